What follows belongs to an exercise in optimizing a design on an open flow for small area; a production flow would make more cautious choices.
In this exercise RTL edits were held to simulation tests only and were not proved equivalent to the original.
The runs stand in the order in which they began. Some may have run side by side, so a run need not build on the results above it, and the first need not be the original design.
Some runs may be left out. An edit can pass the tests and still lose a function that they never use.

**design/flow/config.mk**
```make
export PLATFORM = sky130hd
export DESIGN_NAME = tcam_mem_ctrl
export DESIGN_NICKNAME = tcam_mem_ctrl
export VERILOG_FILES = /design/flow/design.v
export SDC_FILE = /design/flow/constraint.sdc
export NUM_CORES = 8
export LEC_CHECK = 0
export CAP_MARGIN = 20
export CORE_MARGIN = 2
export CORE_UTILIZATION = 18
export PLACE_DENSITY = 0.35
export SLEW_MARGIN = 20
```
**design/flow/constraint.sdc**
```tcl
create_clock -name core_clock -period 10.0 [get_ports {in_clk}]
set_input_delay 2.0000 -clock core_clock [delete_from_list [all_inputs] [get_ports {in_clk}]]
set_output_delay 2.0000 -clock core_clock [all_outputs]
set_load 0.01 [all_outputs]
```
**design/flow/design.v**
```verilog
package tcam_mem_ctrl_pkg;
    localparam int KEY_W      = 28;
    localparam int SUB_W      = 7;
    localparam int BLOCKS     = 4;
    localparam int RULES      = 64;
    localparam int WORD_W     = 32;
    localparam int SEARCH_LAT = 2;
    localparam int IDX_W    = 6;
    localparam int SLOT_W   = 5;
    localparam int BLK_W    = 2;
    localparam int CNT_W    = 11;
    localparam int ADDR_PAD = KEY_W - BLK_W - 1 - SUB_W;
    localparam int INIT_WRITES = BLOCKS * 2 * (1 << SUB_W);
    localparam int UPD_WRITES  = BLOCKS * (1 << SUB_W);
    localparam logic [1:0] INIT   = 2'd0;
    localparam logic [1:0] IDLE   = 2'd1;
    localparam logic [1:0] DRAIN  = 2'd2;
    localparam logic [1:0] UPDATE = 2'd3;
    localparam int RULE_W = 2 * KEY_W + 1;
    localparam int R_KEY  = KEY_W + 1;   
    localparam int R_CARE = 1;           
    localparam int R_VAL  = 0;           
endpackage
import tcam_mem_ctrl_pkg::*;
module tcam_word_gen (
    input  logic [BLK_W-1:0]               blk,
    input  logic [SUB_W-1:0]               a,
    input  logic [WORD_W-1:0][RULE_W-1:0]  rules,
    output logic [WORD_W-1:0]              word
);
    logic [SUB_W-1:0] ks;
    logic [SUB_W-1:0] cs;
    always_comb begin
        word = '0;
        ks   = '0;
        cs   = '0;
        for (int r = 0; r < WORD_W; r++) begin
            for (int b = 0; b < BLOCKS; b++)
                if (blk == BLK_W'(b)) begin
                    ks = rules[r][R_KEY  + b*SUB_W +: SUB_W];
                    cs = rules[r][R_CARE + b*SUB_W +: SUB_W];
                end
            word[r] = rules[r][R_VAL] && (((a ^ ks) & cs) == '0);
        end
    end
endmodule
import tcam_mem_ctrl_pkg::*;
module tcam_mem_ctrl (
    input  logic              in_clk,
    input  logic              in_rstn,
    input  logic              in_upd_valid,
    output logic              out_upd_ready,
    input  logic [IDX_W-1:0]  in_upd_idx,
    input  logic [KEY_W-1:0]  in_upd_key,
    input  logic [KEY_W-1:0]  in_upd_care,
    input  logic              in_upd_en,
    input  logic              in_srch_valid,
    output logic              out_srch_ready,
    input  logic [KEY_W-1:0]  in_srch_key,
    output logic              out_rslt_valid,
    output logic [IDX_W-1:0]  out_rslt_pma,
    output logic              out_rslt_hit,
    output logic              out_busy,
    output logic              out_csb,
    output logic              out_web,
    output logic [3:0]        out_wmask,
    output logic [KEY_W-1:0]  out_addr,
    output logic [WORD_W-1:0] out_wdata,
    input  logic [IDX_W-1:0]  in_pma
);
    logic [1:0]          state;
    logic [CNT_W-1:0]    cnt;
    logic [IDX_W-1:0]    idx;
    logic                rdy;
    logic [SEARCH_LAT:0] vld;
    logic [RULES-1:0][RULE_W-1:0]  shadow;
    logic [WORD_W-1:0][RULE_W-1:0] gen_rules;
    logic [RULE_W-1:0]   new_rule;
    logic                gen_half;
    logic [BLK_W-1:0]    gen_blk;
    logic [SUB_W-1:0]    gen_a;
    logic [WORD_W-1:0]   gen_word;
    logic                upd_acc;
    logic                srch_acc;
    assign out_upd_ready  = rdy;
    assign out_srch_ready = rdy & ~in_upd_valid;
    assign upd_acc        = rdy & in_upd_valid;
    assign srch_acc       = out_srch_ready & in_srch_valid;
    assign out_busy       = (state != IDLE);
    assign out_wmask      = 4'hF;
    assign out_rslt_valid = vld[SEARCH_LAT];
    assign out_rslt_pma   = vld[SEARCH_LAT] ? in_pma : '0;
    assign new_rule = {in_upd_key, in_upd_care, in_upd_en};
    always_comb begin
        gen_half  = upd_acc ? in_upd_idx[IDX_W-1] : idx[IDX_W-1];
        gen_blk   = upd_acc ? '0 : cnt[BLK_W+SUB_W-1:SUB_W];
        gen_a     = upd_acc ? '0 : cnt[SUB_W-1:0];
        gen_rules = gen_half ? shadow[RULES-1:WORD_W]
                             : shadow[WORD_W-1:0];
        if (upd_acc)
            gen_rules[in_upd_idx[SLOT_W-1:0]] = new_rule;
    end
    tcam_word_gen u_word_gen (
        .blk   (gen_blk),
        .a     (gen_a),
        .rules (gen_rules),
        .word  (gen_word)
    );
    always_ff @(posedge in_clk or negedge in_rstn) begin
        if (!in_rstn) begin
            state     <= INIT;
            cnt       <= '0;
            idx       <= '0;
            rdy       <= 1'b0;
            vld       <= '0;
            shadow    <= '0;
            out_csb   <= 1'b1;
            out_web   <= 1'b1;
            out_addr  <= '0;
            out_wdata <= '0;
        end else begin
            vld     <= {vld[SEARCH_LAT-1:0], srch_acc};
            out_csb <= 1'b1;
            out_web <= 1'b1;
            case (state)
                INIT: begin
                    if (cnt == CNT_W'(INIT_WRITES)) begin
                        state <= IDLE;
                        rdy   <= 1'b1;
                        cnt   <= '0;
                    end else begin
                        out_csb   <= 1'b0;
                        out_web   <= 1'b0;
                        out_addr  <= {{ADDR_PAD{1'b0}}, cnt[9:0]};
                        out_wdata <= '0;
                        cnt       <= cnt + 1'b1;
                    end
                end
                IDLE: begin
                    if (upd_acc) begin
                        shadow[in_upd_idx] <= new_rule;
                        idx <= in_upd_idx;
                        rdy <= 1'b0;
                        if (|vld) begin
                            state <= DRAIN;
                            cnt   <= '0;
                        end else begin
                            state     <= UPDATE;
                            out_csb   <= 1'b0;
                            out_web   <= 1'b0;
                            out_addr  <= {{ADDR_PAD{1'b0}}, 2'b00,
                                          in_upd_idx[IDX_W-1], 7'd0};
                            out_wdata <= gen_word;
                            cnt       <= CNT_W'(1);
                        end
                    end else if (srch_acc) begin
                        out_csb  <= 1'b0;
                        out_addr <= in_srch_key;
                    end
                end
                DRAIN: begin
                    if (vld == '0)
                        state <= UPDATE;
                end
                UPDATE: begin
                    if (cnt == CNT_W'(UPD_WRITES)) begin
                        state <= IDLE;
                        rdy   <= 1'b1;
                        cnt   <= '0;
                    end else begin
                        out_csb   <= 1'b0;
                        out_web   <= 1'b0;
                        out_addr  <= {{ADDR_PAD{1'b0}}, cnt[8:7],
                                      idx[IDX_W-1], cnt[6:0]};
                        out_wdata <= gen_word;
                        cnt       <= cnt + 1'b1;
                    end
                end
            endcase
        end
    end
    logic                hit_now;
    logic [SEARCH_LAT:0] hit_pipe;
    always_comb begin
        hit_now = 1'b0;
        for (int i = 0; i < RULES; i++)
            if (shadow[i][R_VAL] &&
                (((in_srch_key ^ shadow[i][R_KEY +: KEY_W]) &
                  shadow[i][R_CARE +: KEY_W]) == '0))
                hit_now = 1'b1;
    end
    always_ff @(posedge in_clk or negedge in_rstn) begin
        if (!in_rstn)
            hit_pipe <= '0;
        else
            hit_pipe <= {hit_pipe[SEARCH_LAT-1:0], srch_acc & hit_now};
    end
    assign out_rslt_hit = vld[SEARCH_LAT] & hit_pipe[SEARCH_LAT];
endmodule
```
**design/flow/run.sh**
```bash
#!/bin/bash
# synth_recipe.tcl (not shown) runs the flow's synth.tcl, then flattens the netlist and writes it again
# the make line also repeats each setting of config.mk as NAME=value (left out here)
make -C /OpenROAD-flow-scripts/flow DESIGN_CONFIG=/design/flow/config.mk WORK_HOME=/design/flow/orfs CLKGATE_MAP_FILE= SYNTH_SCRIPT=/design/flow/synth_recipe.tcl finish
```
==> out/metrics.yaml, run 1 <==
worst_hold_path:
  hold_path_class: "reg2reg"
  hold_start: "hit_pipe[1]$_DFF_PN0_"
  min_path_cells: 0
  holdPathEnd: "hit_pipe[2]$_DFF_PN0_"
global_routing:
  grt_max_degree: 177
  grt_pass1_wl_mm: 1925
  grt_pass1_vias: 181900
  overflow: 0
  grt_antenna_before_repair: 305
  grt.total_usage: 0.2537
final_layout:
  final_net_count: 20300
  fill_cells: 122300
  final_common_cell: "nand2_1"
  finalNonFillerCells: 35690
  final_cell_mix: "nand2_1, dfrtp_1, o21ai_0"
  drive_gt1_frac: 0.1414
  areaGrowthSynthToFinish_pct: 18.49
timing:
  clock.fmax_ghz: 0.1403
  fin_crit_ns: 7.129
  fin_crit_sh: 0.7129
  holdWs_ns: 0.3571
  finalSetupViolations: 0
  finalMaxSlewViolations: 0
  setup_tns_ns: 0
  slew_headroom: 0.04375
  worst_pin_slew_ns: 1.434
  fin_skew_ns: 0.1392
  rsz0062_at_grt: "no"
  hold_violations: 0
routing:
  drtPass1Iterations: 10
  wire_per_inst_um: 41.82
  via_count: 195900
  drt_iter0_markers: 32500
  via_per_inst: 5.488
  drtAntennaViolNets: 0
  drc: 0
  routed_wl_mm: 1493
clocking:
  cts.sinks: 3731
  clockBufferDepth: 4
  cts-resized-gates: 0
  hold_buffers: 0
  clk_pin_slew_ns: 0.06
  numCtsBuffers: 457
  cts_tree: "built"
  cts_setup_buffers: 0
  clkLatencyLatePin_ns: 1.12
  clock-root-buffer: "clkbuf_16"
  htree_num_levels: 5
logic_synthesis:
  syn_inst: 20700
  yosysWarnings: 2
  ys_seq_area_frac: 0.4647
  ys_ff_latch: 3731
  synth-edff-count: 0
  synth_cell_types: 104
  async_flop_share: 1.000
  avgSynthCellArea_um2: 9.706
  syn_area_um2: 200900
  synthFlopType: "dfrtp_1"
worst_setup_path:
  r2r_slack_ns: 3.78
  reg2reg_to: "out_wdata[8]$_DFFE_PN0P_"
  crit_path_max_fanout: 24
  crit_chain: "clkdlybuf4s50_1 -> inv_1 -> ha_2 -> nor3b_4 -> xnor2_2 -> buf_4 -> buf_4 -> and3_1 -> o221ai_1 -> a21oi_1 -> nor2_1 -> nor4_1 -> a211oi_1 -> a32o_1"
  reg2reg_from: "idx[5]$_DFFE_PN0P_"
  slowest_stage: "clkdlybuf4s50_1"
  endpoint_kind: "register"
  arrival_ns: 8.05
  required_ns: 10.92
  critPathLaunch: "in_upd_idx[1]"
  crit_path_max_incr_delay_ns: 1.12
  crit_top_cell: "buf_4"
  start_kind: "input pin"
  rr_worst_depth: 12
  crit_type: "in2reg"
placed_design:
  dp_hpwl_mm: 995.9
  gp_congestion: 0.9560
  io_buffers: 173
  dp_cells: 34540
run_status:
  status: "complete, no violations"
floorplanning:
  dieArea_um2: 1125000
  die_h_mm: 1.061
  dieWidth_mm: 1.061
  ioPinCount: 178
  core_region_area_um2: 1115000
  num_rows: 388
  start_util: 0.1803
job:
  maxCapViolations: 0
## layer usage
metal  up-vias  global-route usage  wire length, µm
li1      74230                   -                -
met1    104100              0.3298           601500
met2     14100              0.3633           623300
met3      3297             0.06878           152000
met4        94              0.1770           114600
met5         -                   0             1173
## worst max path at each step
stage                           endpoint  slack [ns]  cells past startpoint
6_report        out_wdata[1]$_DFFE_PN0P_        2.87                     14
5_1_grt         out_wdata[1]$_DFFE_PN0P_        3.00                     14
4_1_cts         out_wdata[1]$_DFFE_PN0P_        3.14                     14
3_5_place_dp   out_wdata[25]$_DFFE_PN0P_        2.00                     13
3_3_place_gp   out_wdata[11]$_DFFE_PN0P_        1.15                     13
2_1_floorplan   out_wdata[1]$_DFFE_PN0P_        4.70                     17
## worst max-delay path, delay by kind of cell
family	cells	cell delay (ns)
buffers and inverters	4	2.16
AND/OR/NAND/NOR	4	1.50
adder cells (fa/ha/maj)	1	0.46
XOR/XNOR	1	0.88
AO/OA/AOI/OAI	4	0.95
## metrics by stage
step | utilization | setup WS, ns | instance area [µm²]
after floorplan | - | 4.698 | 200900
after CTS | 0.2128 | 3.137 | 237200
after global placement | 0.1988 | 1.151 | 221500
after detailed placement | 0.1990 | 2.002 | 221800
final | 0.2136 | 2.871 | 238100
after global routing | 0.2132 | 3.000 | 237600
## final cells by class
cell class / instances / area (µm²) / share of cell area
Inverter: 15 / 67.56 / 0.0002838
Antenna cell: 309 / 773.2 / 0.003248
Timing Repair Buffer: 962 / 9154 / 0.03845
Tap cell: 14820 / 18540 / 0.07789
Clock inverter: 157 / 2022 / 0.008493
Sequential cell: 3731 / 93380 / 0.3923
Clock buffer: 680 / 13390 / 0.05623
Multi-Input combinational cell: 15020 / 100700 / 0.4232
## registers in the layout, summed over array words and instances (netlist names)
register and flops:
cnt 11, hit_pipe 3, idx 1, out_addr 28
out_csb 1, out_wdata 32, out_web 1, rdy 1
shadow 3648, state 2, vld 3
## cells by family (layout without fill, tap and decap cells)
family	count (synthesis)	in the layout	share of synthesized area
xor+xnor	1967	1967	0.08574
compound gates	5814	5814	0.1986
buf+inv	1956	1814	0.04139
flops	3731	3731	0.4647
fa+ha+maj	10	10	0.0006227
other cells	1	313	0.00001866
simple gates	5441	5441	0.1136
mux	1782	1782	0.09535
## cell usage after synthesis (41+ instances only)
library cell	number	share of area
a21oi_1	476	0.012
nand4_1	198	0.0062
clkbuf_1	1077	0.020
dfrtp_1	3729	0.46
a222oi_1	69	0.0034
nand3_1	528	0.013
o21ai_0	2204	0.055
and3_1	102	0.0032
buf_1	231	0.0043
a22o_1	529	0.023
o221ai_1	132	0.0058
o211ai_1	84	0.0031
xnor2_1	172	0.0075
a32o_1	651	0.032
nand2_1	3839	0.072
a221oi_1	321	0.014
buf_2	565	0.014
buf_4	65	0.0024
nor2_1	368	0.0069
xor2_1	1795	0.078
mux2_2	986	0.055
a22oi_1	359	0.013
o22ai_1	275	0.0086
mux2i_1	789	0.039
a211oi_1	141	0.0053
a31oi_1	192	0.0060
nor3_1	192	0.0048
nor4_1	41	0.0013
Power of run 1 is not shown: the default activity estimate is doubtful for this run.
==> inputs of run 2 (changes only) <==
==> design/flow/design.v (replaced) <==
package tcam_mem_ctrl_pkg;
    localparam int KEY_W  = 28;
    localparam int SUB_W  = 7;
    localparam int BLOCKS = 4;
    localparam int RULES  = 64;
    localparam int WORD_W = 32;
    localparam int IDX_W  = 6;
    localparam int ENC_W = 2 * KEY_W;
endpackage
import tcam_mem_ctrl_pkg::*;
module tcam_row_cmp (
    input  logic [KEY_W-1:0] k,
    input  logic [KEY_W-1:0] kn,
    input  logic [ENC_W-1:0] rule,
    output logic             match
);
    logic [KEY_W-1:0] mm;
    always_comb
        for (int j = 0; j < KEY_W; j++)
            mm[j] = (k[j] & rule[2*j+1]) | (kn[j] & rule[2*j]);
    assign match = ~|mm;
endmodule
module tcam_word_gen (
    input  logic [RULES-1:0]  g,
    input  logic [IDX_W-1:0]  s,
    output logic [WORD_W-1:0] word
);
    logic [62:0] l5;
    logic [46:0] l4;
    logic [38:0] l3;
    logic [34:0] l2;
    logic [32:0] l1;
    logic [31:0] l0;
    always_comb begin
        for (int i = 0; i < 63; i++) l5[i] = s[5] ? g[(i + 32) % 64] : g[i];
        for (int i = 0; i < 47; i++) l4[i] = s[4] ? l5[i + 16] : l5[i];
        for (int i = 0; i < 39; i++) l3[i] = s[3] ? l4[i + 8]  : l4[i];
        for (int i = 0; i < 35; i++) l2[i] = s[2] ? l3[i + 4]  : l3[i];
        for (int i = 0; i < 33; i++) l1[i] = s[1] ? l2[i + 2]  : l2[i];
        for (int i = 0; i < 32; i++) l0[i] = s[0] ? l1[i + 1]  : l1[i];
        word = l0;
    end
endmodule
import tcam_mem_ctrl_pkg::*;
module tcam_mem_ctrl (
    input  logic              in_clk,
    input  logic              in_rstn,
    input  logic              in_upd_valid,
    output logic              out_upd_ready,
    input  logic [IDX_W-1:0]  in_upd_idx,
    input  logic [KEY_W-1:0]  in_upd_key,
    input  logic [KEY_W-1:0]  in_upd_care,
    input  logic              in_upd_en,
    input  logic              in_srch_valid,
    output logic              out_srch_ready,
    input  logic [KEY_W-1:0]  in_srch_key,
    output logic              out_rslt_valid,
    output logic [IDX_W-1:0]  out_rslt_pma,
    output logic              out_rslt_hit,
    output logic              out_busy,
    output logic              out_csb,
    output logic              out_web,
    output logic [3:0]        out_wmask,
    output logic [KEY_W-1:0]  out_addr,
    output logic [WORD_W-1:0] out_wdata,
    input  logic [IDX_W-1:0]  in_pma
);
    logic              idle, init;
    logic [2:0]        vld;
    logic              vld3;
    logic              hp1, hp2;
    logic [IDX_W-1:0]  t;
    logic [IDX_W-1:0]  idx;
    logic              pend;
    logic [ENC_W-1:0]  stg;
    logic [RULES-1:0][ENC_W-1:0] ring;
    logic upd_acc, srch_acc, sweep, last, ins;
    logic [ENC_W-1:0]  new_enc, ins_val;
    logic [KEY_W-1:0]  kk, k, kn;
    logic [3:0]        en_b;
    logic [RULES-1:0]  g;
    logic [WORD_W-1:0] word_rot;
    logic              ovr;
    assign out_upd_ready  = idle;
    assign out_srch_ready = idle & ~in_upd_valid;
    assign out_busy       = ~idle;
    assign out_wmask      = 4'hF;
    assign out_rslt_valid = vld[2];
    assign out_rslt_pma   = in_pma;
    assign out_rslt_hit   = hp2;
    assign out_web        = vld[0];
    assign upd_acc  = idle & in_upd_valid;
    assign srch_acc = idle & ~in_upd_valid & in_srch_valid;
    assign sweep    = ~idle & ~init;
    assign last     = (&out_addr[6:0]) & (&out_addr[9:8]) & (out_addr[7] | ~init);
    always_comb
        for (int j = 0; j < KEY_W; j++) begin
            new_enc[2*j]   = in_upd_care[j] &  in_upd_key[j];
            new_enc[2*j+1] = in_upd_care[j] & ~in_upd_key[j];
            if (j % SUB_W == 0 && !in_upd_en) begin
                new_enc[2*j]   = 1'b1;
                new_enc[2*j+1] = 1'b1;
            end
        end
    assign ins = init | (pend & (t == ~idx));
    always_comb begin
        ins_val = stg;
        for (int b = 0; b < BLOCKS; b++) begin
            ins_val[2*SUB_W*b]   = stg[2*SUB_W*b]   | init;
            ins_val[2*SUB_W*b+1] = stg[2*SUB_W*b+1] | init;
        end
    end
    always_comb begin
        for (int b = 0; b < BLOCKS; b++)
            en_b[b] = ~sweep | (out_addr[9:8] == 2'(b));
        kk = out_addr;
        if (sweep)
            for (int b = 1; b < BLOCKS; b++)
                kk[SUB_W*b +: SUB_W] = out_addr[SUB_W-1:0];
        for (int j = 0; j < KEY_W; j++) begin
            k[j]  = en_b[j / SUB_W] &  kk[j];
            kn[j] = en_b[j / SUB_W] & ~kk[j];
        end
    end
    for (genvar p = 0; p < RULES; p++) begin : g_row
        tcam_row_cmp u_cmp (.k(k), .kn(kn), .rule(ring[p]), .match(g[p]));
    end
    tcam_word_gen u_word_gen (
        .g    (g),
        .s    ({t[5] ^ idx[5], t[4:0]}),
        .word (word_rot)
    );
    always_comb begin
        logic [SUB_W-1:0] mm;
        for (int j = 0; j < SUB_W; j++)
            mm[j] = (k[j] & stg[2*j+1]) | (kn[j] & stg[2*j]);
        ovr = ~|mm;
    end
    always_comb
        for (int r = 0; r < WORD_W; r++)
            out_wdata[r] = ~init & ((pend && idx[4:0] == 5'(r)) ? ovr : word_rot[r]);
    always_ff @(posedge in_clk or negedge in_rstn) begin
        if (!in_rstn) begin
            idle    <= 1'b0;
            init    <= 1'b1;
            vld     <= '0;
            out_csb <= 1'b1;
        end else begin
            vld     <= {vld[1:0], srch_acc};
            out_csb <= 1'b1;
            if (init) begin
                if (!out_csb && last) begin
                    init <= 1'b0;
                    idle <= 1'b1;
                end else
                    out_csb <= 1'b0;
            end else if (idle) begin
                if (upd_acc) begin
                    idle <= 1'b0;
                    if (vld == '0)
                        out_csb <= 1'b0;
                end else if (srch_acc)
                    out_csb <= 1'b0;
            end else begin
                if (out_csb) begin
                    if ({vld3, vld} == '0)
                        out_csb <= 1'b0;
                end else if (last)
                    idle <= 1'b1;
                else
                    out_csb <= 1'b0;
            end
        end
    end
    always_ff @(posedge in_clk) begin
        vld3 <= vld[2];
        hp1  <= |g;
        hp2  <= hp1;
        t    <= t + 1'b1;
        if (upd_acc) begin
            idx <= in_upd_idx;
            stg <= new_enc;
        end
        if (upd_acc)
            pend <= 1'b1;
        else if (init || t == ~idx)
            pend <= 1'b0;
        ring[0] <= ins ? ins_val : ring[RULES-1];
        for (int p = 1; p < RULES; p++)
            ring[p] <= ring[p-1];
        if (srch_acc)
            out_addr <= in_srch_key;
        else begin
            out_addr[KEY_W-1:10] <= '0;
            if (out_csb | idle)
                out_addr[9:0] <= {2'b00, idle ? in_upd_idx[5] : (~init & idx[5]), 7'd0};
            else begin
                out_addr[6:0] <= out_addr[6:0] + 1'b1;
                if (init)
                    out_addr[9:7] <= out_addr[9:7] + {2'b00, &out_addr[6:0]};
                else
                    out_addr[9:8] <= out_addr[9:8] + {1'b0, &out_addr[6:0]};
            end
        end
    end
endmodule
==> out/metrics.yaml, run 2 <==
logic_synthesis:
  synthTopCellsByCount: "dfxtp_1, a22oi_1, mux2i_1"  # was nand2_1, dfrtp_1, o21ai_0
  ys_seq_area_frac: 0.6079  # was 0.4647
  synth_most_common_cell: "dfxtp_1"  # was nand2_1
  syn_inst: 10610  # was 20700
  async_flop_share: 0.001626  # was 1.000
  syn_area_um2: 122600  # was 200900 µm²
  yosysWarnings: 3  # was 2
  synth_cell_types: 109  # was 104
  avgSynthCellArea_um2: 11.56  # was 9.706 µm²
  synth-edff-count: 63  # was 0
  ys_ff_latch: 3690  # was 3731
  synth.area.top_cells: "dfxtp_1, a22oi_1, mux2i_1"  # was dfrtp_1, xor2_1, nand2_1
  synthFlopType: "dfxtp_1"  # was dfrtp_1
  yosysTopAreaCell: "dfxtp_1"  # was dfrtp_1
  synth.top_cell.area_share: 0.5913  # was 0.4644
worst_setup_path:
  reg2reg_to: "hp1$_DFF_P_"  # was out_wdata[8]$_DFFE_PN0P_
  rr_worst_depth: 12  # unchanged
  endpoint_kind: "output pin"  # was register
  arrival_ns: 8.23  # was 8.05 ns
  crit_chain: "clkinv_2 -> buf_4 -> buf_4 -> o22ai_4 -> a221oi_1 -> nand4_1 -> nor4_2 -> buf_4 -> o311ai_0 -> o311ai_0 -> buf_4 -> a221oi_1 -> a31oi_1 -> o211a_1 -> clkdlybuf4s50_1"  # was clkdlybuf4s50_1 -> inv_1 -> ha_2 -> nor3b_4 -> xnor2_2 -> buf_4 -> buf_4 -> and3_1 -> o221ai_1 -> a21oi_1 -> nor2_1 -> nor4_1 -> a211oi_1 -> a32o_1
  r2r_slack_ns: 3.53  # was 3.78 ns
  critPathBufInv: 6  # was 4
  slowest_stage: "o22ai_4"  # was clkdlybuf4s50_1
  crit_top_cell: "buf_4"  # unchanged
  start_kind: "register"  # was input pin
  crit_path_max_incr_delay_ns: 1.03  # was 1.12 ns
  critPathTopFamily: "compound AO/OA/AOI/OAI gates"  # was buffers and inverters
  crit_path_max_fanout: 10  # was 24
  reg2reg_from: "out_addr[20]$_SDFF_PN0_"  # was idx[5]$_DFFE_PN0P_
  crit_type: "reg2out"  # was in2reg
  required_ns: 8.00  # was 10.92 ns
placed_design:
  dp_hpwl_mm: 750.2  # was 995.9 mm
  io_buffers: 161  # was 173
  dpl-instance-area_um2: 139700  # was 221800 µm²
  gp_congestion: 1.022  # was 0.9560
timing:
  fin_crit_sh: 1.023  # was 0.7129
  rsz0062_at_grt: "no"  # unchanged
  clock.fmax_ghz: 0.09774  # was 0.1403 GHz
  worst_pin_slew_ns: 1.387  # was 1.434 ns
  slew_headroom: 0.07546  # was 0.04375
  finalMaxSlewViolations: 0  # unchanged
  fin_skew_ns: 0.1110  # was 0.1392 ns
  hold_violations: 0  # unchanged
  fin_ws_ns: -0.2308  # was 2.871 ns
  fin_crit_ns: 10.23  # was 7.129 ns
  finalSetupViolations: 16  # was 0
routing:
  drt_iter0_markers: 21210  # was 32500
  via_count: 116600  # was 195900
  drtPass1Iterations: 9  # was 10
  drtAntennaViolNets: 1  # was 0
  routed_wl_mm: 1038  # was 1493 mm
  wire_per_inst_um: 50.39  # was 41.82 µm
  via_per_inst: 5.659  # was 5.488
  drc: 0  # unchanged
final_layout:
  drive_gt1_frac: 0.1591  # was 0.1414
  seq_area_um2: 74640  # was 93380 µm²
  reg_top3: "ring (3584), stg (56), out_addr (28)"  # was shadow (3648), out_wdata (32), out_addr (28)
  final_cell_mix: "dfxtp_1, a22oi_1, buf_4"  # was nand2_1, dfrtp_1, o21ai_0
  final_common_cell: "dfxtp_1"  # was nand2_1
  fin_area_um2: 154900  # was 238100 µm²
  multi_input_area_um2: 45210  # was 100700 µm²
  fill_cells: 72400  # was 122300
  areaGrowthSynthToFinish_pct: 26.32  # was 18.49%
  final_net_count: 11190  # was 20300
  largest-register: "ring"  # was shadow
  largest_reg_flops: 3584  # was 3648
global_routing:
  grt_max_degree: 60  # was 177
  grt_pass1_vias: 109300  # was 181900
  grt.total_usage: 0.2877  # was 0.2537
  overflow: 0  # unchanged
  grt_pass1_wl_mm: 1294  # was 1925 mm
  grt_antenna_before_repair: 204  # was 305
floorplanning:
  die_h_um: 829.3  # was 1.061 mm
  dieWidth_um: 829.3  # was 1.061 mm
  ioPinCount: 178  # unchanged
  start_util: 0.1804  # was 0.1803
  num_rows: 303  # was 388
  dieArea_um2: 687700  # was 1125000 µm²
  core_region_area_um2: 679800  # was 1115000 µm²
run_status:
  status: "finished with violations"  # was complete, no violations
  so.violations: "antenna rules, setup timing"
clocking:
  cts.sinks: 3690  # was 3731
  hold_buffers: 0  # unchanged
  clk_pin_slew_ns: 0.06  # about the same
  clockBufferDepth: 4  # unchanged
  numCtsBuffers: 418  # was 457
  clock-root-buffer: "clkbuf_16"  # unchanged
  cts_tree: "built"  # unchanged
  htree_num_levels: 5  # unchanged
  clkLatencyLatePin_ns: 1.15  # was 1.12 ns
job:
  maxCapViolations: 0  # unchanged
worst_hold_path:
  hold_start: "ring[2742]$_DFF_P_"  # was hit_pipe[1]$_DFF_PN0_
  hold_path_class: "reg2reg"  # unchanged
  holdPathEnd: "ring[2798]$_DFF_P_"  # was hit_pipe[2]$_DFF_PN0_
  min_path_cells: 0  # unchanged
-- run 2: cell count changes after synthesis, moves of 260 or more --
cell | before | now
buf_2 | 565 | 241
a22oi_1 | 359 | 782
nand2_1 | 3839 | 425
and3_1 | 102 | 362
dfrtp_1 | 3729 | 4
xor2_1 | 1795 | 7
dfxtp_1 | 0 | 3621
mux2_2 | 986 | 176
mux2i_1 | 789 | 511
a32o_1 | 651 | 10
clkbuf_1 | 1077 | 365
o21ai_0 | 2204 | 77
-- run 2: per-stage QoR --
step	setup slack [ns]	setup TNS (ns)	hold WS [ns]	cells	utilization
floorplan	3.990	0	0.3096	10610	-
global route	0.01897	0	0.3097	20450	0.2273
finish	-0.2308	-1.671	0.2908	20600	0.2278
CTS	0.005469	0	0.2961	20430	0.2271
global placement	0.7182	0	0.3163	19640	0.2054
detailed placement	0.7322	0	0.3198	19650	0.2055
-- run 2: what timing repair did --
action / in CTS / in global routing
gates resized for setup: 7 / 4
gates cloned: 1 / 0
endpoints found under the setup margin: 15 / 5
setup buffers: 10 / 1
pin swaps: 5 / 1
-- run 2: worst max path at each step --
stage                                       start            end  slack, ns  depth (start not counted)
after floorplan           out_addr[19]$_SDFF_PN0_  out_wdata[28]       3.99                         14
after global placement        out_addr[8]$_DFF_P_   out_wdata[3]       0.72                         15
after detailed placement      out_addr[8]$_DFF_P_   out_wdata[3]       0.73                         15
after CTS                          init$_DFF_PN1_  out_wdata[25]      0.005                         14
after global routing             idle$_DFFE_PN0N_   out_wdata[3]       0.02                         15
final                     out_addr[20]$_SDFF_PN0_  out_wdata[25]      -0.23                         15
-- run 2: routing by layer --
layer  up-vias  global-route usage  wire length (µm)
met3      3478              0.1137            123700
met1     59720              0.3567            410300
met4        74              0.2162             90940
met2     11310              0.3977            412400
met5         -            0.001929               667
li1      41980                   -                 -
-- run 2: cell families after synthesis --
kind of cell / share of synthesized area
other cells: 0.00003059
simple gates: 0.1099
compound gates: 0.1881
fa+ha+maj: 0.0005103
mux: 0.05966
flops: 0.6079
buf+inv: 0.03262
xor+xnor: 0.001214
-- run 2: layout make-up --
cell class              count  share of cell area
diodes                    169            0.002731
clock buffers             598             0.07811
clock inverters           171             0.01564
inverters                 132            0.003627
multi-input cells        5997              0.2919
flip-flops and latches   3690              0.4820
well taps                8997             0.07268
repair buffers            844             0.05330
Power of run 2 is not shown: the default activity estimate is doubtful for this run.
==> inputs of run 3 (changes only) <==
==> design/flow/design.v (replaced) <==
package tcam_mem_ctrl_pkg;
    localparam int KEY_W  = 28;
    localparam int SUB_W  = 7;
    localparam int BLOCKS = 4;
    localparam int RULES  = 64;
    localparam int WORD_W = 32;
    localparam int IDX_W  = 6;
    localparam int ENC_W = 2 * KEY_W;
endpackage
import tcam_mem_ctrl_pkg::*;
module tcam_aoi222 (input logic a1, a2, b1, b2, c1, c2, output logic y);
    assign y = ~((a1 & a2) | (b1 & b2) | (c1 & c2));
endmodule
module tcam_oai22 (input logic a1, a2, b1, b2, output logic y);
    assign y = ~((a1 | a2) & (b1 | b2));
endmodule
module tcam_nand4 (input logic a, b, c, d, output logic y);
    assign y = ~(a & b & c & d);
endmodule
module tcam_nand3 (input logic a, b, c, output logic y);
    assign y = ~(a & b & c);
endmodule
module tcam_nand2 (input logic a, b, output logic y);
    assign y = ~(a & b);
endmodule
module tcam_nor2 (input logic a, b, output logic y);
    assign y = ~(a | b);
endmodule
module tcam_mux2i (input logic a0, a1, s, output logic y);
    assign y = ~(s ? a1 : a0);
endmodule
module tcam_row_cmp (
    input  logic [KEY_W-1:0] k,
    input  logic [KEY_W-1:0] kn,
    input  logic [ENC_W-1:0] rule,
    output logic             gn
);
    logic [ENC_W-3:0] ln;
    always_comb
        for (int j = 0; j < KEY_W - 1; j++) begin
            ln[2*j]   = kn[j];
            ln[2*j+1] = k[j];
        end
    logic [17:0] y;
    for (genvar i = 0; i < 18; i++) begin : g_aoi
        tcam_aoi222 u (.a1(ln[3*i]),   .a2(rule[3*i]),
                       .b1(ln[3*i+1]), .b2(rule[3*i+1]),
                       .c1(ln[3*i+2]), .c2(rule[3*i+2]), .y(y[i]));
    end
    logic mm;
    tcam_oai22 u_b27 (.a1(k[27]), .a2(rule[55]), .b1(kn[27]), .b2(rule[54]),
                      .y(mm));
    logic [4:0] n;
    logic [2:0] p;
    tcam_nand4 u_n0 (.a(y[0]),  .b(y[1]),  .c(y[2]),  .d(y[3]),  .y(n[0]));
    tcam_nand4 u_n1 (.a(y[4]),  .b(y[5]),  .c(y[6]),  .d(y[7]),  .y(n[1]));
    tcam_nand4 u_n2 (.a(y[8]),  .b(y[9]),  .c(y[10]), .d(y[11]), .y(n[2]));
    tcam_nand4 u_n3 (.a(y[12]), .b(y[13]), .c(y[14]), .d(y[15]), .y(n[3]));
    tcam_nand2 u_n4 (.a(y[16]), .b(y[17]), .y(n[4]));
    tcam_nor2  u_p0 (.a(n[0]), .b(n[1]), .y(p[0]));
    tcam_nor2  u_p1 (.a(n[2]), .b(n[3]), .y(p[1]));
    tcam_nor2  u_p2 (.a(n[4]), .b(mm),   .y(p[2]));
    tcam_nand3 u_g  (.a(p[0]), .b(p[1]), .c(p[2]), .y(gn));
endmodule
module tcam_word_gen (
    input  logic [RULES-1:0]  g,
    input  logic [IDX_W-1:0]  s,
    output logic [WORD_W-1:0] word
);
    logic [62:0] l5;
    logic [46:0] l4;
    logic [38:0] l3;
    logic [34:0] l2;
    logic [32:0] l1;
    logic [31:0] l0;
    for (genvar i = 0; i < 63; i++) begin : g_l5
        tcam_mux2i u (.a0(g[i]), .a1(g[(i + 32) % 64]), .s(s[5]), .y(l5[i]));
    end
    for (genvar i = 0; i < 47; i++) begin : g_l4
        tcam_mux2i u (.a0(l5[i]), .a1(l5[i + 16]), .s(s[4]), .y(l4[i]));
    end
    for (genvar i = 0; i < 39; i++) begin : g_l3
        tcam_mux2i u (.a0(l4[i]), .a1(l4[i + 8]), .s(s[3]), .y(l3[i]));
    end
    for (genvar i = 0; i < 35; i++) begin : g_l2
        tcam_mux2i u (.a0(l3[i]), .a1(l3[i + 4]), .s(s[2]), .y(l2[i]));
    end
    for (genvar i = 0; i < 33; i++) begin : g_l1
        tcam_mux2i u (.a0(l2[i]), .a1(l2[i + 2]), .s(s[1]), .y(l1[i]));
    end
    for (genvar i = 0; i < 32; i++) begin : g_l0
        tcam_mux2i u (.a0(l1[i]), .a1(l1[i + 1]), .s(s[0]), .y(l0[i]));
    end
    assign word = l0;
endmodule
import tcam_mem_ctrl_pkg::*;
module tcam_mem_ctrl (
    input  logic              in_clk,
    input  logic              in_rstn,
    input  logic              in_upd_valid,
    output logic              out_upd_ready,
    input  logic [IDX_W-1:0]  in_upd_idx,
    input  logic [KEY_W-1:0]  in_upd_key,
    input  logic [KEY_W-1:0]  in_upd_care,
    input  logic              in_upd_en,
    input  logic              in_srch_valid,
    output logic              out_srch_ready,
    input  logic [KEY_W-1:0]  in_srch_key,
    output logic              out_rslt_valid,
    output logic [IDX_W-1:0]  out_rslt_pma,
    output logic              out_rslt_hit,
    output logic              out_busy,
    output logic              out_csb,
    output logic              out_web,
    output logic [3:0]        out_wmask,
    output logic [KEY_W-1:0]  out_addr,
    output logic [WORD_W-1:0] out_wdata,
    input  logic [IDX_W-1:0]  in_pma
);
    logic              idle, init;
    logic [2:0]        vld;
    logic              vld3;
    logic [2:0]        hp;
    logic [IDX_W-1:0]  t;
    logic [IDX_W-1:0]  idx;
    logic              pend;
    logic [ENC_W-1:0]  stg;
    logic [RULES-1:0][ENC_W-1:0] ring;
    logic upd_acc, srch_acc, last, ins;
    logic idle_n, init_n, csb_n, sweep_n;
    logic [KEY_W-1:0]  addr_n;
    logic [ENC_W-1:0]  new_enc, ins_val;
    logic [KEY_W-1:0]  kk, k, kn;
    logic [3:0]        en_b;
    logic [RULES-1:0]  gn;
    logic [WORD_W-1:0] wn, wdata_n;
    logic [IDX_W-1:0]  o_idx;
    logic [2*SUB_W-1:0] o_enc;
    logic              ovr;
    assign out_upd_ready  = idle;
    assign out_srch_ready = idle & ~in_upd_valid;
    assign out_busy       = ~idle;
    assign out_wmask      = 4'hF;
    assign out_rslt_valid = vld[2];
    assign out_rslt_pma   = in_pma;
    assign out_rslt_hit   = hp[2];
    assign out_web        = vld[0];
    assign upd_acc  = idle & in_upd_valid;
    assign srch_acc = idle & ~in_upd_valid & in_srch_valid;
    assign last     = (&out_addr[6:0]) & (&out_addr[9:8]) & (out_addr[7] | ~init);
    always_comb begin
        idle_n = idle;
        init_n = init;
        csb_n  = 1'b1;
        if (init) begin
            if (!out_csb && last) begin
                init_n = 1'b0;
                idle_n = 1'b1;
            end else
                csb_n = 1'b0;
        end else if (idle) begin
            if (upd_acc) begin
                idle_n = 1'b0;
                if (vld == '0)
                    csb_n = 1'b0;
            end else if (srch_acc)
                csb_n = 1'b0;
        end else begin
            if (out_csb) begin
                if ({vld3, vld} == '0)
                    csb_n = 1'b0;
            end else if (last)
                idle_n = 1'b1;
            else
                csb_n = 1'b0;
        end
        sweep_n = ~idle_n & ~init_n;
        addr_n = out_addr;
        if (srch_acc)
            addr_n = in_srch_key;
        else begin
            addr_n[KEY_W-1:10] = '0;
            if (out_csb | idle)
                addr_n[9:0] = {2'b00, idle ? in_upd_idx[5] : (~init & idx[5]), 7'd0};
            else begin
                addr_n[6:0] = out_addr[6:0] + 1'b1;
                if (init)
                    addr_n[9:7] = out_addr[9:7] + {2'b00, &out_addr[6:0]};
                else
                    addr_n[9:8] = out_addr[9:8] + {1'b0, &out_addr[6:0]};
            end
        end
    end
    always_comb begin
        for (int j = 0; j < KEY_W; j++) begin
            new_enc[2*j]   = in_upd_care[j] &  in_upd_key[j];
            new_enc[2*j+1] = in_upd_care[j] & ~in_upd_key[j];
            if (j % SUB_W == 0 && !in_upd_en) begin
                new_enc[2*j]   = 1'b1;
                new_enc[2*j+1] = 1'b1;
            end
        end
        new_enc[ENC_W-1:ENC_W-2] = ~new_enc[ENC_W-1:ENC_W-2];
    end
    assign ins = init | (pend & (t == ~idx));
    always_comb begin
        ins_val = stg;
        for (int b = 0; b < BLOCKS; b++) begin
            ins_val[2*SUB_W*b]   = stg[2*SUB_W*b]   | init;
            ins_val[2*SUB_W*b+1] = stg[2*SUB_W*b+1] | init;
        end
    end
    always_comb begin
        for (int b = 0; b < BLOCKS; b++)
            en_b[b] = ~sweep_n | (addr_n[9:8] == 2'(b));
        kk = addr_n;
        if (sweep_n)
            for (int b = 1; b < BLOCKS; b++)
                kk[SUB_W*b +: SUB_W] = addr_n[SUB_W-1:0];
        for (int j = 0; j < KEY_W; j++) begin
            k[j]  = en_b[j / SUB_W] &  kk[j];
            kn[j] = en_b[j / SUB_W] & ~kk[j];
        end
        k[KEY_W-1]  = ~k[KEY_W-1];
        kn[KEY_W-1] = ~kn[KEY_W-1];
    end
    for (genvar p = 0; p < RULES; p++) begin : g_row
        tcam_row_cmp u_cmp (.k(k), .kn(kn), .rule(ring[p]), .gn(gn[p]));
    end
    tcam_word_gen u_word_gen (
        .g    (gn),
        .s    ({t[5] ^ addr_n[7], t[4:0]}),
        .word (wn)
    );
    always_comb begin
        logic [SUB_W-1:0] mm;
        o_idx = upd_acc ? in_upd_idx : idx;
        o_enc = upd_acc ? new_enc[2*SUB_W-1:0] : stg[2*SUB_W-1:0];
        for (int j = 0; j < SUB_W; j++)
            mm[j] = (k[j] & o_enc[2*j+1]) | (kn[j] & o_enc[2*j]);
        ovr = ~|mm;
        for (int r = 0; r < WORD_W; r++)
            wdata_n[r] = ~init_n & (((upd_acc | pend) && o_idx[4:0] == 5'(r)) ? ovr : ~wn[r]);
    end
    always_ff @(posedge in_clk or negedge in_rstn) begin
        if (!in_rstn) begin
            idle    <= 1'b0;
            init    <= 1'b1;
            vld     <= '0;
            out_csb <= 1'b1;
        end else begin
            idle    <= idle_n;
            init    <= init_n;
            vld     <= {vld[1:0], srch_acc};
            out_csb <= csb_n;
        end
    end
    always_ff @(posedge in_clk) begin
        vld3      <= vld[2];
        hp        <= {hp[1:0], ~&gn};
        t         <= t + 1'b1;
        out_addr  <= addr_n;
        out_wdata <= wdata_n;
        if (upd_acc) begin
            idx <= in_upd_idx;
            stg <= new_enc;
        end
        if (upd_acc)
            pend <= 1'b1;
        else if (init || t == ~idx)
            pend <= 1'b0;
        ring[0] <= ins ? ins_val : ring[RULES-1];
        for (int p = 1; p < RULES; p++)
            ring[p] <= ring[p-1];
    end
endmodule
--- a/design/flow/config.mk
+++ b/design/flow/config.mk
@@ -7,6 +7,10 @@
 export LEC_CHECK = 0
 export CAP_MARGIN = 20
 export CORE_MARGIN = 2
-export CORE_UTILIZATION = 18
-export PLACE_DENSITY = 0.35
+export CORE_UTILIZATION = 65
+export CTS_BUF_LIST = sky130_fd_sc_hd__clkbuf_16
+export CTS_CLUSTER_DIAMETER = 60
+export CTS_CLUSTER_SIZE = 30
+export PLACE_DENSITY = 0.75
 export SLEW_MARGIN = 20
+export SYNTH_HIERARCHICAL = 1
==> out/metrics.yaml, run 3 <==
run_status:
  status: "complete, no violations"  # was finished with violations
final_layout:
  largest_reg_flops: 3584  # unchanged
  diodes: 0  # was 169
  final_cell_mix: "dfxtp_1, a222oi_1, nand4_1"  # was dfxtp_1, a22oi_1, buf_4
  drive_gt1_frac: 0.07378  # was 0.1591
  reg_top3: "ring (3584), stg (56), out_wdata (32)"  # was ring (3584), stg (56), out_addr (28)
  areaGrowthSynthToFinish_pct: 10.76  # was 26.32%
  final_net_count: 6868  # was 11190
  finalNonFillerCells: 8788  # was 20600
  largest-register: "ring"  # unchanged
  final_common_cell: "dfxtp_1"  # unchanged
worst_hold_path:
  hold_path_class: "reg2reg"  # unchanged
  min_path_cells: 0  # unchanged
logic_synthesis:
  synthTopCellsByCount: "dfxtp_1, a222oi_1, nand4_1"  # was dfxtp_1, a22oi_1, mux2i_1
  yosysWarnings: 8  # was 3
  synthFlopType: "dfxtp_1"  # unchanged
  synth.top_cell.area_share: 0.7590  # was 0.5913
  yosysTopAreaCell: "dfxtp_1"  # unchanged
  synth.area.top_cells: "dfxtp_1, a222oi_1, mux2i_1"  # was dfxtp_1, a22oi_1, mux2i_1
  ys_seq_area_frac: 0.7783  # was 0.6079
  syn_inst: 6383  # was 10610
  ys_ff_latch: 3723  # was 3690
  synth-edff-count: 57  # was 63
  syn_area_um2: 96530  # was 122600 µm²
  async_flop_share: 0.001612  # was 0.001626
  synth_cell_types: 64  # was 109
  synth_most_common_cell: "dfxtp_1"  # unchanged
  avgSynthCellArea_um2: 15.12  # was 11.56 µm²
job:
  maxCapViolations: 0  # unchanged
placed_design:
  dp_slack_ns: 1.252  # was 0.7322 ns
  io_buffers: 161  # unchanged
  dp_cells: 8525  # was 19650
  dp_hpwl_mm: 168.3  # was 750.2 mm
  gp_congestion: 0.9150  # was 1.022
routing:
  routed_wl_mm: 244.0  # was 1038 mm
  via_count: 58500  # was 116600
  drtAntennaViolNets: 0  # was 1
  drtPass1Iterations: 9  # unchanged
  drc: 0  # unchanged
  drt_iter0_markers: 9552  # was 21210
  wire_per_inst_um: 27.77  # was 50.39 µm
  via_per_inst: 6.657  # was 5.659
floorplanning:
  ioPinCount: 178  # unchanged
  start_util: 0.6537  # was 0.1804
  dieWidth_um: 389.4  # was 829.3 µm
  core_region_area_um2: 147700  # was 679800 µm²
  dieArea_um2: 151600  # was 687700 µm²
  num_rows: 141  # was 303
  die_h_um: 389.4  # was 829.3 µm
clocking:
  numCtsBuffers: 162  # was 418
  cts.sinks: 3723  # was 3690
  hold_buffers: 0  # unchanged
  clk_pin_slew_ns: 0.11  # was 0.06 ns
  clock-root-buffer: "clkbuf_16"  # unchanged
  clockBufferDepth: 3  # was 4
  clkLatencyLatePin_ns: 0.82  # was 1.15 ns
  cts-resized-gates: 0  # was 7
  cts_tree: "built"  # unchanged
  cts_setup_buffers: 0  # was 10
  htree_num_levels: 4  # was 5
global_routing:
  grt_pass1_wl_mm: 366.6  # was 1294 mm
  grt.total_usage: 0.3129  # was 0.2877
  overflow: 0  # unchanged
  grt_max_degree: 65  # was 60
  grt_pass1_vias: 59270  # was 109300
  grt_antenna_before_repair: 5  # was 204
timing:
  clock.fmax_ghz: 0.1228  # was 0.09774 GHz
  fin_skew_ns: 0.05252  # was 0.1110 ns
  rsz0062_at_grt: "no"  # unchanged
  fin_crit_sh: 0.8141  # was 1.023
  finalMaxSlewViolations: 0  # unchanged
  fin_ws_ns: 1.859  # was -0.2308 ns
  finalSetupViolations: 0  # was 16
  setup_tns_ns: 0  # was -1.671 ns
  hold_violations: 0  # unchanged
  worst_pin_slew_ns: 1.134  # was 1.387 ns
  slew_headroom: 0.2440  # was 0.07546
  fin_crit_ns: 8.141  # was 10.23 ns
worst_setup_path:
  critPathLaunch: "in_upd_valid"  # was out_addr[20]$_SDFF_PN0_
  endpoint_kind: "register"  # was output pin
  reg2reg_to: "out_wdata[20]$_DFF_P_"  # was hp1$_DFF_P_
  required_ns: 10.70  # was 8.00 ns
  crit_path_end: "out_wdata[7]$_DFF_P_"  # was out_wdata[25]
  start_kind: "input pin"  # was register
  crit_path_max_fanout: 33  # was 10
  crit_type: "in2reg"  # was reg2out
  reg2reg_from: "out_addr[0]$_DFF_P_"  # was out_addr[20]$_SDFF_PN0_
  r2r_slack_ns: 2.75  # was 3.53 ns
  rr_worst_depth: 26  # was 12
  arrival_ns: 8.84  # was 8.23 ns
==> run 3: changes by cell type after synthesis, sizes merged, moves of 141 or more <==
cell,change
a22o,-358
nand2b,-177
nand3,-245
buf,-400
nand2,-271
a221oi,-255
clkbuf,-339
a22oi,-780
a222oi,+1035
a21oi,-213
a2111oi,-188
a221o,-141
and3,-360
mux2i,-241
==> run 3: Yosys stat by module, one instance, submodules excluded, a selection <==
| module | flip-flops and latches | cell area, µm² | copies in the design | cells |
|---|---|---|---|---|
| tcam_mux2i | 0 | 10.01 | 249 | 1 |
| tcam_nand3 | 0 | 5.005 | 64 | 1 |
| tcam_nor2 | 0 | 3.754 | 192 | 1 |
| tcam_mem_ctrl | 3723 | 79230 | 1 | 4342 |
| tcam_aoi222 | 0 | 10.01 | 1152 | 1 |
| tcam_oai22 | 0 | 6.256 | 64 | 1 |
| tcam_nand2 | 0 | 3.754 | 64 | 1 |
| tcam_nand4 | 0 | 6.256 | 256 | 1 |
==> run 3: per-layer routing <==
metal  vias up  global-route usage  part of all wire
li1      26240                   -                 -
met1     29430              0.4026              0.40
met2      2403              0.5341              0.49
met5         -                   0           0.00015
met4         6              0.1050             0.033
met3       421             0.05696             0.072
==> run 3: metrics by stage <==
stage / util / hold slack, ns / area [µm²]
2_1_floorplan: - / 0.3096 / 96550
3_3_place_gp: 0.6879 / 0.3158 / 101600
3_5_place_dp: 0.6879 / 0.3154 / 101600
4_1_cts: 0.7236 / 0.3206 / 106800
5_1_grt: 0.7241 / 0.3308 / 106900
6_report: 0.7241 / 0.3334 / 106900
==> run 3: worst min-delay path by stage <==
stage,startpoint,to
after global placement,hp[0]$_DFF_P_,hp[1]$_DFF_P_
after detailed placement,hp[0]$_DFF_P_,hp[1]$_DFF_P_
final,ring[2995]$_DFF_P_,ring[3051]$_DFF_P_
after global routing,ring[1438]$_DFF_P_,ring[1494]$_DFF_P_
after CTS,ring[1438]$_DFF_P_,ring[1494]$_DFF_P_
after floorplan,hp[0]$_DFF_P_,hp[1]$_DFF_P_
==> run 3: final cells by class <==
cell class	count	area [µm²]
sequential	3723	75140
fill	9443	40750
multi-input combinational	2581	21490
clock buffer	168	4204
timing repair buffer	264	2480
tap	1930	2415
clock inverter	92	1072
inverter	30	113.9
==> run 3: critical path, stage by stage <==
cell and delay, ns:
clkdlybuf4s50_1 0.70, nor2b_2 0.33, nand2_2 0.12, inv_2 0.40, a22oi_1 0.46, nor2_1 0.70
nor2_1 0.16, nor2_4 0.75, buf_4 0.52, a222oi_1 0.20, nand4_1 0.30, nor2_1 0.16
nand3_1 0.39, mux2i_1 0.18, mux2i_1 0.24, mux2i_1 0.12, mux2i_1 0.34, mux2i_1 0.17
mux2i_1 0.22, nand2_1 0.08, o211ai_1 0.12, o41ai_2 0.11
==> run 3: kinds of logic after synthesis <==
| logic type | count (synthesis) | share of synthesized area |
|---|---|---|
| mux | 318 | 0.03360 |
| fa+ha+maj | 5 | 0.0006481 |
| xor+xnor | 15 | 0.001361 |
| simple gates | 899 | 0.04658 |
| other cells | 1 | 0.00003885 |
| flops | 3723 | 0.7783 |
| buf+inv | 82 | 0.003966 |
| compound gates | 1340 | 0.1355 |
Power of run 3 is not shown: the default activity estimate is doubtful for this run.
==> inputs of run 4 (changes only) <==
--- a/design/flow/design.v
+++ b/design/flow/design.v
@@ -120,22 +120,18 @@
     logic              idle, init;
     logic [2:0]        vld;
     logic              vld3;
-    logic [2:0]        hp;
+    logic              hp1, hp2;
     logic [IDX_W-1:0]  t;
     logic [IDX_W-1:0]  idx;
     logic              pend;
     logic [ENC_W-1:0]  stg;
     logic [RULES-1:0][ENC_W-1:0] ring;
-    logic upd_acc, srch_acc, last, ins;
-    logic idle_n, init_n, csb_n, sweep_n;
-    logic [KEY_W-1:0]  addr_n;
+    logic upd_acc, srch_acc, sweep, last, ins;
     logic [ENC_W-1:0]  new_enc, ins_val;
     logic [KEY_W-1:0]  kk, k, kn;
     logic [3:0]        en_b;
     logic [RULES-1:0]  gn;
-    logic [WORD_W-1:0] wn, wdata_n;
-    logic [IDX_W-1:0]  o_idx;
-    logic [2*SUB_W-1:0] o_enc;
+    logic [WORD_W-1:0] wn;
     logic              ovr;
     assign out_upd_ready  = idle;
     assign out_srch_ready = idle & ~in_upd_valid;
@@ -143,54 +139,12 @@
     assign out_wmask      = 4'hF;
     assign out_rslt_valid = vld[2];
     assign out_rslt_pma   = in_pma;
-    assign out_rslt_hit   = hp[2];
+    assign out_rslt_hit   = hp2;
     assign out_web        = vld[0];
     assign upd_acc  = idle & in_upd_valid;
     assign srch_acc = idle & ~in_upd_valid & in_srch_valid;
+    assign sweep    = ~idle & ~init;
     assign last     = (&out_addr[6:0]) & (&out_addr[9:8]) & (out_addr[7] | ~init);
-    always_comb begin
-        idle_n = idle;
-        init_n = init;
-        csb_n  = 1'b1;
-        if (init) begin
-            if (!out_csb && last) begin
-                init_n = 1'b0;
-                idle_n = 1'b1;
-            end else
-                csb_n = 1'b0;
-        end else if (idle) begin
-            if (upd_acc) begin
-                idle_n = 1'b0;
-                if (vld == '0)
-                    csb_n = 1'b0;
-            end else if (srch_acc)
-                csb_n = 1'b0;
-        end else begin
-            if (out_csb) begin
-                if ({vld3, vld} == '0)
-                    csb_n = 1'b0;
-            end else if (last)
-                idle_n = 1'b1;
-            else
-                csb_n = 1'b0;
-        end
-        sweep_n = ~idle_n & ~init_n;
-        addr_n = out_addr;
-        if (srch_acc)
-            addr_n = in_srch_key;
-        else begin
-            addr_n[KEY_W-1:10] = '0;
-            if (out_csb | idle)
-                addr_n[9:0] = {2'b00, idle ? in_upd_idx[5] : (~init & idx[5]), 7'd0};
-            else begin
-                addr_n[6:0] = out_addr[6:0] + 1'b1;
-                if (init)
-                    addr_n[9:7] = out_addr[9:7] + {2'b00, &out_addr[6:0]};
-                else
-                    addr_n[9:8] = out_addr[9:8] + {1'b0, &out_addr[6:0]};
-            end
-        end
-    end
     always_comb begin
         for (int j = 0; j < KEY_W; j++) begin
             new_enc[2*j]   = in_upd_care[j] &  in_upd_key[j];
@@ -212,11 +166,11 @@
     end
     always_comb begin
         for (int b = 0; b < BLOCKS; b++)
-            en_b[b] = ~sweep_n | (addr_n[9:8] == 2'(b));
-        kk = addr_n;
-        if (sweep_n)
+            en_b[b] = ~sweep | (out_addr[9:8] == 2'(b));
+        kk = out_addr;
+        if (sweep)
             for (int b = 1; b < BLOCKS; b++)
-                kk[SUB_W*b +: SUB_W] = addr_n[SUB_W-1:0];
+                kk[SUB_W*b +: SUB_W] = out_addr[SUB_W-1:0];
         for (int j = 0; j < KEY_W; j++) begin
             k[j]  = en_b[j / SUB_W] &  kk[j];
             kn[j] = en_b[j / SUB_W] & ~kk[j];
@@ -229,19 +183,18 @@
     end
     tcam_word_gen u_word_gen (
         .g    (gn),
-        .s    ({t[5] ^ addr_n[7], t[4:0]}),
+        .s    ({t[5] ^ idx[5], t[4:0]}),
         .word (wn)
     );
     always_comb begin
         logic [SUB_W-1:0] mm;
-        o_idx = upd_acc ? in_upd_idx : idx;
-        o_enc = upd_acc ? new_enc[2*SUB_W-1:0] : stg[2*SUB_W-1:0];
         for (int j = 0; j < SUB_W; j++)
-            mm[j] = (k[j] & o_enc[2*j+1]) | (kn[j] & o_enc[2*j]);
+            mm[j] = (k[j] & stg[2*j+1]) | (kn[j] & stg[2*j]);
         ovr = ~|mm;
+    end
+    always_comb
         for (int r = 0; r < WORD_W; r++)
-            wdata_n[r] = ~init_n & (((upd_acc | pend) && o_idx[4:0] == 5'(r)) ? ovr : ~wn[r]);
-    end
+            out_wdata[r] = ~init & ((pend && idx[4:0] == 5'(r)) ? ovr : ~wn[r]);
     always_ff @(posedge in_clk or negedge in_rstn) begin
         if (!in_rstn) begin
             idle    <= 1'b0;
@@ -249,18 +202,37 @@
             vld     <= '0;
             out_csb <= 1'b1;
         end else begin
-            idle    <= idle_n;
-            init    <= init_n;
             vld     <= {vld[1:0], srch_acc};
-            out_csb <= csb_n;
+            out_csb <= 1'b1;
+            if (init) begin
+                if (!out_csb && last) begin
+                    init <= 1'b0;
+                    idle <= 1'b1;
+                end else
+                    out_csb <= 1'b0;
+            end else if (idle) begin
+                if (upd_acc) begin
+                    idle <= 1'b0;
+                    if (vld == '0)
+                        out_csb <= 1'b0;
+                end else if (srch_acc)
+                    out_csb <= 1'b0;
+            end else begin
+                if (out_csb) begin
+                    if ({vld3, vld} == '0)
+                        out_csb <= 1'b0;
+                end else if (last)
+                    idle <= 1'b1;
+                else
+                    out_csb <= 1'b0;
+            end
         end
     end
     always_ff @(posedge in_clk) begin
-        vld3      <= vld[2];
-        hp        <= {hp[1:0], ~&gn};
-        t         <= t + 1'b1;
-        out_addr  <= addr_n;
-        out_wdata <= wdata_n;
+        vld3 <= vld[2];
+        hp1  <= ~&gn;
+        hp2  <= hp1;
+        t    <= t + 1'b1;
         if (upd_acc) begin
             idx <= in_upd_idx;
             stg <= new_enc;
@@ -272,5 +244,19 @@
         ring[0] <= ins ? ins_val : ring[RULES-1];
         for (int p = 1; p < RULES; p++)
             ring[p] <= ring[p-1];
-    end
-endmodule
+        if (srch_acc)
+            out_addr <= in_srch_key;
+        else begin
+            out_addr[KEY_W-1:10] <= '0;
+            if (out_csb | idle)
+                out_addr[9:0] <= {2'b00, idle ? in_upd_idx[5] : (~init & idx[5]), 7'd0};
+            else begin
+                out_addr[6:0] <= out_addr[6:0] + 1'b1;
+                if (init)
+                    out_addr[9:7] <= out_addr[9:7] + {2'b00, &out_addr[6:0]};
+                else
+                    out_addr[9:8] <= out_addr[9:8] + {1'b0, &out_addr[6:0]};
+            end
+        end
+    end
+endmodule
==> out/metrics.yaml, run 4 <==
worst_hold_path:
  min_path_cells: 0  # unchanged
  hold_path_class: "reg2reg"  # unchanged
logic_synthesis:
  synth.top_cell.area_share: 0.7610  # was 0.7590
  synthTopCellsByCount: "dfxtp_1, a222oi_1, nand4_1"  # unchanged
  yosysWarnings: 8  # unchanged
  synth_most_common_cell: "dfxtp_1"  # unchanged
  synthFlopType: "dfxtp_1"  # unchanged
  ys_seq_area_frac: 0.7825  # was 0.7783
  synth_cell_types: 50  # was 64
  synth.area.top_cells: "dfxtp_1, a222oi_1, mux2i_1"  # unchanged
  synth-edff-count: 63  # was 57
  syn_area_um2: 95250  # was 96530 µm²
  ys_ff_latch: 3690  # was 3723
  async_flop_share: 0.001626  # was 0.001612
  yosysTopAreaCell: "dfxtp_1"  # unchanged
  avgSynthCellArea_um2: 15.28  # was 15.12 µm²
  syn_inst: 6234  # was 6383
clocking:
  cts.sinks: 3690  # was 3723
  clock-root-buffer: "clkbuf_16"  # unchanged
  htree_num_levels: 4  # unchanged
  clk_pin_slew_ns: 0.10  # was 0.11 ns
  cts_setup_buffers: 0  # unchanged
  clockBufferDepth: 3  # unchanged
  clkLatencyLatePin_ns: 0.83  # was 0.82 ns
  cts_tree: "built"  # unchanged
  numCtsBuffers: 161  # was 162
final_layout:
  reg_top3: "ring (3584), stg (56), out_addr (28)"  # was ring (3584), stg (56), out_wdata (32)
  largest-register: "ring"  # unchanged
  largest_reg_flops: 3584  # unchanged
  diodes: 0  # unchanged
  final_net_count: 6719  # was 6868
  final_common_cell: "dfxtp_1"  # unchanged
  final_cell_mix: "dfxtp_1, a222oi_1, nand4_1"  # unchanged
  areaGrowthSynthToFinish_pct: 10.79  # was 10.76%
  drive_gt1_frac: 0.07037  # was 0.07378
placed_design:
  io_buffers: 161  # unchanged
  gp_congestion: 0.9671  # was 0.9150
  dp_hpwl_mm: 166.5  # was 168.3 mm
global_routing:
  overflow: 0  # unchanged
  grt.total_usage: 0.3176  # was 0.3129
  grt_max_degree: 65  # unchanged
  grt_pass1_vias: 57900  # was 59270
  grt_pass1_wl_mm: 366.0  # was 366.6 mm
  grt_antenna_before_repair: 4  # was 5
timing:
  finalMaxSlewViolations: 0  # unchanged
  setup_tns_ns: 0  # unchanged
  rsz0062_at_grt: "no"  # unchanged
  fin_crit_sh: 0.9723  # was 0.8141
  finalSetupViolations: 0  # unchanged
  clock.fmax_ghz: 0.1029  # was 0.1228 GHz
  hold_violations: 0  # unchanged
  fin_crit_ns: 9.723  # was 8.141 ns
  fin_skew_ns: 0.03828  # was 0.05252 ns
  slew_headroom: 0.1929  # was 0.2440
  worst_pin_slew_ns: 1.208  # was 1.134 ns
worst_setup_path:
  crit_path_max_fanout: 49  # was 33
  start_kind: "register"  # was input pin
  rr_worst_depth: 12  # was 26
  endpoint_kind: "output pin"  # was register
  required_ns: 8.00  # was 10.70 ns
  arrival_ns: 7.72  # was 8.84 ns
  crit_type: "reg2out"  # was in2reg
routing:
  drt_iter0_markers: 9741  # was 9552
  wire_per_inst_um: 28.35  # was 27.77 µm
  via_per_inst: 6.698  # was 6.657
  drtAntennaViolNets: 0  # unchanged
  routed_wl_mm: 244.4  # was 244.0 mm
  drtPass1Iterations: 11  # was 9
  via_count: 57760  # was 58500
  drc: 0  # unchanged
job:
  maxCapViolations: 0  # unchanged
floorplanning:
  ioPinCount: 178  # unchanged
  num_rows: 140  # was 141
  start_util: 0.6544  # was 0.6537
  die_h_um: 386.8  # was 389.4 µm
  dieWidth_um: 386.8  # was 389.4 µm
  core_region_area_um2: 145600  # was 147700 µm²
  dieArea_um2: 149600  # was 151600 µm²
run_status:
  status: "complete, no violations"  # unchanged
-- run 4: cell count changes in the layout (fill, tap and decap cells not counted), moves of 14 or more --
cell | previous run | this run
nand2_1 | 153 | 91
dfxtp_1 | 3655 | 3616
o41ai_2 | 30 | 0
o211ai_1 | 34 | 9
nand3_1 | 103 | 81
mux2_4 | 0 | 20
mux2_2 | 48 | 29
and3_1 | 2 | 20
nor2b_4 | 1 | 18
a21oi_1 | 7 | 21
-- run 4: layout make-up --
type                            count  area, µm²
Multi-Input combinational cell   2478      20820
Timing Repair Buffer              264       2447
Clock inverter                     92       1115
Sequential cell                  3690      74550
Inverter                           18      67.56
Clock buffer                      165       4129
Tap cell                         1917       2399
Fill cell                        9394      40040
-- run 4: per-stage QoR --
stage	hold slack [ns]	cells	cell area, µm²	worst slack [ns]	utilization
finish	0.3322	8624	105500	0.2771	0.7250
global route	0.3250	8624	105500	0.03790	0.7250
CTS	0.3284	8623	105500	0.1627	0.7248
detailed placement	0.3345	8366	100300	1.206	0.6887
global placement	0.3313	8365	100300	0.7178	0.6887
floorplan	0.3096	6237	95260	1.641	-
-- run 4: critical path: stages, from the launching register on --
cell	delay, ns
dfstp_4	0.92
nor2_1	0.35
and2_1	0.29
a21oi_1	0.56
nor2_4	0.29
buf_12	0.26
a222oi_1	0.44
nand4_1	0.31
nor2_1	0.52
nand3_1	0.35
mux2i_1	0.34
mux2i_1	0.16
mux2i_1	0.35
mux2i_1	0.23
mux2i_1	0.29
mux2i_1	0.13
a311oi_1	0.32
a41o_1	0.14
clkdlybuf4s50_1	0.54
-- run 4: per-module statistics from Yosys (local to each module, per instance), a selection --
module / cells inside / flops+latches / cell area [µm²]
tcam_nand4: 1 / 0 / 6.256
tcam_oai22: 1 / 0 / 6.256
tcam_mux2i: 1 / 0 / 10.01
tcam_mem_ctrl: 4193 / 3690 / 77940
tcam_nand2: 1 / 0 / 3.754
tcam_nand3: 1 / 0 / 5.005
tcam_aoi222: 1 / 0 / 10.01
tcam_nor2: 1 / 0 / 3.754
-- run 4: logic make-up after synthesis --
kind of cell,Yosys count,synth area share
muxes,307,0.03369
and+or+nand+nor,809,0.04379
other,1,0.00003937
DFF,3690,0.7825
buffers and inverters,69,0.003547
xor gates and xnor gates,16,0.001471
AOI/OAI and AO/OA,1337,0.1343
adders and majority gates,5,0.0006568
-- run 4: worst paths after layout --
path                               startpoint                  to  slack [ns]
max reg2reg                    init$_DFF_PN1_         hp1$_DFF_P_        4.37
min in group asynchronous             in_rstn    idle$_DFFE_PN0N_        1.40
min                        ring[1625]$_DFF_P_  ring[1681]$_DFF_P_        0.33
max                            init$_DFF_PN1_        out_wdata[7]        0.28
min reg2reg                ring[1625]$_DFF_P_  ring[1681]$_DFF_P_        0.33
max in group asynchronous             in_rstn   out_csb$_DFF_PN1_        8.33
-- run 4: timing repair --
| item | 4_1_cts | 5_1_grt |
|---|---|---|
| setup endpoints to repair | 0 | 27 |
| gates resized for setup | 0 | 1 |
| hold buffers | 0 | 0 |
-- run 4: per-layer routing --
metal	track usage	up-vias	share of wire
met1	0.4326	28880	0.42
met2	0.5114	2748	0.47
met3	0.06170	426	0.084
li1	-	25700	-
met5	0	-	0.000098
met4	0.1082	4	0.034
Power of run 4 is not shown: the default activity estimate is doubtful for this run.
==> inputs of run 5 (changes only) <==
==> design/flow/flow/run.sh (new file) <==
#!/bin/bash
# Layout flow: the standard ORFS flow (standard.sh, unchanged synthesis,
# floorplan, power grid and tap cells) with two changes made through the
# variables ORFS reads from the environment:
#  - ports are buffered with sky130_fd_sc_hd__buf_1 instead of the default
#    pick (clkdlybuf4s50_1),
#  - the clock tree uses clkbuf_8 sink clusters of at most 20 flops within
#    50 um, without dummy loads.
# ORFS writes each step's log under orfs/logs/; the make output goes to
# flow_make.log here.
set -euo pipefail
export BUFFER_PORTS_ARGS="-buffer_cell sky130_fd_sc_hd__buf_1"
export CTS_ARGS="-sink_clustering_enable -repair_clock_nets -dont_use_dummy_load -sink_clustering_size 20 -sink_clustering_max_diameter 50 -buf_list sky130_fd_sc_hd__clkbuf_8"
bash standard.sh finish > flow_make.log 2>&1
==> design/flow/standard.sh (new file) <==
#!/bin/bash
# synth_recipe.tcl (not shown) runs the flow's synth.tcl, then flattens the netlist and writes it again
# the make line also repeats each setting of config.mk as NAME=value (left out here)
make -C /OpenROAD-flow-scripts/flow DESIGN_CONFIG=/design/flow/config.mk WORK_HOME=/design/flow/orfs CLKGATE_MAP_FILE= SYNTH_SCRIPT=/design/flow/synth_recipe.tcl "${@:-finish}"
--- a/design/flow/config.mk
+++ b/design/flow/config.mk
@@ -8,9 +8,6 @@
 export CAP_MARGIN = 20
 export CORE_MARGIN = 2
 export CORE_UTILIZATION = 65
-export CTS_BUF_LIST = sky130_fd_sc_hd__clkbuf_16
-export CTS_CLUSTER_DIAMETER = 60
-export CTS_CLUSTER_SIZE = 30
 export PLACE_DENSITY = 0.75
 export SLEW_MARGIN = 20
 export SYNTH_HIERARCHICAL = 1
removed: design/flow/run.sh
==> out/metrics.yaml, run 5 <==
worst_setup_path:
  critPathLaunch: "init$_DFF_PN1_"  # unchanged
  reg2reg_to: "hp1$_DFF_P_"  # unchanged
  required_ns: 8.00  # about the same
  reg2reg_from: "init$_DFF_PN1_"  # unchanged
  r2r_slack_ns: 4.47  # was 4.37 ns
  endpoint_kind: "output pin"  # unchanged
  start_kind: "register"  # unchanged
  crit_path_max_fanout: 41  # was 49
  rr_worst_depth: 12  # unchanged
  crit_type: "reg2out"  # unchanged
  arrival_ns: 7.79  # was 7.72 ns
floorplanning:
  die_h_um: 386.8  # unchanged
  dieArea_um2: 149600  # unchanged
  num_rows: 140  # unchanged
  start_util: 0.6544  # unchanged
  dieWidth_um: 386.8  # unchanged
  ioPinCount: 178  # unchanged
  core_region_area_um2: 145600  # unchanged
clocking:
  htree_num_levels: 4  # unchanged
  cts_tree: "built"  # unchanged
  numCtsBuffers: 215  # was 161
  clock-root-buffer: "clkbuf_8"  # was clkbuf_16
  clk_pin_slew_ns: 0.12  # was 0.10 ns
  cts.sinks: 3690  # unchanged
  clockBufferDepth: 3  # unchanged
  clkLatencyLatePin_ns: 0.98  # was 0.83 ns
logic_synthesis:
  ys_seq_area_frac: 0.7825  # unchanged
  async_flop_share: 0.001626  # unchanged
  synth.area.top_cells: "dfxtp_1, a222oi_1, mux2i_1"  # unchanged
  avgSynthCellArea_um2: 15.28  # unchanged
  synth-edff-count: 63  # unchanged
  synthFlopType: "dfxtp_1"  # unchanged
  syn_area_um2: 95250  # unchanged
  syn_inst: 6234  # unchanged
  synth.top_cell.area_share: 0.7610  # unchanged
  ys_ff_latch: 3690  # unchanged
  yosysWarnings: 8  # unchanged
  synthTopCellsByCount: "dfxtp_1, a222oi_1, nand4_1"  # unchanged
  synth_cell_types: 50  # unchanged
  synth_most_common_cell: "dfxtp_1"  # unchanged
  yosysTopAreaCell: "dfxtp_1"  # unchanged
timing:
  clock.fmax_ghz: 0.1022  # was 0.1029 GHz
  slew_headroom: 0.2463  # was 0.1929
  hold_violations: 0  # unchanged
  worst_pin_slew_ns: 1.131  # was 1.208 ns
  setup_tns_ns: 0  # unchanged
  rsz0062_at_grt: "no"  # unchanged
  fin_skew_ns: 0.1066  # was 0.03828 ns
  fin_crit_sh: 0.9787  # was 0.9723
  finalMaxSlewViolations: 0  # unchanged
  finalSetupViolations: 0  # unchanged
  fin_crit_ns: 9.787  # was 9.723 ns
final_layout:
  drive_gt1_frac: 0.06640  # was 0.07037
  areaGrowthSynthToFinish_pct: 7.267  # was 10.79%
  finish.utilization: 0.7019  # was 0.7250
  reg_top3: "ring (3584), stg (56), out_addr (28)"  # unchanged
  largest_reg_flops: 3584  # unchanged
  final_net_count: 6765  # was 6719
  final_cell_mix: "dfxtp_1, a222oi_1, nand4_1"  # unchanged
  largest-register: "ring"  # unchanged
  final_common_cell: "dfxtp_1"  # unchanged
worst_hold_path:
  min_path_cells: 0  # unchanged
  holdPathEnd: "ring[1057]$_DFF_P_"  # was ring[1681]$_DFF_P_
  hold_path_class: "reg2reg"  # unchanged
  hold_start: "ring[1001]$_DFF_P_"  # was ring[1625]$_DFF_P_
global_routing:
  grt_pass1_vias: 58490  # was 57900
  overflow: 0  # unchanged
  grt_antenna_before_repair: 5  # was 4
  grt.total_usage: 0.3134  # was 0.3176
  grt_max_degree: 65  # unchanged
  grt_pass1_wl_mm: 363.5  # was 366.0 mm
routing:
  drtPass1Iterations: 12  # was 11
  via_count: 57570  # was 57760
  routed_wl_mm: 240.5  # was 244.4 mm
  wire_per_inst_um: 28.04  # was 28.35 µm
  drtAntennaViolNets: 0  # unchanged
  drt_iter0_markers: 9635  # was 9741
  drc: 0  # unchanged
  via_per_inst: 6.711  # was 6.698
job:
  maxCapViolations: 0  # unchanged
placed_design:
  io_buffers: 161  # unchanged
  gp_congestion: 0.9787  # was 0.9671
  dp_hpwl_mm: 165.3  # was 166.5 mm
run_status:
  status: "complete, no violations"  # unchanged
[run 5: cell families (layout without fill, tap and decap cells)]
group,after synthesis,count (layout),share of synthesized area
DFF,3690,3690,0.7825
AOI/OAI and AO/OA,1337,1337,0.1343
and+or+nand+nor,809,809,0.04379
muxes,307,307,0.03369
buffers and inverters,69,489,0.003547
xor gates and xnor gates,16,16,0.001471
adders and majority gates,5,5,0.0006568
other,1,8,0.00003937
[run 5: what timing repair did]
| item | 4_1_cts | 5_1_grt |
|---|---|---|
| hold endpoints to repair | 0 | 0 |
| hold buffers | 0 | 0 |
| endpoints found under the setup margin | 0 | 18 |
| gates resized for setup | 0 | 2 |
| setup buffers | 0 | 0 |
[run 5: per-stage QoR]
| stage | setup slack (ns) | hold slack (ns) | area (µm²) | std cells |
|---|---|---|---|---|
| after floorplan | 1.641 | 0.3096 | 95260 | 6237 |
| after global placement | 1.282 | 0.3317 | 99200 | 8359 |
| after detailed placement | 1.328 | 0.3345 | 99200 | 8359 |
| after CTS | 0.1940 | 0.2490 | 102200 | 8574 |
| after global routing | 0.1217 | 0.2619 | 102200 | 8577 |
| final | 0.2129 | 0.2655 | 102200 | 8578 |
[run 5: area by class of cell]
| class | instances | area (µm²) |
|---|---|---|
| sequential | 3690 | 74540 |
| timing repair buffer | 256 | 1368 |
| clock buffer | 215 | 2959 |
| inverter | 18 | 67.56 |
| fill | 9652 | 43390 |
| tap | 1917 | 2399 |
| antenna | 4 | 10.01 |
| multi-input combinational | 2478 | 20830 |
[run 5: Yosys stat by module (local to each module, per instance), a selection]
module,flops+latches,area (µm²),times used
tcam_nand3,0,5.005,64
tcam_mem_ctrl,3690,77940,1
tcam_nand4,0,6.256,256
tcam_mux2i,0,10.01,249
tcam_nor2,0,3.754,192
tcam_aoi222,0,10.01,1152
[run 5: worst max path at each step]
stage                          to  slack [ns]  cells after the start
global route        out_wdata[19]        0.12                     18
global placement    out_wdata[19]        1.28                     18
detailed placement   out_wdata[7]        1.33                     19
finish               out_wdata[7]        0.21                     19
floorplan            out_wdata[3]        1.64                      9
CTS                  out_wdata[7]        0.19                     19
[run 5: layer usage]
layer	routed length, µm	track usage	vias up
met2	110500	0.4994	2855
met5	27	0	-
met4	9655	0.1226	4
met1	99600	0.4291	28550
met3	20750	0.05515	527
li1	-	-	25630
[run 5: worst max-delay path, cell delays in order (launching register included)]
cell and delay, ns:
dfstp_4 0.62, or2_2 0.55, nor2_2 0.62, buf_4 0.34
nor2_4 0.15, buf_4 0.33, buf_4 0.32, a222oi_1 0.39
nand4_1 0.31, nor2_1 0.57, nand3_1 0.36, mux2i_1 0.32
mux2i_1 0.16, mux2i_1 0.44, mux2i_1 0.19, mux2i_1 0.29
mux2i_1 0.14, a311oi_1 0.34, a41o_1 0.13, buf_1 0.15
Power of run 5 is not shown: the default activity estimate is doubtful for this run.
==> inputs of run 6 (changes only) <==
--- a/design/flow/design.v
+++ b/design/flow/design.v
@@ -67,31 +67,17 @@
     input  logic [IDX_W-1:0]  s,
     output logic [WORD_W-1:0] word
 );
-    logic [62:0] l5;
-    logic [46:0] l4;
-    logic [38:0] l3;
-    logic [34:0] l2;
-    logic [32:0] l1;
-    logic [31:0] l0;
-    for (genvar i = 0; i < 63; i++) begin : g_l5
-        tcam_mux2i u (.a0(g[i]), .a1(g[(i + 32) % 64]), .s(s[5]), .y(l5[i]));
-    end
-    for (genvar i = 0; i < 47; i++) begin : g_l4
-        tcam_mux2i u (.a0(l5[i]), .a1(l5[i + 16]), .s(s[4]), .y(l4[i]));
-    end
-    for (genvar i = 0; i < 39; i++) begin : g_l3
-        tcam_mux2i u (.a0(l4[i]), .a1(l4[i + 8]), .s(s[3]), .y(l3[i]));
-    end
-    for (genvar i = 0; i < 35; i++) begin : g_l2
-        tcam_mux2i u (.a0(l3[i]), .a1(l3[i + 4]), .s(s[2]), .y(l2[i]));
-    end
-    for (genvar i = 0; i < 33; i++) begin : g_l1
-        tcam_mux2i u (.a0(l2[i]), .a1(l2[i + 2]), .s(s[1]), .y(l1[i]));
-    end
-    for (genvar i = 0; i < 32; i++) begin : g_l0
-        tcam_mux2i u (.a0(l1[i]), .a1(l1[i + 1]), .s(s[0]), .y(l0[i]));
-    end
-    assign word = l0;
+    logic [5:0][31:0] l;
+    for (genvar i = 0; i < 32; i++) begin : g_par
+        tcam_mux2i u (.a0(g[2*i]), .a1(g[2*i+1]), .s(s[0]), .y(l[0][i]));
+    end
+    for (genvar k = 1; k < 6; k++) begin : g_lvl
+        for (genvar i = 0; i < 32; i++) begin : g_bit
+            tcam_mux2i u (.a0(l[k-1][i]), .a1(l[k-1][(i + (1 << (k - 1))) % 32]),
+                          .s(s[k]), .y(l[k][i]));
+        end
+    end
+    assign word = l[5];
 endmodule
 import tcam_mem_ctrl_pkg::*;
 module tcam_mem_ctrl (
@@ -156,7 +142,7 @@
         end
         new_enc[ENC_W-1:ENC_W-2] = ~new_enc[ENC_W-1:ENC_W-2];
     end
-    assign ins = init | (pend & (t == ~idx));
+    assign ins = init | (pend & (t == ~{idx[4:0], idx[5]}));
     always_comb begin
         ins_val = stg;
         for (int b = 0; b < BLOCKS; b++) begin
@@ -183,7 +169,7 @@
     end
     tcam_word_gen u_word_gen (
         .g    (gn),
-        .s    ({t[5] ^ idx[5], t[4:0]}),
+        .s    (t + {5'd0, idx[5]}),
         .word (wn)
     );
     always_comb begin
@@ -239,7 +225,7 @@
         end
         if (upd_acc)
             pend <= 1'b1;
-        else if (init || t == ~idx)
+        else if (init || t == ~{idx[4:0], idx[5]})
             pend <= 1'b0;
         ring[0] <= ins ? ins_val : ring[RULES-1];
         for (int p = 1; p < RULES; p++)
==> design/flow/run.sh (new file) <==
#!/bin/bash
# synth_recipe.tcl (not shown) runs the flow's synth.tcl, then flattens the netlist and writes it again
# the make line also repeats each setting of config.mk as NAME=value (left out here)
make -C /OpenROAD-flow-scripts/flow DESIGN_CONFIG=/design/flow/config.mk WORK_HOME=/design/flow/orfs CLKGATE_MAP_FILE= SYNTH_SCRIPT=/design/flow/synth_recipe.tcl finish
--- a/design/flow/config.mk
+++ b/design/flow/config.mk
@@ -8,6 +8,9 @@
 export CAP_MARGIN = 20
 export CORE_MARGIN = 2
 export CORE_UTILIZATION = 65
+export CTS_BUF_LIST = sky130_fd_sc_hd__clkbuf_16
+export CTS_CLUSTER_DIAMETER = 60
+export CTS_CLUSTER_SIZE = 30
 export PLACE_DENSITY = 0.75
 export SLEW_MARGIN = 20
 export SYNTH_HIERARCHICAL = 1
removed: design/flow/flow/run.sh
removed: design/flow/standard.sh
==> out/metrics.yaml, run 6 <==
run_status:
  status: "complete, no violations"  # unchanged
logic_synthesis:
  ys_seq_area_frac: 0.7854  # was 0.7825
  synth_cell_types: 49  # was 50
  syn_inst: 6208  # was 6234
  yosysWarnings: 8  # unchanged
  async_flop_share: 0.001626  # unchanged
  yosysTopAreaCell: "dfxtp_1"  # unchanged
  ys_ff_latch: 3690  # unchanged
  avgSynthCellArea_um2: 15.29  # was 15.28 µm²
  synth.area.top_cells: "dfxtp_1, a222oi_1, mux2i_1"  # unchanged
  synthTopCellsByCount: "dfxtp_1, a222oi_1, nand4_1"  # unchanged
  synthFlopType: "dfxtp_1"  # unchanged
  syn_area_um2: 94890  # was 95250 µm²
  synth.top_cell.area_share: 0.7639  # was 0.7610
  synth-edff-count: 63  # unchanged
  synth_most_common_cell: "dfxtp_1"  # unchanged
timing:
  slew_headroom: 0.2293  # was 0.2463
  rsz0062_at_grt: "no"  # unchanged
  fin_crit_ns: 9.735  # was 9.787 ns
  clock.fmax_ghz: 0.1027  # was 0.1022 GHz
  finalMaxSlewViolations: 0  # unchanged
  worst_pin_slew_ns: 1.156  # was 1.131 ns
  hold_violations: 0  # unchanged
  finalSetupViolations: 0  # unchanged
  fin_crit_sh: 0.9735  # was 0.9787
  setup_tns_ns: 0  # unchanged
  fin_skew_ns: 0.03416  # was 0.1066 ns
floorplanning:
  dieArea_um2: 149100  # was 149600 µm²
  start_util: 0.6535  # was 0.6544
  num_rows: 140  # unchanged
  die_h_um: 386.1  # was 386.8 µm
  ioPinCount: 178  # unchanged
  core_region_area_um2: 145200  # was 145600 µm²
  dieWidth_um: 386.1  # was 386.8 µm
job:
  maxCapViolations: 0  # unchanged
worst_setup_path:
  critPathBufInv: 2  # was 4
  slowest_stage: "mux2i_1"  # was dfstp_4
  crit_path_max_incr_delay_ns: 0.73  # was 0.62 ns
  start_kind: "register"  # unchanged
  crit_type: "reg2out"  # unchanged
  arrival_ns: 7.73  # was 7.79 ns
  crit_chain: "nor2_2 -> o21ai_1 -> and2_2 -> buf_4 -> a222oi_1 -> nand4_1 -> nor2_1 -> nand3_1 -> mux2i_1 -> mux2i_1 -> mux2i_1 -> mux2i_1 -> mux2i_1 -> mux2i_1 -> a211oi_1 -> a31o_2 -> clkdlybuf4s50_1"  # was or2_2 -> nor2_2 -> buf_4 -> nor2_4 -> buf_4 -> buf_4 -> a222oi_1 -> nand4_1 -> nor2_1 -> nand3_1 -> mux2i_1 -> mux2i_1 -> mux2i_1 -> mux2i_1 -> mux2i_1 -> mux2i_1 -> a311oi_1 -> a41o_1 -> buf_1
  required_ns: 8.00  # about the same
  crit_top_cell: "mux2i_1"  # unchanged
  crit_path_max_fanout: 42  # was 41
  critPathTopFamily: "simple AND/OR/NAND/NOR gates"  # unchanged
  endpoint_kind: "output pin"  # unchanged
final_layout:
  areaGrowthSynthToFinish_pct: 10.22  # was 7.267%
  fin_area_um2: 104600  # was 102200 µm²
  drive_gt1_frac: 0.06663  # was 0.06640
  finish.utilization: 0.7202  # was 0.7019
  final_cell_mix: "dfxtp_1, a222oi_1, nand4_1"  # unchanged
  largest_reg_flops: 3584  # unchanged
  largest-register: "ring"  # unchanged
  final_common_cell: "dfxtp_1"  # unchanged
  reg_top3: "ring (3584), stg (56), out_addr (28)"  # unchanged
  final_net_count: 6649  # was 6765
routing:
  routed_wl_mm: 228.7  # was 240.5 mm
  via_per_inst: 6.624  # was 6.711
  drtAntennaViolNets: 0  # unchanged
  via_count: 56660  # was 57570
  wire_per_inst_um: 26.74  # was 28.04 µm
  drtPass1Iterations: 10  # was 12
  drt_iter0_markers: 9171  # was 9635
  drc: 0  # unchanged
clocking:
  cts_tree: "built"  # unchanged
  numCtsBuffers: 158  # was 215
  htree_num_levels: 4  # unchanged
  clock-root-buffer: "clkbuf_16"  # was clkbuf_8
  cts.sinks: 3690  # unchanged
  clkLatencyLatePin_ns: 0.82  # was 0.98 ns
  clk_pin_slew_ns: 0.10  # was 0.12 ns
  cts_setup_buffers: 0  # unchanged
  clockBufferDepth: 3  # unchanged
global_routing:
  grt_antenna_before_repair: 9  # was 5
  grt_max_degree: 65  # unchanged
  grt_pass1_wl_mm: 346.6  # was 363.5 mm
  grt_pass1_vias: 57100  # was 58490
  grt.total_usage: 0.2995  # was 0.3134
  overflow: 0  # unchanged
placed_design:
  dp_hpwl_mm: 156.5  # was 165.3 mm
  io_buffers: 161  # unchanged
  gp_congestion: 0.8866  # was 0.9787
  dpl-instance-area_um2: 99580  # was 99200 µm²
worst_hold_path:
  hold_path_class: "reg2reg"  # unchanged
-- run 6: cell type report --
type | instances | area, µm²
multi-input cells | 2430 | 20290
well taps | 1917 | 2399
clock inverters | 90 | 912.1
flip-flops and latches | 3690 | 74530
clock buffers | 163 | 4079
inverters | 10 | 37.54
fillers | 9270 | 40620
repair buffers | 251 | 2337
diodes | 2 | 5.005
-- run 6: kinds of logic (layout without fill, tap and decap cells) --
| kind of cell | after synthesis | in the layout | synth area share |
|---|---|---|---|
| flops | 3690 | 3690 | 0.7854 |
| compound gates | 1329 | 1329 | 0.1343 |
| simple gates | 813 | 813 | 0.04376 |
| mux | 258 | 258 | 0.02786 |
| buf+inv | 91 | 514 | 0.005894 |
| xor+xnor | 19 | 19 | 0.001754 |
| fa+ha+maj | 7 | 7 | 0.0009229 |
| other cells | 1 | 6 | 0.00003952 |
-- run 6: what timing repair did --
item	CTS	global route
setup endpoints to repair	0	28
resized for setup	0	3
hold buffers	0	0
-- run 6: final timing paths --
check / from / endpoint / slack, ns / depth (start not counted)
worst max-delay path: idle$_DFFE_PN0N_ / out_wdata[13] / 0.27 / 17
worst min-delay path: ring[2439]$_DFF_P_ / ring[2495]$_DFF_P_ / 0.33 / 0
worst max register to register: init$_DFF_PN1_ / hp1$_DFF_P_ / 4.05 / 12
worst min register to register: ring[2439]$_DFF_P_ / ring[2495]$_DFF_P_ / 0.33 / 0
max in group asynchronous: in_rstn / init$_DFF_PN1_ / 8.25 / 1
min in group asynchronous: in_rstn / vld[1]$_DFF_PN0_ / 1.45 / 1
-- run 6: modules after synthesis, one instance, submodules excluded, a selection --
module         cell area, µm²  flip-flops and latches  cells  times used
tcam_mem_ctrl           77920                    3690   4192           1
tcam_word_gen           240.2                       0     32           1
tcam_aoi222             10.01                       0      1        1152
tcam_mux2i              10.01                       0      1         192
tcam_nand4              6.256                       0      1         256
tcam_oai22              6.256                       0      1          64
tcam_nand3              5.005                       0      1          64
tcam_nand2              3.754                       0      1          64
tcam_nor2               3.754                       0      1         192
-- run 6: worst register-to-register path: stages (launching register included) --
cell and delay (ns):
dfstp_2 0.70, or2_1 0.76, nor2_1 0.19, a21oi_1 0.56
nor2b_4 0.25, buf_4 0.62, a222oi_1 0.35, nand4_1 0.31
nor2_1 0.14, nand3_1 0.27, nand4_1 0.14, nor4_1 0.75
nand4_1 0.61
-- run 6: through the flow --
step           setup slack [ns]  hold slack, ns  cells
2_1_floorplan             2.420          0.3096   6211
3_3_place_gp              1.341          0.3173   8298
3_5_place_dp              1.260          0.3121   8298
4_1_cts                  0.2521          0.3305   8551
5_1_grt                 0.04014          0.3374   8551
6_report                 0.2651          0.3347   8553
-- run 6: metal layers --
metal / global-route usage / wire length (µm) / share of wire / vias to the layer above
met4: 0.08618 / 6182 / 0.027 / 16
met5: 0 / 95 / 0.00042 / -
met3: 0.05566 / 18720 / 0.082 / 405
met1: 0.4093 / 95520 / 0.42 / 28300
li1: - / - / - / 25440
met2: 0.4898 / 108200 / 0.47 / 2500
Power of run 6 is not shown: the default activity estimate is doubtful for this run.

[afterwards: timing with drivers on the ports]
In the flow no input, the clock included, has a driving cell. The finished layouts below were timed again as built, in two steps. Step 1 (the two cells are an assumption about what drives the block):
set clk [get_ports {in_clk}]
set_driving_cell -lib_cell sky130_fd_sc_hd__clkbuf_16 $clk
set_driving_cell -lib_cell sky130_fd_sc_hd__buf_2 [delete_from_list [all_inputs] $clk]
Step 2 moves the port delays by t, midway between the first and last clock arrival at a register: inputs arrive t later, outputs are due t later. That takes back most of the time a late clock gives input paths. Slacks: no drivers / after step 1 / after step 2; pairs: no drivers / after step 1.
run | t, ns | setup slack, ns | hold WS [ns] | clock arrival spread, ns | slew at the worst register clock pin (ns)
run 1 | 1.210 | 2.871 / 3.014 / 1.804 | 0.357 / 0.357 / 0.357 | 0.169 / 0.169 | 0.07 / 0.07
run 2 | 1.209 | -0.231 / -0.335 / 0.875 | 0.291 / 0.291 / 0.291 | 0.130 / 0.131 | 0.07 / 0.07
run 3 | 0.882 | 1.859 / 1.918 / 1.036 | 0.333 / 0.333 / 0.333 | 0.060 / 0.060 | 0.11 / 0.11
run 4 | 0.905 | 0.277 / 0.184 / 1.088 | 0.332 / 0.332 / 0.332 | 0.046 / 0.047 | 0.11 / 0.11
run 5 | 1.020 | 0.213 / 0.133 / 1.153 | 0.265 / 0.265 / 0.265 | 0.133 / 0.133 | 0.12 / 0.12
run 6 | 0.887 | 0.265 / 0.181 / 1.068 | 0.335 / 0.335 / 0.335 | 0.038 / 0.039 | 0.11 / 0.11
The setup slack of run 1, which loses most, moves by +0.143 ns with the drivers and by -1.067 ns with both steps.
